This is an optimization exercise on Yosys and OpenROAD, whose aim is small area, a short achievable clock period and few clock cycles per item, not a production implementation. Only simulation tests tie the RTL to the original design; equivalence was not proved. Runs are listed by start time; runs that overlapped did not see each other's results, and the first one shown may already differ from the original design. The series may have gaps, and a smaller design here may also do less where the tests do not look. Power is estimated from default activity; no workload was simulated.

==> design.v <==
package nlc_pkg;
	localparam int NUM_CH = 4;
	localparam int CH_W = $clog2(NUM_CH);
	localparam int NUM_STEPS = 7;
	localparam int STEP_W = 3;
	localparam int NUM_COEFF = 6;
	localparam int WORD_W = 32;
	localparam int FRAC_BITS = 21;
	localparam int ADC_W = 21;
	typedef logic signed [WORD_W-1:0] word_t;
	typedef logic [ADC_W-1:0] adc_t;
	typedef logic [CH_W-1:0] ch_t;
	typedef logic [STEP_W-1:0] step_t;
	localparam word_t ONE = word_t'(1 << FRAC_BITS);
	localparam step_t STEP_OFFSET = 3'd0;
	localparam step_t STEP_SCALE = 3'd1;
	localparam step_t STEP_POLY = 3'd2;
	localparam step_t STEP_LAST = step_t'(NUM_STEPS - 1);
	localparam ch_t CH_LAST = ch_t'(NUM_CH - 1);
	typedef struct packed {
		word_t neg_mean;
		word_t recip_stdev;
		word_t [NUM_COEFF-1:0] coeff;
	} ch_param_t;
	typedef struct packed {
		word_t a;
		word_t b;
		word_t c;
		ch_t ch;
		step_t step;
		logic valid;
	} mac_op_t;
	typedef struct packed {
		word_t result;
		ch_t ch;
		step_t step;
		logic valid;
	} mac_res_t;
	typedef enum logic [1:0] {
		ST_IDLE,
		ST_RUN,
		ST_DRAIN,
		ST_DONE
	} ctrl_state_t;
	function automatic logic signed [WORD_W-1:0] to_word(logic [ADC_W-1:0] s);
		to_word = $signed({{(WORD_W - ADC_W){1'b0}}, s});
	endfunction
	function automatic logic [ADC_W-1:0] to_adc(logic signed [WORD_W-1:0] w);
		logic [ADC_W-1:0] s;
		if (w < 0) begin
			s = '0;
		end else if (w >= ONE) begin
			s = '1;
		end else begin
			s = w[ADC_W-1:0];
		end
		to_adc = s;
	endfunction
	function automatic logic signed [WORD_W-1:0] fx_scale(logic signed [WORD_W-1:0] a, logic signed [WORD_W-1:0] b);
		logic signed [2*WORD_W-1:0] prod;
		logic signed [2*WORD_W-1:0] shifted;
		prod = a * b;
		shifted = prod >>> FRAC_BITS;
		fx_scale = shifted[WORD_W-1:0];
	endfunction
	function automatic logic signed [WORD_W-1:0] fx_madd(logic signed [WORD_W-1:0] a, logic signed [WORD_W-1:0] b, logic signed [WORD_W-1:0] c);
		logic signed [WORD_W-1:0] sum;
		sum = fx_scale(a, b) + c;
		fx_madd = sum;
	endfunction
endpackage
`timescale 1ns/1ps
module fx_mac
(
	input logic clk,
	input logic rst,
	input nlc_pkg::mac_op_t op,
	output nlc_pkg::mac_res_t res
);
	typedef struct packed {
		nlc_pkg::word_t prod;
		nlc_pkg::word_t c;
		nlc_pkg::ch_t ch;
		nlc_pkg::step_t step;
		logic valid;
	} stage_t;
	stage_t s1;
	nlc_pkg::word_t scaled;
	nlc_pkg::word_t sum;
	assign scaled = nlc_pkg::fx_scale(op.a, op.b);
	always_ff @(posedge clk) begin
		if (op.valid) begin
			s1.prod <= scaled;
			s1.c <= op.c;
			s1.ch <= op.ch;
			s1.step <= op.step;
		end
		s1.valid <= op.valid;
		if (rst) begin
			s1.valid <= 1'b0;
		end
	end
	assign sum = s1.prod + s1.c;
	always_ff @(posedge clk) begin
		if (s1.valid) begin
			res.result <= sum;
			res.ch <= s1.ch;
			res.step <= s1.step;
		end
		res.valid <= s1.valid;
		if (rst) begin
			res.valid <= 1'b0;
		end
	end
endmodule
`timescale 1ns/1ps
module result_store
(
	input logic clk,
	input logic rst,
	input nlc_pkg::mac_res_t res,
	output logic [nlc_pkg::NUM_CH-1:0][nlc_pkg::ADC_W-1:0] x_lin
);
	logic final_hit;
	nlc_pkg::adc_t sample;
	logic [nlc_pkg::NUM_CH-1:0] wr_en;
	assign final_hit = res.valid && (res.step == nlc_pkg::STEP_LAST);
	assign sample = nlc_pkg::to_adc(res.result);
	genvar i;
	generate
		for (i = 0; i < nlc_pkg::NUM_CH; i++) begin : g_ch
			assign wr_en[i] = final_hit && (res.ch == nlc_pkg::ch_t'(i));
			always_ff @(posedge clk) begin
				if (rst) begin
					x_lin[i] <= '0;
				end else if (wr_en[i]) begin
					x_lin[i] <= sample;
				end
			end
		end
	endgenerate
endmodule
`timescale 1ns/1ps
module nlc_control
(
	input logic clk,
	input logic rst,
	input logic req,
	output logic ack,
	input logic [nlc_pkg::NUM_CH*nlc_pkg::ADC_W-1:0] x_adc,
	input logic [nlc_pkg::NUM_CH*256-1:0] ch_params,
	output nlc_pkg::mac_op_t op,
	input nlc_pkg::mac_res_t res
);
	nlc_pkg::ctrl_state_t state;
	nlc_pkg::ch_t ch_cnt;
	nlc_pkg::step_t step_cnt;
	logic start;
	logic res_final;
	logic [nlc_pkg::NUM_CH-1:0][nlc_pkg::ADC_W-1:0] x_cap;
	logic [nlc_pkg::NUM_CH-1:0][nlc_pkg::WORD_W-1:0] acc;
	logic [nlc_pkg::NUM_CH-1:0][nlc_pkg::WORD_W-1:0] n_val;
	nlc_pkg::ch_param_t prm;
	nlc_pkg::word_t cur_acc;
	nlc_pkg::word_t cur_n;
	nlc_pkg::step_t coeff_idx;
	nlc_pkg::mac_op_t op_next;
	assign start = (state == nlc_pkg::ST_IDLE) && req && !ack;
	assign res_final = res.valid && (res.step == nlc_pkg::STEP_LAST) && (res.ch == nlc_pkg::CH_LAST);
	always_ff @(posedge clk) begin
		if (rst) begin
			state <= nlc_pkg::ST_IDLE;
			ch_cnt <= '0;
			step_cnt <= '0;
			ack <= 1'b0;
		end else begin
			case (state)
				nlc_pkg::ST_IDLE: begin
					if (start) begin
						state <= nlc_pkg::ST_RUN;
						ch_cnt <= '0;
						step_cnt <= '0;
					end
				end
				nlc_pkg::ST_RUN: begin
					if (ch_cnt == nlc_pkg::CH_LAST) begin
						ch_cnt <= '0;
						if (step_cnt == nlc_pkg::STEP_LAST) begin
							state <= nlc_pkg::ST_DRAIN;
						end else begin
							step_cnt <= step_cnt + 1'b1;
						end
					end else begin
						ch_cnt <= ch_cnt + 1'b1;
					end
				end
				nlc_pkg::ST_DRAIN: begin
					if (res_final) begin
						state <= nlc_pkg::ST_DONE;
					end
				end
				nlc_pkg::ST_DONE: begin
					if (!ack) begin
						ack <= 1'b1;
					end else if (!req) begin
						ack <= 1'b0;
						state <= nlc_pkg::ST_IDLE;
					end
				end
				default: begin
					state <= nlc_pkg::ST_IDLE;
				end
			endcase
		end
	end
	always_ff @(posedge clk) begin
		if (start) begin
			x_cap <= x_adc;
		end
	end
	always_ff @(posedge clk) begin
		if (res.valid) begin
			acc[res.ch] <= res.result;
			if (res.step == nlc_pkg::STEP_SCALE) begin
				n_val[res.ch] <= res.result;
			end
		end
	end
	assign cur_acc = acc[ch_cnt];
	assign cur_n = n_val[ch_cnt];
	assign prm = ch_params[ch_cnt*256 +: 256];
	assign coeff_idx = nlc_pkg::STEP_LAST - step_cnt;
	always_comb begin
		op_next.ch = ch_cnt;
		op_next.step = step_cnt;
		op_next.valid = (state == nlc_pkg::ST_RUN);
		case (step_cnt)
			nlc_pkg::STEP_OFFSET: begin
				op_next.a = nlc_pkg::to_word(x_cap[ch_cnt]);
				op_next.b = nlc_pkg::ONE;
				op_next.c = prm.neg_mean;
			end
			nlc_pkg::STEP_SCALE: begin
				op_next.a = cur_acc;
				op_next.b = prm.recip_stdev;
				op_next.c = '0;
			end
			nlc_pkg::STEP_POLY: begin
				op_next.a = prm.coeff[nlc_pkg::NUM_COEFF-1];
				op_next.b = cur_n;
				op_next.c = prm.coeff[nlc_pkg::NUM_COEFF-2];
			end
			default: begin
				op_next.a = cur_acc;
				op_next.b = cur_n;
				op_next.c = prm.coeff[coeff_idx];
			end
		endcase
	end
	always_ff @(posedge clk) begin
		op <= op_next;
		if (rst) begin
			op.valid <= 1'b0;
		end
	end
endmodule
`timescale 1ns/1ps
module nlc_top
(
	input logic clk,
	input logic rst,
	input logic req,
	output logic ack,
	input logic [nlc_pkg::NUM_CH*nlc_pkg::ADC_W-1:0] x_adc,
	input logic [nlc_pkg::NUM_CH*256-1:0] ch_params,
	output logic [nlc_pkg::NUM_CH*nlc_pkg::ADC_W-1:0] x_lin
);
	nlc_pkg::mac_op_t op;
	nlc_pkg::mac_res_t res;
	nlc_control u_control (
		.clk (clk),
		.rst (rst),
		.req (req),
		.ack (ack),
		.x_adc (x_adc),
		.ch_params (ch_params),
		.op (op),
		.res (res)
	);
	fx_mac u_mac (
		.clk (clk),
		.rst (rst),
		.op (op),
		.res (res)
	);
	result_store u_store (
		.clk (clk),
		.rst (rst),
		.res (res),
		.x_lin (x_lin)
	);
endmodule
==> run.sh <==
#!/bin/bash
# synth_recipe.tcl (not shown) runs the flow's synth.tcl, then flattens the netlist and writes it again
# the make line also repeats each setting of config.mk as NAME=value (left out here)
make -C /OpenROAD-flow-scripts/flow DESIGN_CONFIG=/design/flow/config.mk WORK_HOME=/design/flow/orfs CLKGATE_MAP_FILE= SYNTH_SCRIPT=/design/flow/synth_recipe.tcl finish
==> config.mk <==
export PLATFORM = sky130hd
export DESIGN_NAME = nlc_top
export DESIGN_NICKNAME = nlc_top
export VERILOG_FILES = /design/flow/design.v
export SDC_FILE = /design/flow/constraint.sdc
export NUM_CORES = 4
export LEC_CHECK = 0
export CAP_MARGIN = 20
export CORE_MARGIN = 2
export CORE_UTILIZATION = 40
export SLEW_MARGIN = 20
==> constraint.sdc <==
create_clock -name core_clock -period 10.0 [get_ports {clk}]
set_input_delay 2.0000 -clock core_clock [delete_from_list [all_inputs] [get_ports {clk}]]
set_output_delay 2.0000 -clock core_clock [all_outputs]
set_load 0.01 [all_outputs]
==> results of run 1 <==
-- cell usage after synthesis (3+ instances only) --
cell                        instances  area share, %
sky130_fd_sc_hd__mux4_2           373             13
sky130_fd_sc_hd__inv_1           1141            6.6
sky130_fd_sc_hd__fa_1             935             29
sky130_fd_sc_hd__xnor2_1           66           0.88
sky130_fd_sc_hd__a211o_1            3          0.040
sky130_fd_sc_hd__a32oi_1            3          0.040
sky130_fd_sc_hd__a211oi_1          12           0.14
sky130_fd_sc_hd__a21o_1            27           0.31
sky130_fd_sc_hd__or3_1              5          0.048
sky130_fd_sc_hd__o21a_1            11           0.13
sky130_fd_sc_hd__o21bai_1          28           0.32
sky130_fd_sc_hd__nand2_1          756            4.3
sky130_fd_sc_hd__o31ai_1            6          0.069
sky130_fd_sc_hd__nor2_1           224            1.3
sky130_fd_sc_hd__mux2i_1            3          0.046
sky130_fd_sc_hd__dfxtp_1          196            6.0
sky130_fd_sc_hd__a22oi_1           53           0.61
sky130_fd_sc_hd__xor2_1            24           0.32
sky130_fd_sc_hd__nor4_1             3          0.029
sky130_fd_sc_hd__buf_2             27           0.21
sky130_fd_sc_hd__nand2b_1          12           0.11
sky130_fd_sc_hd__or4_1              3          0.034
sky130_fd_sc_hd__edfxtp_1         446             20
sky130_fd_sc_hd__a31oi_1            6          0.057
sky130_fd_sc_hd__a2111oi_0          4          0.054
sky130_fd_sc_hd__nand4_1           11           0.11
sky130_fd_sc_hd__o21ai_0          274            2.1
sky130_fd_sc_hd__nand3_1            9          0.069
sky130_fd_sc_hd__nor3b_1            3          0.034
sky130_fd_sc_hd__clkbuf_1         329            1.9
sky130_fd_sc_hd__nor3_1            18           0.14
sky130_fd_sc_hd__a221oi_1          32           0.43
sky130_fd_sc_hd__and3_1             5          0.048
sky130_fd_sc_hd__nor2b_1           29           0.28
sky130_fd_sc_hd__a21oi_1          173            1.3
sky130_fd_sc_hd__buf_1             27           0.16
sky130_fd_sc_hd__and2_1           488            4.7
sky130_fd_sc_hd__a22o_1            42           0.56
sky130_fd_sc_hd__or2_2              3          0.029
sky130_fd_sc_hd__ha_1             213            4.1
-- flip-flops by register name, indices dropped and copies added, names as in the netlist --
signal and flops:
u_control.op 102, u_control.step_cnt 3, u_control.ack 1, u_mac.res 38, u_control.state 2, u_store.x_lin 84
u_control.acc 128, u_control.x_cap 84, u_control.n_val 128, u_mac.s1 70, u_control.ch_cnt 2
-- worst paths after layout --
kind | from | endpoint | slack [ns] | depth (start not counted)
setup / recovery | u_control.op[88]$_DFF_P_ | u_mac.s1[69]$_DFFE_PP_ | 1.48 | 22
hold / removal | u_control.op[14]$_DFF_P_ | u_mac.s1[14]$_DFFE_PP_ | 0.40 | 0
setup reg to reg | u_control.op[88]$_DFF_P_ | u_mac.s1[69]$_DFFE_PP_ | 1.48 | 22
hold reg to reg | u_control.op[14]$_DFF_P_ | u_mac.s1[14]$_DFFE_PP_ | 0.40 | 0
-- report_power, final --
part           leakage (nW)  internal [W]  switching (W)
clock                  1.25       0.00167        0.00129
sequential             5.70       0.00353       0.000843
combinational          27.2       0.00459        0.00724
total                  34.1       0.00980        0.00937
-- worst reg2reg max path, cell delays in order, from the launching register on --
cell	delay, ns
sky130_fd_sc_hd__dfxtp_1	0.72
sky130_fd_sc_hd__buf_4	0.37
sky130_fd_sc_hd__and2_1	0.19
sky130_fd_sc_hd__fa_1	0.43
sky130_fd_sc_hd__inv_1	0.22
sky130_fd_sc_hd__fa_1	0.46
sky130_fd_sc_hd__fa_1	0.49
sky130_fd_sc_hd__fa_1	0.81
sky130_fd_sc_hd__fa_1	0.52
sky130_fd_sc_hd__fa_1	0.51
sky130_fd_sc_hd__fa_1	0.47
sky130_fd_sc_hd__fa_1	0.51
sky130_fd_sc_hd__inv_1	0.04
sky130_fd_sc_hd__ha_1	0.25
sky130_fd_sc_hd__a21o_1	0.20
sky130_fd_sc_hd__a21oi_1	0.14
sky130_fd_sc_hd__nor2b_1	0.11
sky130_fd_sc_hd__or4_1	0.40
sky130_fd_sc_hd__o32a_1	0.42
sky130_fd_sc_hd__a31o_4	0.31
sky130_fd_sc_hd__a311oi_4	0.35
sky130_fd_sc_hd__o31ai_1	0.16
sky130_fd_sc_hd__xnor2_1	0.15
-- cells by family after synthesis --
group / count (synthesis) / share of synthesized area [%]
AOI/OAI and AO/OA: 698 / 6.55
xor gates and xnor gates: 90 / 1.21
adders and majority gates: 1148 / 32.7
buffers and inverters: 1524 / 8.80
DFF: 642 / 26.5
muxes: 376 / 12.9
and+or+nand+nor: 1578 / 11.3
-- area by class of cell --
type,count,area [um^2],share of cell area (%)
well taps,2175,2720,3.29
repair buffers,1309,12900,15.5
flip-flops and latches,642,17400,21.0
clock inverters,33,409,0.494
diodes,189,473,0.571
clock buffers,107,2180,2.64
inverters,1141,4280,5.18
multi-input cells,3890,42500,51.3
-- layer usage --
layer	global-route usage, %	share of wire [%]
met2	63.8	40
met5	0.690	0.11
met4	25.0	6.5
met3	24.8	16
met1	60.1	37
-- per-stage QoR --
step	util, %	setup WS [ns]	hold slack [ns]	power (W)	cells
after floorplan	-	0.106	0.352	0.0104	6056
after global placement	49.0	1.62	0.387	0.0157	9156
after detailed placement	49.0	1.56	0.389	0.0157	9156
after CTS	50.6	1.59	0.398	0.0188	9296
after global routing	50.7	1.17	0.410	0.0199	9365
final	50.9	1.48	0.403	0.0192	9486
==> impl_results.md, run 1 <==
- Result of the run: no timing/DRC/antenna violations
- DRC Markers: 0
- MaxCap Viol Count: 0
- Number of warnings printed during yosys synthesis: 3
- Critical path's largest stage delay: 0.81 ns
- Clk root buf: sky130_fd_sc_hd__clkbuf_16
- Tmin final: around 8.5 ns
- Final instance area: 82,800 um^2
- Remaining number of nets flagged by the antenna check after routing: 0
- CTS-repair resized insts: 0
- Number of synthesized flops with an enable pin: between 400 and 500
- Largest delay share family, worst path: adder cells
- Cell breakdown of the critical path: buf_4 -> and2_1 -> fa_1 -> inv_1 -> fa_1 -> fa_1 -> fa_1 -> fa_1 -> fa_1 -> fa_1 -> fa_1 -> inv_1 -> ha_1 -> a21o_1 -> a21oi_1 -> nor2b_1 -> or4_1 -> o32a_1 -> a31o_4 -> a311oi_4 -> o31ai_1 -> xnor2_1
- Start-to-end type of the worst setup path: flop to flop
- Share of cells above drive strength 1: a little over 9%
- Post-Route Setup TNS: 0 ns
- Number of antenna violations at the first check in global routing: roughly 260
- Crit path max-delay cell type: sky130_fd_sc_hd__fa_1
- Avg Inst Size Synth: approximately 11 um^2
- Overall die height: between 400 and 500 um
- Via-per-instance ratio: approximately 6.1
- Crit path buffers/inverters: 3
- Number of distinct library cell variants in the gate-level netlist after synthesis: 65
- Total number of vias: 58,000
- Starting Density: about two fifths
- Post-synthesis instance area: 65,400 um^2
- F_max: ~0.12 GHz
- Drt pass-1 iters: 6
- Routed length per placed instance: between 40 and 50 um
- Max IR drop VDD: between 0.3 and 0.4 mV
- Routability cong.: ~1.1
- Dominant register cell in the synthesized netlist: sky130_fd_sc_hd__edfxtp_1
- Row Count: 148
- Post-Syn Instances: ~6,000
- CTS Hold Bufs: 0
- Arrival @ worst endpoint: just under 9 ns
- Transition at the pin with the smallest max-transition slack: 1.32 ns
- Clock sink count: between 600 and 700
- RSZ-0062 raised after global routing: false
- Post-CTS Setup Repair Bufs: 0
- Total of flip-flops plus latches after synthesis: 642
- Clock insertion delay at the later pin of the skew report: 0.71 ns
- Inserted Clock Buffers: 75
- Area growth from synthesis to layout: 26.6%
- Number of levels the H-tree was split into: 3
- Most Frequent Cell on Critical Path: sky130_fd_sc_hd__fa_1
- Via count of the first global-routing pass: 53,900
- Global-route wire length before repair: roughly 510 mm
- Sequential cell area fraction in the yosys report: between 20% and 30%
- Max-slew violation total from the final report: 0
- Post-CTS clock slew at the launch and capture registers of the worst setup and hold paths: 0.06 ns
- Period Utilization, post-route: 85.2%
- Drt first-iter violations: 9,140
- Chip width: roughly 400 um
- Core area: roughly 160,000 um^2
- Pin count of the biggest net entering global routing: between 100 and 150
- Total wire length after detailed routing: ~400 mm
- Max transition margin: about an eighth
- Remaining global-route overflow: 0
- Most common cell after layout, fill and taps aside: sky130_fd_sc_hd__clkdlybuf4s50_1
- Count of buffers from port buffering: between 1,000 and 1,500
- Hold violation total from the final report: 0
- Worst clock skew: a little under 0.05 ns
- Maximum clock insertion buffer count: 3
- Data required, critical path: between 10 and 15 ns
- Net Count, Synth: a little over 8,000
- Final setup viols: 0
- Instance area at placement: between 70,000 and 80,000 um^2
- Final layout net count: about 9,300
- Total routing resource utilization after global routing: 47.0%
- Largest driver fanout on the critical path: 14
- Area of the die: approximately 170,000 um^2
- Fill count: about 15,000
- CP endpoint kind: flop
- Clock tree from TritonCTS: done
- Critical Path Start Type: flop
- DPL Wire Length: around 340 mm
- Path category of the worst min-delay check: flop to flop
- Most frequent cells in the layout: sky130_fd_sc_hd__clkdlybuf4s50_1 (1,194), sky130_fd_sc_hd__inv_1 (1,140), sky130_fd_sc_hd__fa_1 (935)
- IO Pins: between 1,000 and 1,500
- Leakage power summed over all cells: around 34 nW
- Pwr Density: between 200 and 250 nW/um^2
- Share of synthesized registers carrying an async set or reset: 0%
Testbench counts, summed over its fixed seeds: cycles 10,880, frames 320.
==> run 2: too many edits to list; what changed since run 1 <==
design.v: 302 -> 2615 lines; modules unchanged: 0
  fx_mac: edited, 43 -> 2411 lines, shown in part
  result_store: edited, 26 -> 23 lines
  nlc_control: edited, 123 -> 115 lines
  nlc_top: edited, 35 -> 43 lines
  code outside the modules changed too, not shown
==> module fx_mac, changes in run 2, first 105 of 2446 lines <==
@@ -2,42 +2,2410 @@
 (
 	input logic clk,
-	input logic rst,
-	input nlc_pkg::mac_op_t op,
-	output nlc_pkg::mac_res_t res
+	input logic [31:0] a,
+	input logic [31:0] b,
+	input logic [31:0] c,
+	output logic [31:0] out
 );
-	typedef struct packed {
-		nlc_pkg::word_t prod;
-		nlc_pkg::word_t c;
-		nlc_pkg::ch_t ch;
-		nlc_pkg::step_t step;
-		logic valid;
-	} stage_t;
-	stage_t s1;
-	nlc_pkg::word_t scaled;
-	nlc_pkg::word_t sum;
-	assign scaled = nlc_pkg::fx_scale(op.a, op.b);
-	always_ff @(posedge clk) begin
-		if (op.valid) begin
-			s1.prod <= scaled;
-			s1.c <= op.c;
-			s1.ch <= op.ch;
-			s1.step <= op.step;
-		end
-		s1.valid <= op.valid;
-		if (rst) begin
-			s1.valid <= 1'b0;
+	logic [32:0] abit;
+	logic [15:0] bone, btwo, bneg;
+	logic [33:0] bx;
+	logic [32:0] pp0;
+	logic [32:0] pp1;
+	logic [32:0] pp2;
+	logic [32:0] pp3;
+	logic [32:0] pp4;
+	logic [32:0] pp5;
+	logic [32:0] pp6;
+	logic [32:0] pp7;
+	logic [32:0] pp8;
+	logic [32:0] pp9;
+	logic [32:0] pp10;
+	logic [32:0] pp11;
+	logic [32:0] pp12;
+	logic [32:0] pp13;
+	logic [32:0] pp14;
+	logic [32:0] pp15;
+	logic s1;
+	logic k2;
+	logic s3;
+	logic k4;
+	logic s5;
+	logic k6;
+	logic s7;
+	logic k8;
+	logic s9;
+	logic k10;
+	logic s11;
+	logic k12;
+	logic s13;
+	logic k14;
+	logic s15;
+	logic k16;
+	logic s17;
+	logic k18;
+	logic s19;
+	logic k20;
+	logic s21;
+	logic k22;
+	logic s23;
+	logic k24;
+	logic s25;
+	logic k26;
+	logic s27;
+	logic k28;
+	logic s29;
+	logic k30;
+	logic s31;
+	logic k32;
+	logic s33;
+	logic k34;
+	logic s35;
+	logic k36;
+	logic s37;
+	logic k38;
+	logic s39;
+	logic k40;
+	logic s41;
+	logic k42;
+	logic s43;
+	logic k44;
+	logic s45;
+	logic k46;
+	logic s47;
+	logic k48;
+	logic s49;
+	logic k50;
+	logic s51;
+	logic k52;
+	logic s53;
+	logic k54;
==> module result_store as of run 2 <==
module result_store
(
	input logic clk,
	input logic rst,
	input logic [3:0] wr_en,
	input logic [31:0] result,
	output logic [nlc_pkg::NUM_CH*nlc_pkg::ADC_W-1:0] x_lin
);
	logic [nlc_pkg::ADC_W-1:0] sample;
	assign sample = nlc_pkg::to_adc(result);
	genvar i;
	generate
		for (i = 0; i < nlc_pkg::NUM_CH; i++) begin : g_ch
			always_ff @(posedge clk) begin
				if (rst) begin
					x_lin[i*nlc_pkg::ADC_W +: nlc_pkg::ADC_W] <= '0;
				end else if (wr_en[i]) begin
					x_lin[i*nlc_pkg::ADC_W +: nlc_pkg::ADC_W] <= sample;
				end
			end
		end
	endgenerate
endmodule
==> module nlc_control as of run 2 <==
module nlc_control
(
	input logic clk,
	input logic rst,
	input logic req,
	output logic ack,
	input logic [nlc_pkg::NUM_CH*nlc_pkg::ADC_W-1:0] x_adc,
	input logic [nlc_pkg::NUM_CH*256-1:0] ch_params,
	input logic [31:0] out,
	output logic [31:0] op_a,
	output logic [31:0] op_b,
	output logic [31:0] op_c,
	output logic [3:0] store_en
);
	logic busy;
	logic [4:0] cnt;
	logic [2:0] ld_step;
	logic [1:0] ld_ch;
	logic [1:0] x_ch;
	logic [31:0] b_other;
	logic [20:0] x_r;
	logic [31:0] nm_r;
	logic [31:0] acc;
	logic [255:0] prm;
	logic [255:0] prm_x;
	always_ff @(posedge clk) begin
		if (rst) begin
			busy <= 1'b0;
			cnt <= '0;
			ack <= 1'b0;
		end else if (busy) begin
			cnt <= cnt + 1'b1;
			if (cnt == nlc_pkg::CNT_LAST) begin
				busy <= 1'b0;
				ack <= 1'b1;
			end
		end else if (ack) begin
			if (!req) begin
				ack <= 1'b0;
			end
		end else if (req) begin
			busy <= 1'b1;
			cnt <= '0;
		end
	end
	always_comb begin
		logic [4:0] r;
		r = (cnt >= 5'd12) ? cnt - 5'd12 : cnt;
		ld_step = r[3:1];
		ld_ch = {cnt >= 5'd12, cnt[0]};
		if (!busy) begin
			x_ch = 2'd0;
		end else if (cnt == 5'd0) begin
			x_ch = 2'd1;
		end else if (cnt < 5'd12) begin
			x_ch = 2'd2;
		end else begin
			x_ch = 2'd3;
		end
	end
	assign prm = ch_params[ld_ch*256 +: 256];
	assign prm_x = ch_params[x_ch*256 +: 256];
	always_ff @(posedge clk) begin
		x_r <= x_adc[x_ch*nlc_pkg::ADC_W +: nlc_pkg::ADC_W];
		nm_r <= prm_x[255:224];
	end
	assign acc = nm_r + {11'd0, x_r};
	always_ff @(posedge clk) begin
		case (ld_step)
			3'd0: begin
				op_a <= acc;
				op_b <= prm[223:192];
				op_c <= '0;
			end
			3'd1: begin
				op_a <= prm[5*32 +: 32];
				op_b <= out;
				op_c <= prm[4*32 +: 32];
			end
			3'd2: begin
				op_a <= out;
				op_b <= b_other;
				op_c <= prm[3*32 +: 32];
			end
			3'd3: begin
				op_a <= out;
				op_b <= b_other;
				op_c <= prm[2*32 +: 32];
			end
			3'd4: begin
				op_a <= out;
				op_b <= b_other;
				op_c <= prm[1*32 +: 32];
			end
			default: begin
				op_a <= out;
				op_b <= b_other;
				op_c <= prm[0*32 +: 32];
			end
		endcase
		b_other <= op_b;
	end
	always_comb begin
		store_en = '0;
		if (busy) begin
			case (cnt)
				5'd12: store_en = 4'b0001;
				5'd13: store_en = 4'b0010;
				5'd24: store_en = 4'b0100;
				5'd25: store_en = 4'b1000;
				default: store_en = '0;
			endcase
		end
	end
endmodule
==> module nlc_top as of run 2 <==
module nlc_top
(
	input logic clk,
	input logic rst,
	input logic req,
	output logic ack,
	input logic [nlc_pkg::NUM_CH*nlc_pkg::ADC_W-1:0] x_adc,
	input logic [nlc_pkg::NUM_CH*256-1:0] ch_params,
	output logic [nlc_pkg::NUM_CH*nlc_pkg::ADC_W-1:0] x_lin
);
	logic [31:0] op_a;
	logic [31:0] op_b;
	logic [31:0] op_c;
	logic [31:0] out;
	logic [3:0] store_en;
	nlc_control u_control (
		.clk (clk),
		.rst (rst),
		.req (req),
		.ack (ack),
		.x_adc (x_adc),
		.ch_params (ch_params),
		.out (out),
		.op_a (op_a),
		.op_b (op_b),
		.op_c (op_c),
		.store_en (store_en)
	);
	fx_mac u_mac (
		.clk (clk),
		.a (op_a),
		.b (op_b),
		.c (op_c),
		.out (out)
	);
	result_store u_store (
		.clk (clk),
		.rst (rst),
		.wr_en (store_en),
		.result (out),
		.x_lin (x_lin)
	);
endmodule
--- a/config.mk
+++ b/config.mk
@@ -6,4 +6,5 @@
 export NUM_CORES = 4
 export LEC_CHECK = 0
+export ABC_AREA = 1
 export CAP_MARGIN = 20
 export CORE_MARGIN = 2
==> run 2 against run 1 <==
Against the previous run: now fails the layout checks on max-capacitance violations, max-slew violations; wire length decreased by 19%; final cell count down 5.8%; sequential share of layout area is 5.6 points lower; area after synthesis fell by 28%; core utilization grew 2.4 points; hold slack worse by 0.040 ns; critical path depth fell by 8; global-route usage rose by 4.4 points; non-clock buffer count increased by 4; count of clock-buffer cells in the layout is 37 lower; via count is 5.7% lower; design area shrank 25%.
==> impl_results.md, run 2 <==
- Result of the run: failed layout checks
- Layout check faults: max-capacitance violations, max-slew violations
- Final setup viols: 0
- Post-Route Setup TNS: 0 ns
- R2r endpoint: u_control.op_c[13]$_DFF_P_
- Max FFs per register: 84
- Core area: ~120,000 um^2
- Total routing resource utilization after global routing: about half
- Most instantiated library cell after synthesis: sky130_fd_sc_hd__nand2_1
- WHS Endpoint: u_control.b_other[7]$_DFF_P_
- Post-CTS clock slew at the launch and capture registers of the worst setup and hold paths: around 0.07 ns
- Avg Inst Size Synth: between 7 and 8 um^2
- Tmin final: between 6 and 7 ns
- Net Count, Synth: roughly 8,000
- Period Utilization, post-route: between 60% and 70%
- Path category of the worst min-delay check: flop to flop
- CP endpoint kind: flop
- MaxCap Viol Count: 2
- Post-Syn Instances: approximately 6,400
- IO Pins: 1,196
- DRC Markers: 0
- Row Count: 125
- Remaining number of nets flagged by the antenna check after routing: 0
- Starting Density: approximately two fifths
- Overall die height: between 300 and 400 um
- Fill count: 11,500
- Cell taking the most area after synthesis: sky130_fd_sc_hd__dfxtp_1
- Number of warnings printed during yosys synthesis: 3
- Sequential cell area fraction in the yosys report: 20.2%
- Drt first-iter violations: slightly above 9,000
- Critical Path Start Type: flop
- Maximum clock insertion buffer count: 3
- Most frequent cells in the layout: sky130_fd_sc_hd__nand2_1 (1,402), sky130_fd_sc_hd__clkdlybuf4s50_1 (1,195), sky130_fd_sc_hd__inv_1 (585)
- DPL Wire Length: roughly 250 mm
- Total wire length after detailed routing: 322 mm
- Clk root buf: sky130_fd_sc_hd__clkbuf_16
- Total number of vias: roughly 55,000
- Routability cong.: about 1.2
- Transition at the pin with the smallest max-transition slack: roughly 1.5 ns
- Most common cell after layout, fill and taps aside: sky130_fd_sc_hd__nand2_1
- CTS Hold Bufs: 0
- Start-to-end type of the worst setup path: flop to flop
- Number of antenna violations at the first check in global routing: 72
- Number of cells traversed by the worst register-to-register path: 14
- Largest driver fanout on the critical path: 57
- F_max: around 0.17 GHz
- Reg-to-reg setup timing slack: between 3 and 4 ns
- Synth top area share: approximately a fifth
- Remaining global-route overflow: 0
- Via-per-instance ratio: just over 6
- Hold violation total from the final report: 0
- Most numerous cell types in the synthesized netlist: sky130_fd_sc_hd__nand2_1 (1,415), sky130_fd_sc_hd__inv_1 (613), sky130_fd_sc_hd__nor2_1 (535), sky130_fd_sc_hd__xor2_1 (508), sky130_fd_sc_hd__dfxtp_1 (475)
- Arrival @ worst endpoint: around 6.6 ns
- Via count of the first global-routing pass: about 50,000
- Inserted Clock Buffers: 57
- Clock tree from TritonCTS: done
- Chip width: roughly 350 um
- Dominant register cell in the synthesized netlist: sky130_fd_sc_hd__dfxtp_1
- Number of levels the H-tree was split into: 2
- RSZ-0062 raised after global routing: false
- Global-route wire length before repair: between 400 and 500 mm
- Max transition margin: -1.27%
- Post-synthesis instance area: between 40,000 and 50,000 um^2
- Clock sink count: 475
- Final layout net count: approximately 9,000
- CTS-repair resized insts: 0
- Clock insertion delay at the later pin of the skew report: approximately 0.7 ns
- Share of synthesized registers carrying an async set or reset: 0%
- Worst min-delay path startpoint: u_control.op_b[7]$_DFF_P_
- Area of the die: between 100,000 and 150,000 um^2
- Routed length per placed instance: 36.1 um
- Top cells by area in the synthesized netlist: sky130_fd_sc_hd__dfxtp_1 (20%), sky130_fd_sc_hd__fa_1 (18%), sky130_fd_sc_hd__nand2_1 (11%), sky130_fd_sc_hd__xor2_1 (9.5%), sky130_fd_sc_hd__o22ai_1 (6.3%)
- Max-slew violation total from the final report: 2
- Data required, critical path: about 11 ns
- Number of distinct library cell variants in the gate-level netlist after synthesis: 60
- Count of buffers from port buffering: around 1,200
- Post-CTS Setup Repair Bufs: 0
- Worst Hold Depth: 0
- Startpoint of the most critical register-to-register path: u_control.cnt[0]$_SDFFE_PP0P_
- Drt pass-1 iters: 10
- Number of synthesized flops with an enable pin: 0
- Worst clock skew: between 0.03 and 0.04 ns
- Share of cells above drive strength 1: approximately 6.5%
- Area growth from synthesis to layout: 32.0%
- Reg with most FFs: u_store.x_lin
- Total of flip-flops plus latches after synthesis: roughly 480
- Pin count of the biggest net entering global routing: 122
==> run 2: worst max path at each step <==
stage          slack, ns  cells past startpoint                     startpoint                          to
6_report            3.99                     14  u_control.cnt[0]$_SDFFE_PP0P_  u_control.op_c[13]$_DFF_P_
5_1_grt             3.89                     14  u_control.cnt[0]$_SDFFE_PP0P_  u_control.op_c[19]$_DFF_P_
4_1_cts             4.24                     14  u_control.cnt[0]$_SDFFE_PP0P_  u_control.op_c[19]$_DFF_P_
3_5_place_dp        4.28                     14  u_control.cnt[0]$_SDFFE_PP0P_   u_control.op_c[4]$_DFF_P_
3_3_place_gp        4.46                     14  u_control.cnt[0]$_SDFFE_PP0P_   u_control.op_c[8]$_DFF_P_
2_1_floorplan       6.12                     12     u_control.op_a[21]$_DFF_P_      u_mac.r1_c33_0$_DFF_P_
==> run 2: cell families after synthesis <==
family,Yosys count,synth area share (%)
buffers and inverters,1137,9.34
XOR/XNOR,525,9.85
AND/OR/NAND/NOR,2305,20.3
multiplexers,3,0.0639
AO/OA/AOI/OAI,1445,18.8
flip-flops,475,20.2
adder cells (fa/ha/maj),549,21.4
==> run 2: layer usage <==
| metal | GRT usage [%] | up-vias | share of wire (%) |
|---|---|---|---|
| met2 | 65.8 | 4724 | 36 |
| met3 | 35.8 | 1036 | 20 |
| met5 | 0.120 | - | 0.12 |
| met4 | 23.3 | 36 | 6.1 |
| met1 | 64.7 | 26200 | 38 |
| li1 | - | 22800 | - |
==> run 2: cell type report <==
class / instances / area [um^2] / share of cell area, %
Multi-Input combinational cell: 4827 / 33200 / 53.6
Timing Repair Buffer: 1313 / 12900 / 20.9
Sequential cell: 475 / 9510 / 15.3
Inverter: 649 / 2450 / 3.95
Tap cell: 1524 / 1910 / 3.08
Clock buffer: 70 / 1560 / 2.51
Clock inverter: 33 / 312 / 0.503
Antenna cell: 44 / 110 / 0.178
==> run 2: per-stage QoR <==
step	hold slack [ns]	area, um^2	util, %	setup WS (ns)	cells
finish	0.362	62000	53.3	3.99	8935
global placement	0.347	59900	51.5	4.46	8785
floorplan	0.329	47000	-	6.12	6439
CTS	0.362	61800	53.1	4.24	8889
detailed placement	0.354	60000	51.5	4.28	8786
global route	0.369	61900	53.2	3.89	8917
==> run 2: worst max-delay path: stages (launching register included) <==
cell and delay, ns:
sky130_fd_sc_hd__dfxtp_4 0.49, sky130_fd_sc_hd__inv_8 0.33, sky130_fd_sc_hd__ha_1 0.34, sky130_fd_sc_hd__nand3_1 0.23
sky130_fd_sc_hd__nand2_4 0.46, sky130_fd_sc_hd__nand2_1 0.19, sky130_fd_sc_hd__o21ai_4 0.09, sky130_fd_sc_hd__buf_4 0.57
sky130_fd_sc_hd__inv_2 0.13, sky130_fd_sc_hd__nand2_2 0.66, sky130_fd_sc_hd__nor2_1 0.39, sky130_fd_sc_hd__inv_2 0.51
sky130_fd_sc_hd__buf_4 0.69, sky130_fd_sc_hd__a21oi_1 0.12, sky130_fd_sc_hd__a2111o_1 0.43
Testbench counts for the RTL of run 2, summed over its fixed seeds: cycles 8,960, frames 320.
Power of run 2 is not shown: default switching activity piles up to over one toggle a cycle in this logic, so the estimate is an artifact.
==> inputs of run 3 (changes only) <==
--- a/design.v
+++ b/design.v
@@ -22,5 +22,5 @@
 (
 	input logic clk,
-	input logic [31:0] a,
+	input logic [31:0] a_next,
 	input logic [31:0] b,
 	input logic [31:0] c,
@@ -1222,14 +1222,20 @@
 	logic r1_c52_3;
 	logic [52:0] sa, sb, sum;
-	assign abit = {a, 1'b0};
+	logic [15:0] bone_d, btwo_d, bneg_d;
+	assign abit = {a_next, 1'b0};
 	assign bx = {b[31], b, 1'b0};
 	genvar gi, gj;
 	generate
 		for (gi = 0; gi < 16; gi++) begin : g_booth
-			assign bone[gi] = abit[2*gi+1] ^ abit[2*gi];
-			assign btwo[gi] = (abit[2*gi+2] & ~abit[2*gi+1] & ~abit[2*gi]) | (~abit[2*gi+2] & abit[2*gi+1] & abit[2*gi]);
-			assign bneg[gi] = abit[2*gi+2];
+			assign bone_d[gi] = abit[2*gi+1] ^ abit[2*gi];
+			assign btwo_d[gi] = (abit[2*gi+2] & ~abit[2*gi+1] & ~abit[2*gi]) | (~abit[2*gi+2] & abit[2*gi+1] & abit[2*gi]);
+			assign bneg_d[gi] = abit[2*gi+2];
 		end
 	endgenerate
+	always_ff @(posedge clk) begin
+		bone <= bone_d;
+		btwo <= btwo_d;
+		bneg <= bneg_d;
+	end
 	assign pp0 = ({33{bone[0]}} & bx[33:1] | {33{btwo[0]}} & bx[32:0]) ^ {33{bneg[0]}};
 	assign pp1 = ({33{bone[1]}} & bx[33:1] | {33{btwo[1]}} & bx[32:0]) ^ {33{bneg[1]}};
@@ -2439,6 +2445,7 @@
 	output logic [nlc_pkg::NUM_CH*nlc_pkg::ADC_W-1:0] x_lin
 );
-	logic [nlc_pkg::ADC_W-1:0] sample;
-	assign sample = nlc_pkg::to_adc(result);
+	logic [nlc_pkg::NUM_CH-1:0][nlc_pkg::ADC_W-1:0] low;
+	logic [nlc_pkg::NUM_CH-1:0] neg;
+	logic [nlc_pkg::NUM_CH-1:0] ovf;
 	genvar i;
 	generate
@@ -2446,9 +2453,14 @@
 			always_ff @(posedge clk) begin
 				if (rst) begin
-					x_lin[i*nlc_pkg::ADC_W +: nlc_pkg::ADC_W] <= '0;
+					low[i] <= '0;
+					neg[i] <= 1'b0;
+					ovf[i] <= 1'b0;
 				end else if (wr_en[i]) begin
-					x_lin[i*nlc_pkg::ADC_W +: nlc_pkg::ADC_W] <= sample;
+					low[i] <= result[nlc_pkg::ADC_W-1:0];
+					neg[i] <= result[31];
+					ovf[i] <= |result[30:nlc_pkg::FRAC_BITS];
 				end
 			end
+			assign x_lin[i*nlc_pkg::ADC_W +: nlc_pkg::ADC_W] = {nlc_pkg::ADC_W{!neg[i]}} & ({nlc_pkg::ADC_W{ovf[i]}} | low[i]);
 		end
 	endgenerate
@@ -2464,5 +2476,5 @@
 	input logic [nlc_pkg::NUM_CH*256-1:0] ch_params,
 	input logic [31:0] out,
-	output logic [31:0] op_a,
+	output logic [31:0] a_next,
 	output logic [31:0] op_b,
 	output logic [31:0] op_c,
@@ -2471,13 +2483,21 @@
 	logic busy;
 	logic [4:0] cnt;
-	logic [2:0] ld_step;
-	logic [1:0] ld_ch;
-	logic [1:0] x_ch;
+	logic pair;
+	logic par;
+	logic [5:0] step;
+	logic [3:0] sel_rs;
+	logic [3:0][4:0] sel_cf;
+	logic sel_b_out;
+	logic sel_a_out;
+	logic [3:0] sel_nm;
+	logic [3:0] sel_c5;
 	logic [31:0] b_other;
 	logic [20:0] x_r;
-	logic [31:0] nm_r;
+	logic [31:0] w_r;
 	logic [31:0] acc;
-	logic [255:0] prm;
-	logic [255:0] prm_x;
+	logic [31:0] b_next;
+	logic [31:0] c_next;
+	logic [31:0] w_next;
+	logic [20:0] x_next;
 	always_ff @(posedge clk) begin
 		if (rst) begin
@@ -2500,59 +2520,68 @@
 		end
 	end
+	always_ff @(posedge clk) begin
+		if (!busy) begin
+			pair <= 1'b0;
+			par <= 1'b0;
+			step <= 6'b000001;
+		end else begin
+			par <= !par;
+			if (par) begin
+				step <= {step[4:0], step[5]};
+				if (step[5]) begin
+					pair <= 1'b1;
+				end
+			end
+		end
+	end
 	always_comb begin
-		logic [4:0] r;
-		r = (cnt >= 5'd12) ? cnt - 5'd12 : cnt;
-		ld_step = r[3:1];
-		ld_ch = {cnt >= 5'd12, cnt[0]};
+		sel_rs = '0;
+		sel_cf = '0;
+		sel_nm = '0;
+		sel_c5 = '0;
+		sel_b_out = busy && step[1];
+		sel_a_out = busy && (|step[5:2]);
 		if (!busy) begin
-			x_ch = 2'd0;
-		end else if (cnt == 5'd0) begin
-			x_ch = 2'd1;
-		end else if (cnt < 5'd12) begin
-			x_ch = 2'd2;
+			sel_nm[0] = 1'b1;
 		end else begin
-			x_ch = 2'd3;
+			sel_rs[{pair, par}] = step[0];
+			for (int k = 0; k < 5; k++) begin
+				sel_cf[{pair, par}][k] = step[5 - k];
+			end
+			sel_nm[{pair, 1'b1}] = step[0] && !par;
+			sel_nm[2] = sel_nm[2] || (step[5] && par && !pair);
+			sel_c5[{pair, 1'b0}] = step[0] && par;
+			sel_c5[{pair, 1'b1}] = step[1] && !par;
+		end
+	end
+	always_comb begin
+		b_next = '0;
+		c_next = '0;
+		w_next = '0;
+		x_next = '0;
+		for (int i = 0; i < nlc_pkg::NUM_CH; i++) begin
+			b_next |= {32{sel_rs[i]}} & ch_params[256*i + 192 +: 32];
+			for (int k = 0; k < 5; k++) begin
+				c_next |= {32{sel_cf[i][k]}} & ch_params[256*i + 32*k +: 32];
+			end
+			w_next |= {32{sel_nm[i]}} & ch_params[256*i + 224 +: 32];
+			w_next |= {32{sel_c5[i]}} & ch_params[256*i + 160 +: 32];
+			x_next |= {21{sel_nm[i]}} & x_adc[21*i +: 21];
+		end
+		if (sel_b_out) begin
+			b_next = out;
+		end else if (!(|sel_rs)) begin
+			b_next = b_other;
 		end
 	end
-	assign prm = ch_params[ld_ch*256 +: 256];
-	assign prm_x = ch_params[x_ch*256 +: 256];
 	always_ff @(posedge clk) begin
-		x_r <= x_adc[x_ch*nlc_pkg::ADC_W +: nlc_pkg::ADC_W];
-		nm_r <= prm_x[255:224];
+		x_r <= x_next;
+		w_r <= w_next;
 	end
-	assign acc = nm_r + {11'd0, x_r};
+	assign acc = w_r + {11'd0, x_r};
+	assign a_next = sel_a_out ? out : acc;
 	always_ff @(posedge clk) begin
-		case (ld_step)
-			3'd0: begin
-				op_a <= acc;
-				op_b <= prm[223:192];
-				op_c <= '0;
-			end
-			3'd1: begin
-				op_a <= prm[5*32 +: 32];
-				op_b <= out;
-				op_c <= prm[4*32 +: 32];
-			end
-			3'd2: begin
-				op_a <= out;
-				op_b <= b_other;
-				op_c <= prm[3*32 +: 32];
-			end
-			3'd3: begin
-				op_a <= out;
-				op_b <= b_other;
-				op_c <= prm[2*32 +: 32];
-			end
-			3'd4: begin
-				op_a <= out;
-				op_b <= b_other;
-				op_c <= prm[1*32 +: 32];
-			end
-			default: begin
-				op_a <= out;
-				op_b <= b_other;
-				op_c <= prm[0*32 +: 32];
-			end
-		endcase
+		op_b <= b_next;
+		op_c <= c_next;
 		b_other <= op_b;
 	end
@@ -2581,5 +2610,5 @@
 	output logic [nlc_pkg::NUM_CH*nlc_pkg::ADC_W-1:0] x_lin
 );
-	logic [31:0] op_a;
+	logic [31:0] a_next;
 	logic [31:0] op_b;
 	logic [31:0] op_c;
@@ -2594,5 +2623,5 @@
 		.ch_params (ch_params),
 		.out (out),
-		.op_a (op_a),
+		.a_next (a_next),
 		.op_b (op_b),
 		.op_c (op_c),
@@ -2601,5 +2630,5 @@
 	fx_mac u_mac (
 		.clk (clk),
-		.a (op_a),
+		.a_next (a_next),
 		.b (op_b),
 		.c (op_c),
--- a/config.mk
+++ b/config.mk
@@ -6,7 +6,8 @@
 export NUM_CORES = 4
 export LEC_CHECK = 0
-export ABC_AREA = 1
-export CAP_MARGIN = 20
+export ABC_AREA = 0
+export CAP_MARGIN = 30
 export CORE_MARGIN = 2
-export CORE_UTILIZATION = 40
-export SLEW_MARGIN = 20
+export CORE_UTILIZATION = 55
+export SETUP_SLACK_MARGIN = 5
+export SLEW_MARGIN = 30
==> run 3 against run 2 <==
Against the previous run: the flow now stops in 3_2_place_iop; area after synthesis is 6.3% lower; synthesized cell count is 25% lower.
==> impl_results.md, run 3 <==
- Result of the run: aborted with a tool error
- Stage at which the run stopped: 3_2_place_iop
- First reported error: [ERROR PPL-0024] Number of IO pins (1196) exceeds maximum number of available positions (1034). Increase the die perimeter from 1147.22um to 1626.56um.
- Number of distinct library cell variants in the gate-level netlist after synthesis: 96
- Net Count, Synth: between 6,000 and 7,000
- Dominant register cell in the synthesized netlist: sky130_fd_sc_hd__dfxtp_1
- Row Count: 103
- Total of flip-flops plus latches after synthesis: slightly above 500
- Number of warnings printed during yosys synthesis: 3
- Post-Syn Instances: 4,852
- Avg Inst Size Synth: between 9 and 10 um^2
- Most numerous cell types in the synthesized netlist: sky130_fd_sc_hd__a22oi_1 (693), sky130_fd_sc_hd__dfxtp_1 (507), sky130_fd_sc_hd__fa_1 (425), sky130_fd_sc_hd__nor2_1 (366), sky130_fd_sc_hd__clkbuf_1 (361)
- Chip width: 287 um
- Cell taking the most area after synthesis: sky130_fd_sc_hd__dfxtp_1
- Overall die height: 287 um
- Post-synthesis instance area: 44,000 um^2
- Most instantiated library cell after synthesis: sky130_fd_sc_hd__a22oi_1
- Synth top area share: a little under a quarter
- Sequential cell area fraction in the yosys report: 23.1%
- Starting Density: 55.6%
- Number of synthesized flops with an enable pin: 0
- Share of synthesized registers carrying an async set or reset: 0%
- Top cells by area in the synthesized netlist: sky130_fd_sc_hd__dfxtp_1 (23%), sky130_fd_sc_hd__fa_1 (19%), sky130_fd_sc_hd__a22oi_1 (12%), sky130_fd_sc_hd__xnor2_1 (6.5%), sky130_fd_sc_hd__xor2_1 (5.1%)
[run 3: changes by cell type after synthesis, sizes merged, moves of 76 or more]
cell,before,now
a22oi,0,693
xor2,510,257
o22ai,472,2
a21oi,384,206
o211ai,90,8
xnor2,15,326
o21ai,295,89
nand2,1450,276
nor2,567,366
mux2i,3,79
inv,644,325
a222oi,0,99
[run 3: logic make-up after synthesis]
| logic type | share of synthesized area [%] |
|---|---|
| AND/OR/NAND/NOR | 9.16 |
| XOR/XNOR | 11.6 |
| multiplexers | 2.57 |
| AO/OA/AOI/OAI | 23.7 |
| buffers and inverters | 6.82 |
| flip-flops | 23.1 |
| adder cells (fa/ha/maj) | 23.0 |
Testbench counts for the RTL of run 3, summed over its fixed seeds: cycles 8,960, frames 320.
==> inputs of run 4 (changes only) <==
--- a/design.v
+++ b/design.v
@@ -2,19 +2,9 @@
 package nlc_pkg;
 	localparam int NUM_CH = 4;
+	localparam int NUM_UNITS = 2;
 	localparam int ADC_W = 21;
 	localparam int WORD_W = 32;
 	localparam int FRAC_BITS = 21;
-	localparam logic [4:0] CNT_LAST = 5'd25;
-	function automatic logic [ADC_W-1:0] to_adc(logic [WORD_W-1:0] w);
-		logic [ADC_W-1:0] s;
-		if (w[WORD_W-1]) begin
-			s = '0;
-		end else if (|w[WORD_W-2:FRAC_BITS]) begin
-			s = '1;
-		end else begin
-			s = w[ADC_W-1:0];
-		end
-		to_adc = s;
-	endfunction
+	localparam logic [3:0] CNT_LAST = 4'd13;
 endpackage
 `timescale 1ns/1ps
@@ -2442,25 +2432,21 @@
 	input logic rst,
 	input logic [3:0] wr_en,
-	input logic [31:0] result,
+	input logic [nlc_pkg::NUM_UNITS-1:0][31:0] result,
 	output logic [nlc_pkg::NUM_CH*nlc_pkg::ADC_W-1:0] x_lin
 );
-	logic [nlc_pkg::NUM_CH-1:0][nlc_pkg::ADC_W-1:0] low;
-	logic [nlc_pkg::NUM_CH-1:0] neg;
-	logic [nlc_pkg::NUM_CH-1:0] ovf;
+	logic [nlc_pkg::NUM_UNITS-1:0][nlc_pkg::ADC_W-1:0] sample;
 	genvar i;
 	generate
+		for (i = 0; i < nlc_pkg::NUM_UNITS; i++) begin : g_unit
+			assign sample[i] = {nlc_pkg::ADC_W{!result[i][31]}} & ({nlc_pkg::ADC_W{|result[i][30:nlc_pkg::FRAC_BITS]}} | result[i][nlc_pkg::ADC_W-1:0]);
+		end
 		for (i = 0; i < nlc_pkg::NUM_CH; i++) begin : g_ch
 			always_ff @(posedge clk) begin
 				if (rst) begin
-					low[i] <= '0;
-					neg[i] <= 1'b0;
-					ovf[i] <= 1'b0;
+					x_lin[i*nlc_pkg::ADC_W +: nlc_pkg::ADC_W] <= '0;
 				end else if (wr_en[i]) begin
-					low[i] <= result[nlc_pkg::ADC_W-1:0];
-					neg[i] <= result[31];
-					ovf[i] <= |result[30:nlc_pkg::FRAC_BITS];
+					x_lin[i*nlc_pkg::ADC_W +: nlc_pkg::ADC_W] <= sample[i/2];
 				end
 			end
-			assign x_lin[i*nlc_pkg::ADC_W +: nlc_pkg::ADC_W] = {nlc_pkg::ADC_W{!neg[i]}} & ({nlc_pkg::ADC_W{ovf[i]}} | low[i]);
 		end
 	endgenerate
@@ -2475,29 +2461,20 @@
 	input logic [nlc_pkg::NUM_CH*nlc_pkg::ADC_W-1:0] x_adc,
 	input logic [nlc_pkg::NUM_CH*256-1:0] ch_params,
-	input logic [31:0] out,
-	output logic [31:0] a_next,
-	output logic [31:0] op_b,
-	output logic [31:0] op_c,
+	input logic [nlc_pkg::NUM_UNITS-1:0][31:0] out,
+	output logic [nlc_pkg::NUM_UNITS-1:0][31:0] a_next,
+	output logic [nlc_pkg::NUM_UNITS-1:0][31:0] op_b,
+	output logic [nlc_pkg::NUM_UNITS-1:0][31:0] op_c,
 	output logic [3:0] store_en
 );
 	logic busy;
-	logic [4:0] cnt;
-	logic pair;
+	logic [3:0] cnt;
 	logic par;
 	logic [5:0] step;
-	logic [3:0] sel_rs;
-	logic [3:0][4:0] sel_cf;
+	logic [1:0] sel_rs;
+	logic [1:0][4:0] sel_cf;
 	logic sel_b_out;
 	logic sel_a_out;
-	logic [3:0] sel_nm;
-	logic [3:0] sel_c5;
-	logic [31:0] b_other;
-	logic [20:0] x_r;
-	logic [31:0] w_r;
-	logic [31:0] acc;
-	logic [31:0] b_next;
-	logic [31:0] c_next;
-	logic [31:0] w_next;
-	logic [20:0] x_next;
+	logic [1:0] sel_nm;
+	logic [1:0] sel_c5;
 	always_ff @(posedge clk) begin
 		if (rst) begin
@@ -2522,5 +2499,4 @@
 	always_ff @(posedge clk) begin
 		if (!busy) begin
-			pair <= 1'b0;
 			par <= 1'b0;
 			step <= 6'b000001;
@@ -2529,7 +2505,4 @@
 			if (par) begin
 				step <= {step[4:0], step[5]};
-				if (step[5]) begin
-					pair <= 1'b1;
-				end
 			end
 		end
@@ -2545,53 +2518,63 @@
 			sel_nm[0] = 1'b1;
 		end else begin
-			sel_rs[{pair, par}] = step[0];
+			sel_rs[par] = step[0];
 			for (int k = 0; k < 5; k++) begin
-				sel_cf[{pair, par}][k] = step[5 - k];
+				sel_cf[par][k] = step[5 - k];
 			end
-			sel_nm[{pair, 1'b1}] = step[0] && !par;
-			sel_nm[2] = sel_nm[2] || (step[5] && par && !pair);
-			sel_c5[{pair, 1'b0}] = step[0] && par;
-			sel_c5[{pair, 1'b1}] = step[1] && !par;
+			sel_nm[1] = step[0] && !par;
+			sel_c5[0] = step[0] && par;
+			sel_c5[1] = step[1] && !par;
 		end
 	end
-	always_comb begin
-		b_next = '0;
-		c_next = '0;
-		w_next = '0;
-		x_next = '0;
-		for (int i = 0; i < nlc_pkg::NUM_CH; i++) begin
-			b_next |= {32{sel_rs[i]}} & ch_params[256*i + 192 +: 32];
-			for (int k = 0; k < 5; k++) begin
-				c_next |= {32{sel_cf[i][k]}} & ch_params[256*i + 32*k +: 32];
+	genvar u;
+	generate
+		for (u = 0; u < nlc_pkg::NUM_UNITS; u++) begin : g_unit
+			logic [31:0] b_other;
+			logic [20:0] x_r;
+			logic [31:0] w_r;
+			logic [31:0] acc;
+			logic [31:0] b_next;
+			logic [31:0] c_next;
+			logic [31:0] w_next;
+			logic [20:0] x_next;
+			always_comb begin
+				b_next = '0;
+				c_next = '0;
+				w_next = '0;
+				x_next = '0;
+				for (int i = 0; i < 2; i++) begin
+					b_next |= {32{sel_rs[i]}} & ch_params[256*(2*u+i) + 192 +: 32];
+					for (int k = 0; k < 5; k++) begin
+						c_next |= {32{sel_cf[i][k]}} & ch_params[256*(2*u+i) + 32*k +: 32];
+					end
+					w_next |= {32{sel_nm[i]}} & ch_params[256*(2*u+i) + 224 +: 32];
+					w_next |= {32{sel_c5[i]}} & ch_params[256*(2*u+i) + 160 +: 32];
+					x_next |= {21{sel_nm[i]}} & x_adc[21*(2*u+i) +: 21];
+				end
+				if (sel_b_out) begin
+					b_next = out[u];
+				end else if (!(|sel_rs)) begin
+					b_next = b_other;
+				end
+			end
+			always_ff @(posedge clk) begin
+				x_r <= x_next;
+				w_r <= w_next;
+			end
+			assign acc = w_r + {11'd0, x_r};
+			assign a_next[u] = sel_a_out ? out[u] : acc;
+			always_ff @(posedge clk) begin
+				op_b[u] <= b_next;
+				op_c[u] <= c_next;
+				b_other <= op_b[u];
 			end
-			w_next |= {32{sel_nm[i]}} & ch_params[256*i + 224 +: 32];
-			w_next |= {32{sel_c5[i]}} & ch_params[256*i + 160 +: 32];
-			x_next |= {21{sel_nm[i]}} & x_adc[21*i +: 21];
-		end
-		if (sel_b_out) begin
-			b_next = out;
-		end else if (!(|sel_rs)) begin
-			b_next = b_other;
 		end
-	end
-	always_ff @(posedge clk) begin
-		x_r <= x_next;
-		w_r <= w_next;
-	end
-	assign acc = w_r + {11'd0, x_r};
-	assign a_next = sel_a_out ? out : acc;
-	always_ff @(posedge clk) begin
-		op_b <= b_next;
-		op_c <= c_next;
-		b_other <= op_b;
-	end
+	endgenerate
 	always_comb begin
 		store_en = '0;
 		if (busy) begin
 			case (cnt)
-				5'd12: store_en = 4'b0001;
-				5'd13: store_en = 4'b0010;
-				5'd24: store_en = 4'b0100;
-				5'd25: store_en = 4'b1000;
+				4'd12: store_en = 4'b0101;
+				4'd13: store_en = 4'b1010;
 				default: store_en = '0;
 			endcase
@@ -2610,8 +2593,8 @@
 	output logic [nlc_pkg::NUM_CH*nlc_pkg::ADC_W-1:0] x_lin
 );
-	logic [31:0] a_next;
-	logic [31:0] op_b;
-	logic [31:0] op_c;
-	logic [31:0] out;
+	logic [nlc_pkg::NUM_UNITS-1:0][31:0] a_next;
+	logic [nlc_pkg::NUM_UNITS-1:0][31:0] op_b;
+	logic [nlc_pkg::NUM_UNITS-1:0][31:0] op_c;
+	logic [nlc_pkg::NUM_UNITS-1:0][31:0] out;
 	logic [3:0] store_en;
 	nlc_control u_control (
@@ -2628,11 +2611,16 @@
 		.store_en (store_en)
 	);
-	fx_mac u_mac (
-		.clk (clk),
-		.a_next (a_next),
-		.b (op_b),
-		.c (op_c),
-		.out (out)
-	);
+	genvar u;
+	generate
+		for (u = 0; u < nlc_pkg::NUM_UNITS; u++) begin : g_mac
+			fx_mac u_mac (
+				.clk (clk),
+				.a_next (a_next[u]),
+				.b (op_b[u]),
+				.c (op_c[u]),
+				.out (out[u])
+			);
+		end
+	endgenerate
 	result_store u_store (
 		.clk (clk),
==> flow/run.sh (new file) <==
#!/bin/bash
# The standard ORFS layout (standard.sh, synthesis included, unchanged), with
# two changes to how it is made:
#  - the port buffers are the plain sky130_fd_sc_hd__buf_1 cell instead of the
#    cell buffer_ports picks by default (every port still gets its own buffer);
#  - repair_timing aims for 6.5 ns of setup slack at the design's 10 ns clock,
#    so it keeps sizing and buffering the paths longer than 3.5 ns.
# make's full output is kept in standard.log here; ORFS also writes each
# step's log under orfs/logs.
set -uo pipefail
export BUFFER_PORTS_ARGS="-buffer_cell sky130_fd_sc_hd__buf_1"
export SETUP_SLACK_MARGIN=6.5
bash standard.sh > standard.log 2>&1
==> standard.sh (new file) <==
#!/bin/bash
# synth_recipe.tcl (not shown) runs the flow's synth.tcl, then flattens the netlist and writes it again
# the make line also repeats each setting of config.mk as NAME=value (left out here)
make -C /OpenROAD-flow-scripts/flow DESIGN_CONFIG=/design/flow/config.mk WORK_HOME=/design/flow/orfs CLKGATE_MAP_FILE= SYNTH_SCRIPT=/design/flow/synth_recipe.tcl "${@:-finish}"
--- a/config.mk
+++ b/config.mk
@@ -6,8 +6,7 @@
 export NUM_CORES = 4
 export LEC_CHECK = 0
-export ABC_AREA = 0
+export ABC_AREA = 1
 export CAP_MARGIN = 30
 export CORE_MARGIN = 2
-export CORE_UTILIZATION = 55
-export SETUP_SLACK_MARGIN = 5
+export CORE_UTILIZATION = 40
 export SLEW_MARGIN = 30
removed: run.sh
==> run 4 against run 3 <==
Against the previous run: now clean on timing, DRC and antenna; area after synthesis up 77%; synthesized cell count up 95%.
==> impl_results.md, run 4 <==
- Result of the run: no timing/DRC/antenna violations
- Max FFs per register: between 80 and 90
- Number of cells traversed by the worst register-to-register path: 18
- Via count of the first global-routing pass: 78,100
- Share of cells above drive strength 1: between 10% and 20%
- Starting Density: around two fifths
- Top cells by area in the synthesized netlist: sky130_fd_sc_hd__dfxtp_1 (23%), sky130_fd_sc_hd__fa_1 (22%), sky130_fd_sc_hd__xor2_1 (12%), sky130_fd_sc_hd__nand2_1 (8.1%), sky130_fd_sc_hd__o22ai_1 (7.6%)
- Core area: slightly below 200,000 um^2
- Remaining number of nets flagged by the antenna check after routing: 0
- Transition at the pin with the smallest max-transition slack: about 1.4 ns
- Post-route non-filler standard cell count: approximately 13,000
- Synth top area share: a little under a quarter
- Post-synthesis instance area: 77,700 um^2
- Clk root buf: sky130_fd_sc_hd__clkbuf_16
- DPL Wire Length: 374 mm
- Routed length per placed instance: 36.7 um
- Number of levels the H-tree was split into: 3
- Total of flip-flops plus latches after synthesis: 897
- Count of buffers from port buffering: between 1,000 and 1,500
- Post-Syn Instances: 9,465
- Overall die height: 445 um
- Post-CTS clock slew at the launch and capture registers of the worst setup and hold paths: 0.06 ns
- Net Count, Synth: 11,700
- Period Utilization, post-route: a little under two fifths
- Row Count: between 150 and 200
- Tmin final: roughly 3.8 ns
- Global-route wire length before repair: ~650 mm
- Max-slew violation total from the final report: 0
- Most instantiated library cell after synthesis: sky130_fd_sc_hd__nand2_1
- Largest driver fanout on the critical path: 6
- Routability cong.: 1.13
- Number of distinct library cell variants in the gate-level netlist after synthesis: about 60
- Clock sink count: roughly 900
- CP endpoint kind: flop
- Drt pass-1 iters: 9
- Pin count of the biggest net entering global routing: around 170
- Clock tree from TritonCTS: done
- Most numerous cell types in the synthesized netlist: sky130_fd_sc_hd__nand2_1 (1,666), sky130_fd_sc_hd__inv_1 (1,294), sky130_fd_sc_hd__xor2_1 (1,057), sky130_fd_sc_hd__o22ai_1 (947), sky130_fd_sc_hd__dfxtp_1 (897)
- Most common cell after layout, fill and taps aside: sky130_fd_sc_hd__nand2_1
- Total number of vias: approximately 83,000
- F_max: 0.263 GHz
- Sequential cell area fraction in the yosys report: about 23%
- Number of synthesized flops with an enable pin: 0
- Total wire length after detailed routing: 491 mm
- Share of synthesized registers carrying an async set or reset: 0%
- Drt first-iter violations: 11,700
- Number of antenna violations at the first check in global routing: roughly 180
- Critical Path Start Type: flop
- Post-Route Setup TNS: 0 ns
- Reg-to-reg setup timing slack: 6.20 ns
- Area of the die: slightly below 200,000 um^2
- Arrival @ worst endpoint: 4.47 ns
- Worst clock skew: roughly 0.091 ns
- Inserted Clock Buffers: around 110
- Data required, critical path: 10.66 ns
- Hold violation total from the final report: 0
- Final layout net count: between 10,000 and 15,000
- Reg with most FFs: u_store.x_lin
- MaxCap Viol Count: 0
- Dominant register cell in the synthesized netlist: sky130_fd_sc_hd__dfxtp_1
- Max transition margin: 7.98%
- CTS Hold Bufs: 0
- Clock insertion delay at the later pin of the skew report: a little under 0.9 ns
- Avg Inst Size Synth: 8.21 um^2
- Via-per-instance ratio: 6.17
- Maximum clock insertion buffer count: 3
- Chip width: 445 um
- Total routing resource utilization after global routing: between 40% and 50%
- Fill count: about 18,000
- Area occupied by multi-input gates: roughly 58,000 um^2
- Area growth from synthesis to layout: 27.1%
- RSZ-0062 raised after global routing: true
- Most frequent cells in the layout: sky130_fd_sc_hd__nand2_1 (1,267), sky130_fd_sc_hd__buf_1 (1,195), sky130_fd_sc_hd__inv_1 (1,110)
- Register cell area after layout: between 15,000 and 20,000 um^2
- Path category of the worst min-delay check: flop to flop
- IO Pins: approximately 1,200
- Placed Instances: roughly 13,000
- Number of warnings printed during yosys synthesis: 3
- DRC Markers: 0
- Final setup viols: 0
- Start-to-end type of the worst setup path: flop to flop
- Worst Hold Depth: 0
- Cell taking the most area after synthesis: sky130_fd_sc_hd__dfxtp_1
- Remaining global-route overflow: 0
## run 4: cells by family after synthesis
kind of cell	after synthesis	share of synthesized area, %
flops	897	23.1
compound gates	1807	14.8
fa+ha+maj	1089	25.8
simple gates	2565	14.1
xor+xnor	1098	12.4
mux	4	0.0580
buf+inv	2005	9.83
## run 4: per-stage QoR
step                      setup WS, ns  hold slack (ns)  util, %  area (um^2)
after floorplan                   6.55            0.329        -        77700
after global placement            5.04            0.334     43.8        84400
after detailed placement          4.98            0.340     43.9        84600
after CTS                         6.32            0.338     48.7        93900
after global routing              6.08            0.343     51.2        98700
final                             6.20            0.329     51.2        98800
## run 4: worst max-delay path, cell delays in order (launching register included)
cell and delay (ns):
sky130_fd_sc_hd__dfxtp_2 0.32, sky130_fd_sc_hd__fa_1 0.58, sky130_fd_sc_hd__fa_2 0.53, sky130_fd_sc_hd__ha_4 0.35, sky130_fd_sc_hd__nand2_4 0.07, sky130_fd_sc_hd__nor2_4 0.15, sky130_fd_sc_hd__inv_2 0.07, sky130_fd_sc_hd__nor2_4 0.13
sky130_fd_sc_hd__nand2_2 0.10, sky130_fd_sc_hd__nor3_4 0.20, sky130_fd_sc_hd__nand2_2 0.12, sky130_fd_sc_hd__nand4_1 0.16, sky130_fd_sc_hd__nand2_2 0.10, sky130_fd_sc_hd__nor2_4 0.14, sky130_fd_sc_hd__buf_6 0.11, sky130_fd_sc_hd__buf_8 0.13
sky130_fd_sc_hd__nand4_1 0.17, sky130_fd_sc_hd__nand2_1 0.14, sky130_fd_sc_hd__a21oi_1 0.07
## run 4: layout make-up
class | count | share of cell area [%]
inverters | 1360 | 5.45
repair buffers | 1718 | 9.83
well taps | 2526 | 3.20
multi-input cells | 6570 | 59.0
clock inverters | 61 | 0.927
diodes | 119 | 0.302
repair inverters | 1 | 0.00507
flip-flops and latches | 897 | 18.3
clock buffers | 133 | 2.99
## run 4: routing by layer
layer / GRT usage, % / up-vias / part of all wire (%)
li1: - / 33400 / -
met1: 60.4 / 40500 / 37
met2: 66.0 / 6843 / 40
met3: 17.7 / 1830 / 14
met4: 33.7 / 54 / 9.2
met5: 0.171 / - / 0.10
## run 4: path summary, 6_finish.rpt
kind                                         from                                 endpoint
setup / recovery  g_mac[0].u_mac.r1_c34_2$_DFF_P_            u_store.x_lin[2]$_SDFFE_PP0P_
hold / removal         u_control.op_b[14]$_DFF_P_  u_control.g_unit[0].b_other[14]$_DFF_P_
setup reg to reg  g_mac[0].u_mac.r1_c34_2$_DFF_P_            u_store.x_lin[2]$_SDFFE_PP0P_
hold reg to reg        u_control.op_b[14]$_DFF_P_  u_control.g_unit[0].b_other[14]$_DFF_P_
## run 4: repair_timing
| item | 4_1_cts | 5_1_grt |
|---|---|---|
| setup buffers | 175 | 126 |
| pin swaps | 199 | 418 |
| setup endpoints to repair | 517 | 298 |
| gates cloned | 11 | 6 |
| resized for setup | 860 | 935 |
Testbench counts for the RTL of run 4, summed over its fixed seeds: cycles 5,120, frames 320.
Power of run 4 is left out for the same reason.
==> inputs of run 5 (changes only) <==
--- a/design.v
+++ b/design.v
@@ -6,5 +6,5 @@
 	localparam int WORD_W = 32;
 	localparam int FRAC_BITS = 21;
-	localparam logic [3:0] CNT_LAST = 4'd13;
+	localparam logic [3:0] CNT_LAST = 4'd12;
 endpackage
 `timescale 1ns/1ps
@@ -2468,4 +2468,5 @@
 );
 	logic busy;
+	logic start;
 	logic [3:0] cnt;
 	logic par;
@@ -2497,6 +2498,7 @@
 		end
 	end
+	assign start = !busy && !ack && req;
 	always_ff @(posedge clk) begin
-		if (!busy) begin
+		if (rst || (!busy && !start)) begin
 			par <= 1'b0;
 			step <= 6'b000001;
@@ -2513,17 +2515,13 @@
 		sel_nm = '0;
 		sel_c5 = '0;
-		sel_b_out = busy && step[1];
-		sel_a_out = busy && (|step[5:2]);
-		if (!busy) begin
-			sel_nm[0] = 1'b1;
-		end else begin
-			sel_rs[par] = step[0];
-			for (int k = 0; k < 5; k++) begin
-				sel_cf[par][k] = step[5 - k];
-			end
-			sel_nm[1] = step[0] && !par;
-			sel_c5[0] = step[0] && par;
-			sel_c5[1] = step[1] && !par;
+		sel_b_out = step[1];
+		sel_a_out = |step[5:2];
+		sel_rs[par] = step[0];
+		for (int k = 0; k < 5; k++) begin
+			sel_cf[par][k] = step[5 - k];
 		end
+		sel_nm[1] = step[0] && !par;
+		sel_c5[0] = step[0] && par;
+		sel_c5[1] = step[1] && !par;
 	end
 	genvar u;
@@ -2534,4 +2532,5 @@
 			logic [31:0] w_r;
 			logic [31:0] acc;
+			logic [31:0] acc0;
 			logic [31:0] b_next;
 			logic [31:0] c_next;
@@ -2552,5 +2551,7 @@
 					x_next |= {21{sel_nm[i]}} & x_adc[21*(2*u+i) +: 21];
 				end
-				if (sel_b_out) begin
+				if (!busy) begin
+					b_next = acc0;
+				end else if (sel_b_out) begin
 					b_next = out[u];
 				end else if (!(|sel_rs)) begin
@@ -2563,5 +2564,18 @@
 			end
 			assign acc = w_r + {11'd0, x_r};
-			assign a_next[u] = sel_a_out ? out[u] : acc;
+			logic [21:0] acc0_lo;
+			logic [10:0] acc0_hi;
+			assign acc0_lo = {1'b0, ch_params[256*(2*u) + 224 +: 21]} + {1'b0, x_adc[21*(2*u) +: 21]};
+			assign acc0_hi = ch_params[256*(2*u) + 245 +: 11] + 11'd1;
+			assign acc0 = {acc0_lo[21] ? acc0_hi : ch_params[256*(2*u) + 245 +: 11], acc0_lo[20:0]};
+			always_comb begin
+				if (!busy) begin
+					a_next[u] = ch_params[256*(2*u) + 192 +: 32];
+				end else if (sel_a_out) begin
+					a_next[u] = out[u];
+				end else begin
+					a_next[u] = acc;
+				end
+			end
 			always_ff @(posedge clk) begin
 				op_b[u] <= b_next;
@@ -2575,6 +2589,6 @@
 		if (busy) begin
 			case (cnt)
-				4'd12: store_en = 4'b0101;
-				4'd13: store_en = 4'b1010;
+				4'd11: store_en = 4'b0101;
+				4'd12: store_en = 4'b1010;
 				default: store_en = '0;
 			endcase
==> run 5 against run 4 <==
Against the previous run: still clean on timing, DRC and antenna; fmax decreased by 3.0%; hold slack improved by 0.024 ns; wire length increased by 5.8%; design area increased by 5.8%; final cell count increased by 7.3%; flip-flop and latch count unchanged; first-iteration DRC count increased by 1.9%; sequential share of layout area decreased by 0.99 points; core utilization increased by 0.34 points; non-clock buffer count increased by 1; worst setup slack got worse by 0.12 ns.
==> impl_results.md, run 5 <==
- RSZ-0062 raised after global routing: true
- Total number of vias: about 90,000
- Final setup viols: 0
- Worst clock skew: roughly 0.047 ns
- Met3 wire len: 75.9 mm
- Share of synthesized registers carrying an async set or reset: 0%
- Max-slew violation total from the final report: 0
- Result of the run: no timing/DRC/antenna violations
- Post-synthesis instance area: 81,600 um^2
- Post-Syn Instances: 10,300
- Pin count of the biggest net entering global routing: 86
- Metal1 wirelength: between 150 and 200 mm
- Critical Path Start Type: flop
- Number of levels the H-tree was split into: 3
- Reg with most FFs: u_store.x_lin
- Number of antenna violations at the first check in global routing: 126
- Placed Instances: 13,700
- Global-route wire length before repair: around 700 mm
- Avg Inst Size Synth: just under 8 um^2
- Cell taking the most area after synthesis: sky130_fd_sc_hd__dfxtp_1
- Via count of the first global-routing pass: 85,100
- Chip width: approximately 460 um
- Number of warnings printed during yosys synthesis: 3
- Inserted Clock Buffers: ~110
- Net Count, Synth: between 10,000 and 15,000
- Total wire length after detailed routing: slightly above 500 mm
- Dominant register cell in the synthesized netlist: sky130_fd_sc_hd__dfxtp_1
- Start-to-end type of the worst setup path: flop to flop
- IO Pins: 1,196
- Core area: slightly above 200,000 um^2
- Drt pass-1 iters: 7
- Data required, critical path: approximately 11 ns
- Via-per-instance ratio: around 6.2
- Maximum clock insertion buffer count: 3
- Routed length per placed instance: ~36 um
- Most numerous cell types in the synthesized netlist: sky130_fd_sc_hd__nand2_1 (1,906), sky130_fd_sc_hd__inv_1 (1,473), sky130_fd_sc_hd__xor2_1 (1,061), sky130_fd_sc_hd__o22ai_1 (954), sky130_fd_sc_hd__dfxtp_1 (897)
- WL met2: roughly 200 mm
- Area of the die: 208,000 um^2
- Worst Hold Depth: 0
- Path category of the worst min-delay check: flop to flop
- Number of cells traversed by the worst register-to-register path: 17
- Clock tree from TritonCTS: done
- Top metal layer carrying routed signals: met5
- Routability cong.: 1.10
- Overall die height: approximately 460 um
- DPL Wire Length: between 300 and 400 mm
- Count of buffers from port buffering: about 1,200
- MaxCap Viol Count: 0
- Transition at the pin with the smallest max-transition slack: around 1.1 ns
- CTS Hold Bufs: 0
- Final core area utilization: 51.6%
- Clock insertion delay at the later pin of the skew report: a little over 0.8 ns
- DRC Markers: 0
- Top cells by area in the synthesized netlist: sky130_fd_sc_hd__dfxtp_1 (22%), sky130_fd_sc_hd__fa_1 (21%), sky130_fd_sc_hd__xor2_1 (11%), sky130_fd_sc_hd__nand2_1 (8.8%), sky130_fd_sc_hd__o22ai_1 (7.3%)
- Post-CTS clock slew at the launch and capture registers of the worst setup and hold paths: around 0.06 ns
- Drt first-iter violations: roughly 12,000
- Starting Density: 40.3%
- CP endpoint kind: flop
- Synth top area share: 22.0%
- Remaining number of nets flagged by the antenna check after routing: 0
- Most common cell after layout, fill and taps aside: sky130_fd_sc_hd__nand2_1
- Most frequent cells in the layout: sky130_fd_sc_hd__nand2_1 (1,457), sky130_fd_sc_hd__inv_1 (1,254), sky130_fd_sc_hd__buf_1 (1,190)
- Number of distinct library cell variants in the gate-level netlist after synthesis: between 60 and 70
- Share of cells above drive strength 1: about a fifth
- Total of flip-flops plus latches after synthesis: between 800 and 900
- Remaining global-route overflow: 0
- Largest driver fanout on the critical path: 6
- Area growth from synthesis to layout: 28.0%
- Period Utilization, post-route: 39.2%
- Post-Route Setup TNS: 0 ns
- Arrival @ worst endpoint: between 4 and 5 ns
- Sequential cell area fraction in the yosys report: 22.0%
- Max transition margin: about a quarter
- Total routing resource utilization after global routing: between 40% and 50%
- Clk root buf: sky130_fd_sc_hd__clkbuf_16
- Most instantiated library cell after synthesis: sky130_fd_sc_hd__nand2_1
- Row Count: roughly 170
- Final layout net count: ~14,000
- Number of synthesized flops with an enable pin: 0
- Clock sink count: 897
- Max FFs per register: 84
- Hold violation total from the final report: 0
- Tmin final: a little under 4 ns
- Post-route non-filler standard cell count: 14,400
- F_max: approximately 0.25 GHz
==> run 5: changes by cell type in the layout (fill, tap and decap cells not counted), moves of 53 or more <==
cell	previous run	this run
sky130_fd_sc_hd__inv_1	1110	1254
sky130_fd_sc_hd__nor2_1	154	260
sky130_fd_sc_hd__a22oi_1	113	0
sky130_fd_sc_hd__a21oi_1	136	244
sky130_fd_sc_hd__nand2_1	1267	1457
sky130_fd_sc_hd__o21ai_0	172	252
sky130_fd_sc_hd__a221oi_1	82	135
sky130_fd_sc_hd__a32o_1	0	63
==> run 5: critical path: stages (launching register included) <==
cell and delay (ns):
sky130_fd_sc_hd__dfxtp_1 0.32, sky130_fd_sc_hd__fa_1 0.52, sky130_fd_sc_hd__fa_2 0.68, sky130_fd_sc_hd__ha_2 0.38
sky130_fd_sc_hd__a21oi_4 0.24, sky130_fd_sc_hd__o21ai_0 0.12, sky130_fd_sc_hd__a21oi_1 0.20, sky130_fd_sc_hd__nand2_1 0.12
sky130_fd_sc_hd__a21oi_4 0.21, sky130_fd_sc_hd__nand2_1 0.10, sky130_fd_sc_hd__nand2_2 0.10, sky130_fd_sc_hd__nand2_4 0.07
sky130_fd_sc_hd__nor2_4 0.14, sky130_fd_sc_hd__buf_12 0.15, sky130_fd_sc_hd__clkbuf_16 0.14, sky130_fd_sc_hd__nand4_1 0.10
sky130_fd_sc_hd__nand2_2 0.08, sky130_fd_sc_hd__a21oi_1 0.06
==> run 5: layout make-up <==
type	instances	area (um^2)
diodes	120	300
clock buffers	140	3060
clock inverters	57	762
fillers	19900	98100
inverters	1535	6080
multi-input cells	7225	62900
flip-flops and latches	897	18100
well taps	2672	3340
repair buffers	1719	9910
repair inverters	3	15.0
==> run 5: cell families after synthesis <==
group                      share of synthesized area (%)
muxes                                             0.0828
buffers and inverters                               10.3
DFF                                                 22.0
and+or+nand+nor                                     15.1
AOI/OAI and AO/OA                                   15.3
adders and majority gates                           25.2
xor gates and xnor gates                            12.0
==> run 5: worst paths after layout <==
| check | start | endpoint | slack [ns] |
|---|---|---|---|
| worst max-delay path | g_mac[1].u_mac.r1_c47_2$_DFF_P_ | u_store.x_lin[68]$_SDFFE_PP0P_ | 6.08 |
| worst min-delay path | u_control.op_b[36]$_DFF_P_ | u_control.g_unit[1].b_other[4]$_DFF_P_ | 0.35 |
| worst max register to register | g_mac[1].u_mac.r1_c47_2$_DFF_P_ | u_store.x_lin[68]$_SDFFE_PP0P_ | 6.08 |
| worst min register to register | u_control.op_b[36]$_DFF_P_ | u_control.g_unit[1].b_other[4]$_DFF_P_ | 0.35 |
==> run 5: per-layer routing <==
layer,up-vias,global-route usage (%)
li1,36100,-
met1,43400,58.6
met2,7112,64.7
met3,1888,21.0
met4,56,38.1
met5,-,0.781
==> run 5: timing repair <==
| item | CTS | global route |
|---|---|---|
| setup buffers | 147 | 160 |
| setup endpoints to repair | 435 | 314 |
| pin swaps | 233 | 458 |
| gates cloned | 13 | 8 |
| resized for setup | 1125 | 1034 |
==> run 5: per-stage QoR <==
stage | hold WS, ns | worst slack, ns | area [um^2]
floorplan | 0.329 | 6.22 | 81900
global placement | 0.336 | 5.15 | 88800
detailed placement | 0.339 | 5.41 | 88900
CTS | 0.351 | 6.22 | 98800
global route | 0.360 | 6.03 | 104000
finish | 0.353 | 6.08 | 104000
Testbench counts for the RTL of run 5, summed over its fixed seeds: cycles 4,800, frames 320.
Power of run 5 is left out for the same reason.
==> inputs of run 6 (changes only) <==
--- a/design.v
+++ b/design.v
@@ -6,5 +6,5 @@
 	localparam int WORD_W = 32;
 	localparam int FRAC_BITS = 21;
-	localparam logic [3:0] CNT_LAST = 4'd12;
+	localparam logic [3:0] CNT_LAST = 4'd13;
 endpackage
 `timescale 1ns/1ps
@@ -2468,5 +2468,4 @@
 );
 	logic busy;
-	logic start;
 	logic [3:0] cnt;
 	logic par;
@@ -2498,7 +2497,6 @@
 		end
 	end
-	assign start = !busy && !ack && req;
 	always_ff @(posedge clk) begin
-		if (rst || (!busy && !start)) begin
+		if (!busy) begin
 			par <= 1'b0;
 			step <= 6'b000001;
@@ -2515,13 +2513,17 @@
 		sel_nm = '0;
 		sel_c5 = '0;
-		sel_b_out = step[1];
-		sel_a_out = |step[5:2];
-		sel_rs[par] = step[0];
-		for (int k = 0; k < 5; k++) begin
-			sel_cf[par][k] = step[5 - k];
+		sel_b_out = busy && step[1];
+		sel_a_out = busy && (|step[5:2]);
+		if (!busy) begin
+			sel_nm[0] = 1'b1;
+		end else begin
+			sel_rs[par] = step[0];
+			for (int k = 0; k < 5; k++) begin
+				sel_cf[par][k] = step[5 - k];
+			end
+			sel_nm[1] = step[0] && !par;
+			sel_c5[0] = step[0] && par;
+			sel_c5[1] = step[1] && !par;
 		end
-		sel_nm[1] = step[0] && !par;
-		sel_c5[0] = step[0] && par;
-		sel_c5[1] = step[1] && !par;
 	end
 	genvar u;
@@ -2532,5 +2534,4 @@
 			logic [31:0] w_r;
 			logic [31:0] acc;
-			logic [31:0] acc0;
 			logic [31:0] b_next;
 			logic [31:0] c_next;
@@ -2551,7 +2552,5 @@
 					x_next |= {21{sel_nm[i]}} & x_adc[21*(2*u+i) +: 21];
 				end
-				if (!busy) begin
-					b_next = acc0;
-				end else if (sel_b_out) begin
+				if (sel_b_out) begin
 					b_next = out[u];
 				end else if (!(|sel_rs)) begin
@@ -2564,18 +2563,5 @@
 			end
 			assign acc = w_r + {11'd0, x_r};
-			logic [21:0] acc0_lo;
-			logic [10:0] acc0_hi;
-			assign acc0_lo = {1'b0, ch_params[256*(2*u) + 224 +: 21]} + {1'b0, x_adc[21*(2*u) +: 21]};
-			assign acc0_hi = ch_params[256*(2*u) + 245 +: 11] + 11'd1;
-			assign acc0 = {acc0_lo[21] ? acc0_hi : ch_params[256*(2*u) + 245 +: 11], acc0_lo[20:0]};
-			always_comb begin
-				if (!busy) begin
-					a_next[u] = ch_params[256*(2*u) + 192 +: 32];
-				end else if (sel_a_out) begin
-					a_next[u] = out[u];
-				end else begin
-					a_next[u] = acc;
-				end
-			end
+			assign a_next[u] = sel_a_out ? out[u] : acc;
 			always_ff @(posedge clk) begin
 				op_b[u] <= b_next;
@@ -2589,6 +2575,6 @@
 		if (busy) begin
 			case (cnt)
-				4'd11: store_en = 4'b0101;
-				4'd12: store_en = 4'b1010;
+				4'd12: store_en = 4'b0101;
+				4'd13: store_en = 4'b1010;
 				default: store_en = '0;
 			endcase
==> flow/run.sh (replaced) <==
#!/bin/bash
# The standard ORFS layout (standard.sh, synthesis included, unchanged), with
# two changes to how it is made:
#  - the port buffers are the plain sky130_fd_sc_hd__buf_1 cell instead of the
#    cell buffer_ports picks by default (every port still gets its own buffer);
#  - repair_timing aims for 6.1 ns of setup slack at the design's 10 ns clock,
#    so it keeps sizing and buffering the paths longer than 3.9 ns.
# make's full output is kept in standard.log here; ORFS also writes each
# step's log under orfs/logs.
set -uo pipefail
export BUFFER_PORTS_ARGS="-buffer_cell sky130_fd_sc_hd__buf_1"
export SETUP_SLACK_MARGIN=6.1
bash standard.sh > standard.log 2>&1
==> run 6 against run 5 <==
Against the previous run: synthesized cell count decreased by 8.3%; core utilization fell by 3.7 points; wire length down 11%; hold slack lost 0.060 ns; area after synthesis fell by 4.8%; count of clock-buffer cells in the layout decreased by 15.
==> impl_results.md, run 6 <==
- Path category of the worst min-delay check: flop to flop
- Maximum clock insertion buffer count: 3
- Post-Route Setup TNS: 0 ns
- Max-slew violation total from the final report: 0
- Number of cells traversed by the worst register-to-register path: 10
- Final instance area: just over 90,000 um^2
- Final setup viols: 0
- Avg Inst Size Synth: around 8.2 um^2
- Chip width: 445 um
- Instance area at placement: between 80,000 and 90,000 um^2
- Post-Syn Instances: around 9,500
- Remaining number of nets flagged by the antenna check after routing: 0
- Dominant register cell in the synthesized netlist: sky130_fd_sc_hd__dfxtp_1
- Tmin final: 4.00 ns
- Number of warnings printed during yosys synthesis: 3
- Clock sink count: around 900
- Most frequent cells in the layout: sky130_fd_sc_hd__nand2_1 (1,573), sky130_fd_sc_hd__inv_1 (1,222), sky130_fd_sc_hd__buf_1 (1,195)
- Overall die height: approximately 440 um
- Critical path's largest stage delay: about 0.9 ns
- DPL Wire Length: around 360 mm
- Result of the run: no timing/DRC/antenna violations
- Largest delay share family, worst path: simple AND/OR/NAND/NOR gates
- Share of cells above drive strength 1: approximately a tenth
- Total of flip-flops plus latches after synthesis: between 800 and 900
- Top cells by area in the synthesized netlist: sky130_fd_sc_hd__dfxtp_1 (23%), sky130_fd_sc_hd__fa_1 (22%), sky130_fd_sc_hd__xor2_1 (12%), sky130_fd_sc_hd__nand2_1 (8.1%), sky130_fd_sc_hd__o22ai_1 (7.6%)
- Area of the die: roughly 200,000 um^2
- Starting Density: between 40% and 50%
- F_max: 0.250 GHz
- Total routing resource utilization after global routing: a little under half
- Largest driver fanout on the critical path: 62
- Most common cell after layout, fill and taps aside: sky130_fd_sc_hd__nand2_1
- Total wire length after detailed routing: around 460 mm
- Reg-to-reg setup timing slack: ~6 ns
- RSZ-0062 raised after global routing: true
- Total number of vias: 80,100
- Cell breakdown of the critical path: inv_6 -> nor2_1 -> nand2_1 -> inv_2 -> buf_12 -> nand2_1 -> nand4_1 -> a221oi_1 -> nand3_1 -> a221o_1
- Area growth from synthesis to layout: 18.7%
- Crit path buffers/inverters: 3
- DRC Markers: 0
- Global-route wire length before repair: roughly 620 mm
- Crit path max-delay cell type: sky130_fd_sc_hd__a221oi_1
- Count of buffers from port buffering: between 1,000 and 1,500
- Number of distinct library cell variants in the gate-level netlist after synthesis: around 60
- Post-synthesis instance area: around 78,000 um^2
- Max FFs per register: 84
- Post-CTS clock slew at the launch and capture registers of the worst setup and hold paths: 0.09 ns
- Pin count of the biggest net entering global routing: about 120
- Row Count: between 150 and 200
- WHS Endpoint: u_control.g_unit[1].b_other[24]$_DFF_P_
- Worst min-delay path startpoint: u_control.op_b[56]$_DFF_P_
- Share of synthesized registers carrying an async set or reset: 0%
- Number of levels the H-tree was split into: 3
- Sequential cell area fraction in the yosys report: 23.1%
- Startpoint of the most critical register-to-register path: u_control.busy$_SDFF_PP0_
- Transition at the pin with the smallest max-transition slack: approximately 1.2 ns
- Inserted Clock Buffers: around 110
- Hold violation total from the final report: 0
- IO Pins: around 1,200
- Via-per-instance ratio: slightly above 6
- Most Frequent Cell on Critical Path: sky130_fd_sc_hd__nand2_1
- Cell taking the most area after synthesis: sky130_fd_sc_hd__dfxtp_1
- Clock insertion delay at the later pin of the skew report: between 0.8 and 0.9 ns
- CP endpoint kind: flop
- Worst Hold Depth: 0
- Most instantiated library cell after synthesis: sky130_fd_sc_hd__nand2_1
- Clock tree from TritonCTS: done
- R2r endpoint: u_control.op_c[7]$_DFF_P_
- Core area: 193,000 um^2
- Arrival @ worst endpoint: around 4.7 ns
- Routability cong.: 1.11
- Reg with most FFs: u_store.x_lin
- Data required, critical path: between 10 and 15 ns
- Drt first-iter violations: roughly 11,000
- Period Utilization, post-route: 40.0%
- Synth top area share: a little under a quarter
- Via count of the first global-routing pass: 77,100
- Final layout net count: between 10,000 and 15,000
- Most numerous cell types in the synthesized netlist: sky130_fd_sc_hd__nand2_1 (1,666), sky130_fd_sc_hd__inv_1 (1,294), sky130_fd_sc_hd__xor2_1 (1,057), sky130_fd_sc_hd__o22ai_1 (947), sky130_fd_sc_hd__dfxtp_1 (897)
- Net Count, Synth: around 12,000
- Number of synthesized flops with an enable pin: 0
- Routed length per placed instance: 35.2 um
- Remaining global-route overflow: 0
- Start-to-end type of the worst setup path: flop to flop
- Number of antenna violations at the first check in global routing: 138
- Clk root buf: sky130_fd_sc_hd__clkbuf_16
- Worst clock skew: between 0.06 and 0.07 ns
- Critical Path Start Type: flop
- Max transition margin: between 10% and 20%
- CTS Hold Bufs: 0
- MaxCap Viol Count: 0
- Drt pass-1 iters: 9
run 6: changes by cell type after synthesis, moves of 111 or more:
cell and change:
sky130_fd_sc_hd__nor2_1 -122, sky130_fd_sc_hd__o21ai_0 -119, sky130_fd_sc_hd__a22oi_1 +111, sky130_fd_sc_hd__a21oi_1 -149
sky130_fd_sc_hd__nand2_1 -240, sky130_fd_sc_hd__inv_1 -179
run 6: routing by layer:
layer | share of wire, % | GRT usage, % | vias up | routed length, um
met5 | 0.066 | 0.464 | - | 305
met4 | 8.6 | 31.9 | 38 | 40000
met3 | 14 | 18.3 | 1575 | 64700
met2 | 39 | 61.1 | 6394 | 181000
met1 | 38 | 58.2 | 39100 | 177000
li1 | - | - | 33000 | -
run 6: kinds of logic (layout without fill, tap and decap cells):
group	after synthesis	after routing	synth area share, %
multiplexers	4	4	0.0580
XOR/XNOR	1098	1098	12.4
AND/OR/NAND/NOR	2565	2573	14.1
other	0	114	0
adder cells (fa/ha/maj)	1089	1089	25.8
AO/OA/AOI/OAI	1807	1807	14.8
buffers and inverters	2005	3045	9.83
flip-flops	897	897	23.1
run 6: repair_timing:
item	4_1_cts	5_1_grt
pin swaps	25	75
setup buffers	24	56
endpoints found under the setup margin	256	268
gates cloned	8	3
gates resized for setup	183	331
run 6: cell type report:
class                      count  area (um^2)
antenna                      114          285
timing repair inverter         1         5.00
multi-input combinational   6571        54600
timing repair buffer        1487         7070
tap                         2526         3160
clock inverter                72         1150
fill                       19000       101000
inverter                    1360         5180
sequential                   897        18000
clock buffer                 125         2820
run 6: worst max path at each step:
stage	startpoint	to	cells past startpoint
2_1_floorplan	g_mac[0].u_mac.bneg[13]$_DFF_P_	g_mac[0].u_mac.r1_c32_0$_DFF_P_	10
3_3_place_gp	u_control.busy$_SDFF_PP0_	u_control.op_c[27]$_DFF_P_	11
3_5_place_dp	u_control.busy$_SDFF_PP0_	u_control.op_c[27]$_DFF_P_	11
4_1_cts	g_mac[0].u_mac.r1_c7_2$_DFF_P_	g_mac[0].u_mac.btwo[8]$_DFF_P_	19
5_1_grt	g_mac[0].u_mac.r1_c11_2$_DFF_P_	g_mac[0].u_mac.btwo[8]$_DFF_P_	19
6_report	u_control.busy$_SDFF_PP0_	u_control.op_c[7]$_DFF_P_	10
run 6: worst register-to-register path, stage by stage, from the launching register on:
cell	delay (ns)
sky130_fd_sc_hd__dfxtp_2	0.42
sky130_fd_sc_hd__inv_6	0.16
sky130_fd_sc_hd__nor2_1	0.10
sky130_fd_sc_hd__nand2_1	0.36
sky130_fd_sc_hd__inv_2	0.09
sky130_fd_sc_hd__buf_12	0.23
sky130_fd_sc_hd__nand2_1	0.66
sky130_fd_sc_hd__nand4_1	0.27
sky130_fd_sc_hd__a221oi_1	0.89
sky130_fd_sc_hd__nand3_1	0.23
sky130_fd_sc_hd__a221o_1	0.41
run 6: metrics by stage:
stage	worst slack (ns)	util [%]	instances	hold WS [ns]
floorplan	6.45	-	9465	0.329
global placement	5.36	43.8	12700	0.335
detailed placement	5.32	43.9	12700	0.335
CTS	5.97	46.6	13000	0.295
global route	6.01	47.8	13100	0.297
finish	6.00	47.8	13200	0.293
Testbench counts for the RTL of run 6, summed over its fixed seeds: cycles 5,120, frames 320.
Power of run 6 is left out for the same reason.
==> inputs of run 7 (changes only) <==
--- a/config.mk
+++ b/config.mk
@@ -9,4 +9,4 @@
 export CAP_MARGIN = 30
 export CORE_MARGIN = 2
-export CORE_UTILIZATION = 40
+export CORE_UTILIZATION = 45
 export SLEW_MARGIN = 30
==> run 7 against run 6 <==
Against the previous run: synthesized cell count is the same; count of clock-buffer cells in the layout up 9; final cell count fell by 2.1%; die area shrank 11%; non-clock buffer count decreased by 4; first-iteration DRC count up 11%; core utilization increased by 5.6 points; hold slack gained 0.056 ns; clock skew is 0.040 ns lower; worst setup slack better by 0.026 ns; critical endpoint is now g_mac[1].u_mac.r1_c33_0$_DFF_P_; largest cell class unchanged.
==> impl_results.md, run 7 <==
- Result of the run: no timing/DRC/antenna violations
- Area growth from synthesis to layout: 17.9%
- Row Count: ~150
- Compound-Gate Fraction of Synth Area: approximately 15%
- Post-Syn Instances: about 9,500
- Hold violation total from the final report: 0
- Fraction of synthesized cell area in xor and xnor cells: around an eighth
- Share of cells above drive strength 1: under 10%
- Path category of the worst min-delay check: flop to flop
- Post-synthesis instance area: 77,700 um^2
- Max transition margin: 17.0%
- Crit path max-delay cell type: sky130_fd_sc_hd__inv_2
- Routability cong.: ~1.1
- Total of flip-flops plus latches after synthesis: around 900
- Final setup viols: 0
- Period Utilization, post-route: 39.7%
- Simple-gate area share of the yosys netlist: 14.1%
- Worst clock skew: 0.0275 ns
- Arrival @ worst endpoint: about 4.7 ns
- Met3 Use GR: between 20 and 30%
- Reg with most FFs: u_store.x_lin
- Total number of vias: ~81,000
- Most common cell after layout, fill and taps aside: sky130_fd_sc_hd__nand2_1
- Dominant register cell in the synthesized netlist: sky130_fd_sc_hd__dfxtp_1
- Most numerous cell types in the synthesized netlist: sky130_fd_sc_hd__nand2_1 (1,666), sky130_fd_sc_hd__inv_1 (1,294), sky130_fd_sc_hd__xor2_1 (1,057), sky130_fd_sc_hd__o22ai_1 (947), sky130_fd_sc_hd__dfxtp_1 (897)
- Total routing resource utilization after global routing: between 40% and 50%
- Remaining number of nets flagged by the antenna check after routing: 0
- Cell breakdown of the critical path: buf_4 -> inv_2 -> xor2_1 -> fa_1 -> inv_1 -> fa_1 -> fa_1 -> fa_1
- Routed length per placed instance: ~35 um
- Net Count, Synth: 11,700
- Number of levels the H-tree was split into: 3
- Critical path's largest stage delay: 0.79 ns
- Grt met1 use: roughly three fifths
- Via-per-instance ratio: 6.31
- Total wire length after detailed routing: ~450 mm
- Starting Density: a little under half
- Clock sink count: ~900
- Peak-usage layer in the global routing report: met2
- Core area: 172,000 um^2
- Crit path buffers/inverters: 3
- Critical Path Start Type: flop
- Share of synthesized registers carrying an async set or reset: 0%
- Remaining global-route overflow: 0
- RSZ-0062 raised after global routing: true
- CTS Hold Bufs: 0
- Max-slew violation total from the final report: 0
- Maximum clock insertion buffer count: 3
- Largest driver fanout on the critical path: 23
- Overall die height: roughly 420 um
- Drt first-iter violations: ~12,000
- Fraction of synthesized area in multiplexers: less than 1%
- Count of buffers from port buffering: between 1,000 and 1,500
- DPL Wire Length: approximately 340 mm
- Via count of the first global-routing pass: around 77,000
- MaxCap Viol Count: 0
- Largest delay share family, worst path: adder cells
- F_max: ~0.25 GHz
- Dominant combinational cell family by area after synthesis: adder cells
- DRC Markers: 0
- Number of synthesized flops with an enable pin: 0
- Most Frequent Cell on Critical Path: sky130_fd_sc_hd__fa_1
- Global-route wire length before repair: just over 600 mm
- Most instantiated library cell after synthesis: sky130_fd_sc_hd__nand2_1
- Pin count of the biggest net entering global routing: 85
- Number of warnings printed during yosys synthesis: 3
- Number of distinct library cell variants in the gate-level netlist after synthesis: around 60
- Data required, critical path: roughly 11 ns
- Top cells by area in the synthesized netlist: sky130_fd_sc_hd__dfxtp_1 (23%), sky130_fd_sc_hd__fa_1 (22%), sky130_fd_sc_hd__xor2_1 (12%), sky130_fd_sc_hd__nand2_1 (8.1%), sky130_fd_sc_hd__o22ai_1 (7.6%)
- Number of antenna violations at the first check in global routing: 77
- Synth top area share: a little under a quarter
- Start-to-end type of the worst setup path: flop to flop
- Cell taking the most area after synthesis: sky130_fd_sc_hd__dfxtp_1
- Transition at the pin with the smallest max-transition slack: ~1.2 ns
- Clk root buf: sky130_fd_sc_hd__clkbuf_16
- CP endpoint kind: flop
- IO Pins: 1,196
- Area of the die: about 180,000 um^2
- Inserted Clock Buffers: approximately 110
- Met2 track demand over resource in global routing: a little over three fifths
- Share of synthesized cell area in full adder, half adder and majority cells: approximately a quarter
- Clock insertion delay at the later pin of the skew report: approximately 0.80 ns
- Clock tree from TritonCTS: done
- Avg Inst Size Synth: around 8.2 um^2
- Max FFs per register: between 80 and 90
- Chip width: around 420 um
- Sequential cell area fraction in the yosys report: between 20% and 30%
- Final layout net count: about 13,000
- Post-CTS clock slew at the launch and capture registers of the worst setup and hold paths: 0.07 ns
- Drt pass-1 iters: 8
- Tmin final: 3.97 ns
- Most frequent cells in the layout: sky130_fd_sc_hd__nand2_1 (1,575), sky130_fd_sc_hd__inv_1 (1,230), sky130_fd_sc_hd__buf_1 (1,193)
- Post-Route Setup TNS: 0 ns
run 7: repair_timing:
| action | in CTS | in global routing |
|---|---|---|
| pin swaps | 14 | 60 |
| endpoints found under the setup margin | 281 | 276 |
| gates resized for setup | 125 | 347 |
| gates cloned | 6 | 3 |
| setup buffers | 26 | 44 |
run 7: layer usage:
layer  up-vias  routed length [um]
met5         -                 511
met4        38               43200
met3      1947               74900
met2      7105              168000
met1     39300              165000
li1      32900                   -
run 7: per-stage QoR:
stage / std cells / hold slack (ns) / utilization, % / worst slack, ns / cell area, um^2
floorplan: 9465 / 0.329 / - / 6.45 / 77700
global placement: 12500 / 0.335 / 49.0 / 5.30 / 84100
detailed placement: 12500 / 0.338 / 49.2 / 5.48 / 84400
CTS: 12800 / 0.351 / 52.1 / 5.93 / 89400
global route: 12900 / 0.358 / 53.4 / 5.95 / 91500
finish: 12900 / 0.349 / 53.4 / 6.03 / 91600
run 7: worst reg2reg max path, delay by kind of cell, from the launching register on:
| family | cells | cell delay [ns] |
|---|---|---|
| xor+xnor | 1 | 0.20 |
| fa+ha+maj | 4 | 2.24 |
| flops | 1 | 0.30 |
| buf+inv | 3 | 1.11 |
run 7: cell type report:
type	count	area, um^2
Fill cell	16700	79900
Antenna cell	62	155
Tap cell	2310	2890
Clock inverter	63	1080
Inverter	1360	5190
Timing Repair Buffer	1483	6960
Clock buffer	134	2950
Multi-Input combinational cell	6572	54400
Sequential cell	897	18000
run 7: logic make-up (layout without fill, tap and decap cells):
family	count (synthesis)	in the layout
and+or+nand+nor	2565	2574
buffers and inverters	2005	3040
AOI/OAI and AO/OA	1807	1807
xor gates and xnor gates	1098	1098
adders and majority gates	1089	1089
DFF	897	897
muxes	4	4
other	0	62
run 7: final timing paths:
path / start / to / slack, ns / depth (start not counted)
hold / removal: u_control.op_b[7]$_DFF_P_ / u_control.g_unit[0].b_other[7]$_DFF_P_ / 0.35 / 0
hold reg to reg: u_control.op_b[7]$_DFF_P_ / u_control.g_unit[0].b_other[7]$_DFF_P_ / 0.35 / 0
setup / recovery: g_mac[1].u_mac.bneg[6]$_DFF_P_ / g_mac[1].u_mac.r1_c33_0$_DFF_P_ / 6.03 / 8
setup reg to reg: g_mac[1].u_mac.bneg[6]$_DFF_P_ / g_mac[1].u_mac.r1_c33_0$_DFF_P_ / 6.03 / 8
Power of run 7 is left out for the same reason.

separate check: timing with driven ports:
No port has a modelled driver above. Below, the same layouts with a new extraction and two added sets of constraints. Step 1, drivers: a clkbuf_16 drives clk and a buf_2 each remaining input, both assumed. Step 2 times the ports against the registers' clock, not the clock port: input delays grow and output delays shrink by t, the midpoint of the rising clock arrivals with the driver on. a / b / c = ideal ports / drivers / drivers and shift; a / b = the first two.
| run | t (ns) | setup slack, ns | clock arrival spread, ns | worst slew at a driven data input, ns | cell pins on the clock port's net |
|---|---|---|---|---|---|
| run 1 | 0.758 | 1.481 / 1.481 / 1.481 | 0.050 / 0.051 | 0.59 | 1 |
| run 2 | 0.744 | 3.988 / 3.988 / 3.988 | 0.040 / 0.039 | 0.43 | 1 |
| run 4 | 0.926 | 6.197 / 6.197 / 5.764 | 0.092 / 0.092 | 0.44 | 1 |
| run 5 | 0.883 | 6.078 / 6.078 / 5.506 | 0.059 / 0.059 | 0.65 | 1 |
| run 6 | 0.891 | 6.004 / 6.004 / 5.500 | 0.081 / 0.082 | 0.45 | 1 |
| run 7 | 0.870 | 6.030 / 6.030 / 5.940 | 0.030 / 0.030 | 0.45 | 1 |
For run 5, which loses most, drivers alone change the setup slack by 0.000 ns; drivers and shift together by -0.572 ns.
